This is an optimization exercise on Yosys and OpenROAD, whose aim is a short achievable clock period, not a production implementation. In this exercise RTL edits were held to simulation tests only and were not proved equivalent to the original. Order is by start time. A run may have started before the one above it ended, and the first run may already hold edits. Some runs may be left out. An edit can pass the tests and still lose a function that they never use. The clock cells of runs 5 to 13 come from the design's own scripts or RTL, not from TritonCTS. The clock input has no modelled driver; a real chip could not lean on it and would need a root buffer or a full tree.

`flow/config.mk`:
```
export PLATFORM = sky130hd
export DESIGN_NAME = rv_decode_top
export DESIGN_NICKNAME = rv_decode_top
export VERILOG_FILES = /design/flow/design.v
export SDC_FILE = /design/flow/constraint.sdc
export NUM_CORES = 4
export LEC_CHECK = 0
export CAP_MARGIN = 20
export CORE_MARGIN = 2
export CORE_UTILIZATION = 40
export SLEW_MARGIN = 20
```
`flow/constraint.sdc`:
```
create_clock -name core_clock -period 3.8 [get_ports {clk}]
set_input_delay 0.7600 -clock core_clock [delete_from_list [all_inputs] [get_ports {clk}]]
set_output_delay 0.7600 -clock core_clock [all_outputs]
set_load 0.01 [all_outputs]
```
`flow/design.v`:
```
package rv_decode_pkg;
	typedef logic [32-1:0] word_t;
	typedef logic [$clog2(32)-1:0] reg_idx_t;
	typedef logic [9:0] mod_t;  
	typedef struct packed {
		logic lui;
		logic auipc;
		logic jal;
		logic jalr;
		logic branch;
		logic load;
		logic store;
		logic arlog_imm;
		logic arlog;
		logic misc_mem;
		logic system;
	} inst_class_t;
	typedef struct packed {
		word_t pc;
		word_t inst;
	} fetch_pkt_t;
	typedef struct packed {
		word_t       pc;
		inst_class_t cls;
		logic        illegal;
		reg_idx_t    rd;
		reg_idx_t    rs1;
		reg_idx_t    rs2;
		mod_t        mod;
		word_t       imm;
	} decode_pkt_t;
	typedef struct packed {
		word_t       pc;
		inst_class_t cls;
		logic        illegal;
		reg_idx_t    rd;
		mod_t        mod;
		word_t       op_a;
		word_t       op_b;
		word_t       store_data;
	} issue_pkt_t;
endpackage
`timescale 1ns/1ps
module inst_fetch_reg
(
	input  logic       clk,
	input  logic       rst,
	input  logic       in_valid,
	input  rv_decode_pkg::fetch_pkt_t in_pkt,
	output logic       f_valid,
	output rv_decode_pkg::fetch_pkt_t f_pkt
);
	always_ff @(posedge clk) begin
		if (rst) begin
			f_valid <= 1'b0;
		end else begin
			f_valid <= in_valid;
		end
	end
	always_ff @(posedge clk) begin
		if (in_valid) begin
			f_pkt <= in_pkt;
		end
	end
endmodule
`timescale 1ns/1ps
module inst_decoder
(
	input  logic        clk,
	input  logic        rst,
	input  logic        f_valid,
	input  rv_decode_pkg::fetch_pkt_t  f_pkt,
	output logic        d_valid,
	output rv_decode_pkg::decode_pkt_t d_pkt
);
	rv_decode_pkg::word_t       ir;
	logic [6:0]  opcode;
	logic [2:0]  funct3;
	logic [6:0]  funct7;
	logic [11:0] imm_i;
	logic [31:12] imm_u;
	logic [11:0] imm_s;
	logic [12:1] imm_b;
	logic [20:1] imm_j;
	rv_decode_pkg::inst_class_t cls;
	rv_decode_pkg::mod_t        mod;
	rv_decode_pkg::word_t       imm;
	assign ir     = f_pkt.inst;
	assign opcode = ir[6:0];
	assign funct3 = ir[14:12];
	assign funct7 = ir[31:25];
	assign imm_i = ir[31:20];
	assign imm_u = ir[31:12];
	assign imm_s = {ir[31:25], ir[11:7]};
	assign imm_b = {ir[31], ir[7], ir[30:25], ir[11:8]};
	assign imm_j = {ir[31], ir[19:12], ir[20], ir[30:21]};
	always_comb begin
		cls = '0;
		case (opcode)
			7'b0110111:       cls.lui       = 1'b1;
			7'b0010111:     cls.auipc     = 1'b1;
			7'b1101111:       cls.jal       = 1'b1;
			7'b1100111:      cls.jalr      = 1'b1;
			7'b1100011:    cls.branch    = 1'b1;
			7'b0000011:      cls.load      = 1'b1;
			7'b0100011:     cls.store     = 1'b1;
			7'b0010011: cls.arlog_imm = 1'b1;
			7'b0110011:     cls.arlog     = 1'b1;
			7'b0001111:  cls.misc_mem  = 1'b1;
			7'b1110011:    cls.system    = 1'b1;
			default:        cls           = '0;  
		endcase
	end
	always_comb begin
		mod      = '0;
		mod[2:0] = funct3;
		if (cls.arlog) begin
			mod[9:3] = funct7;
		end else if (cls.arlog_imm && (funct3 == 3'b001 || funct3 == 3'b101)) begin
			mod[9:3] = funct7;  
		end
	end
	always_comb begin
		imm = '0;
		if (cls.lui || cls.auipc) begin
			imm = {imm_u, 12'b0};
		end else if (cls.jal) begin
			imm = {{11{imm_j[20]}}, imm_j, 1'b0};
		end else if (cls.jalr || cls.load || cls.arlog_imm) begin
			imm = {{20{imm_i[11]}}, imm_i};
		end else if (cls.branch) begin
			imm = {{19{imm_b[12]}}, imm_b, 1'b0};
		end else if (cls.store) begin
			imm = {{20{imm_s[11]}}, imm_s};
		end
	end
	always_ff @(posedge clk) begin
		if (rst) begin
			d_valid <= 1'b0;
		end else begin
			d_valid <= f_valid;
		end
	end
	always_ff @(posedge clk) begin
		if (f_valid) begin
			d_pkt.pc      <= f_pkt.pc;
			d_pkt.cls     <= cls;
			d_pkt.illegal <= ~|cls;  
			d_pkt.rd      <= ir[11:7];
			d_pkt.rs1     <= ir[19:15];
			d_pkt.rs2     <= ir[24:20];
			d_pkt.mod     <= mod;
			d_pkt.imm     <= imm;
		end
	end
endmodule
`timescale 1ns/1ps
module reg_file
(
	input  logic     clk,
	input  logic     rst,
	input  rv_decode_pkg::reg_idx_t rs1,
	input  rv_decode_pkg::reg_idx_t rs2,
	output rv_decode_pkg::word_t    rdata1,
	output rv_decode_pkg::word_t    rdata2,
	input  logic     wb_en,
	input  rv_decode_pkg::reg_idx_t wb_rd,
	input  rv_decode_pkg::word_t    wb_data
);
	rv_decode_pkg::word_t regs [1:32-1];
	always_comb begin
		if (rs1 == '0) begin
			rdata1 = '0;
		end else if (wb_en && wb_rd == rs1) begin
			rdata1 = wb_data;  
		end else begin
			rdata1 = regs[rs1];
		end
	end
	always_comb begin
		if (rs2 == '0) begin
			rdata2 = '0;
		end else if (wb_en && wb_rd == rs2) begin
			rdata2 = wb_data;  
		end else begin
			rdata2 = regs[rs2];
		end
	end
	always_ff @(posedge clk) begin
		if (rst) begin
			for (int i = 1; i < 32; i++) begin
				regs[i] <= '0;
			end
		end else if (wb_en && wb_rd != '0) begin
			regs[wb_rd] <= wb_data;
		end
	end
endmodule
`timescale 1ns/1ps
module operand_stage
(
	input  logic        clk,
	input  logic        rst,
	input  logic        d_valid,
	input  rv_decode_pkg::decode_pkt_t d_pkt,
	output rv_decode_pkg::reg_idx_t    rs1,
	output rv_decode_pkg::reg_idx_t    rs2,
	input  rv_decode_pkg::word_t       rdata1,
	input  rv_decode_pkg::word_t       rdata2,
	output logic        out_valid,
	output rv_decode_pkg::issue_pkt_t  out_pkt
);
	rv_decode_pkg::word_t op_a;
	rv_decode_pkg::word_t op_b;
	logic  use_imm;
	assign rs1 = d_pkt.rs1;
	assign rs2 = d_pkt.rs2;
	always_comb begin
		if (d_pkt.cls.auipc || d_pkt.cls.jal) begin
			op_a = d_pkt.pc;
		end else if (d_pkt.cls.lui) begin
			op_a = '0;
		end else begin
			op_a = rdata1;
		end
	end
	assign use_imm = d_pkt.cls.lui | d_pkt.cls.auipc | d_pkt.cls.jal
		| d_pkt.cls.jalr | d_pkt.cls.load | d_pkt.cls.store
		| d_pkt.cls.arlog_imm;
	assign op_b = use_imm ? d_pkt.imm : rdata2;
	always_ff @(posedge clk) begin
		if (rst) begin
			out_valid <= 1'b0;
		end else begin
			out_valid <= d_valid;
		end
	end
	always_ff @(posedge clk) begin
		if (d_valid) begin
			out_pkt.pc         <= d_pkt.pc;
			out_pkt.cls        <= d_pkt.cls;
			out_pkt.illegal    <= d_pkt.illegal;
			out_pkt.rd         <= d_pkt.rd;
			out_pkt.mod        <= d_pkt.mod;
			out_pkt.op_a       <= op_a;
			out_pkt.op_b       <= op_b;
			out_pkt.store_data <= rdata2;
		end
	end
endmodule
`timescale 1ns/1ps
module decode_pipe
(
	input  logic       clk,
	input  logic       rst,
	input  logic       in_valid,
	input  rv_decode_pkg::fetch_pkt_t in_pkt,
	input  logic       wb_en,
	input  rv_decode_pkg::reg_idx_t   wb_rd,
	input  rv_decode_pkg::word_t      wb_data,
	output logic       out_valid,
	output rv_decode_pkg::issue_pkt_t out_pkt
);
	logic        f_valid;
	rv_decode_pkg::fetch_pkt_t  f_pkt;
	logic        d_valid;
	rv_decode_pkg::decode_pkt_t d_pkt;
	rv_decode_pkg::reg_idx_t    rs1;
	rv_decode_pkg::reg_idx_t    rs2;
	rv_decode_pkg::word_t       rdata1;
	rv_decode_pkg::word_t       rdata2;
	inst_fetch_reg u_fetch_reg (
		.clk      (clk),
		.rst      (rst),
		.in_valid (in_valid),
		.in_pkt   (in_pkt),
		.f_valid  (f_valid),
		.f_pkt    (f_pkt)
	);
	inst_decoder u_decoder (
		.clk     (clk),
		.rst     (rst),
		.f_valid (f_valid),
		.f_pkt   (f_pkt),
		.d_valid (d_valid),
		.d_pkt   (d_pkt)
	);
	reg_file u_reg_file (
		.clk     (clk),
		.rst     (rst),
		.rs1     (rs1),
		.rs2     (rs2),
		.rdata1  (rdata1),
		.rdata2  (rdata2),
		.wb_en   (wb_en),
		.wb_rd   (wb_rd),
		.wb_data (wb_data)
	);
	operand_stage u_operand (
		.clk       (clk),
		.rst       (rst),
		.d_valid   (d_valid),
		.d_pkt     (d_pkt),
		.rs1       (rs1),
		.rs2       (rs2),
		.rdata1    (rdata1),
		.rdata2    (rdata2),
		.out_valid (out_valid),
		.out_pkt   (out_pkt)
	);
endmodule
`timescale 1ns/1ps
module rv_decode_top
(
	input  logic        clk,
	input  logic        rst,
	input  logic        in_valid,
	input  logic [31:0] in_pc,
	input  logic [31:0] in_inst,
	input  logic        wb_en,
	input  logic [4:0]  wb_rd,
	input  logic [31:0] wb_data,
	output logic        out_valid,
	output logic [31:0] out_pc,
	output logic [10:0] out_cls,
	output logic        out_illegal,
	output logic [4:0]  out_rd,
	output logic [9:0]  out_mod,
	output logic [31:0] out_op_a,
	output logic [31:0] out_op_b,
	output logic [31:0] out_store_data
);
	rv_decode_pkg::fetch_pkt_t in_pkt;
	rv_decode_pkg::issue_pkt_t out_pkt;
	assign in_pkt.pc   = in_pc;
	assign in_pkt.inst = in_inst;
	decode_pipe u_decode_pipe (
		.clk       (clk),
		.rst       (rst),
		.in_valid  (in_valid),
		.in_pkt    (in_pkt),
		.wb_en     (wb_en),
		.wb_rd     (wb_rd),
		.wb_data   (wb_data),
		.out_valid (out_valid),
		.out_pkt   (out_pkt)
	);
	assign out_pc         = out_pkt.pc;
	assign out_cls        = out_pkt.cls;
	assign out_illegal    = out_pkt.illegal;
	assign out_rd         = out_pkt.rd;
	assign out_mod        = out_pkt.mod;
	assign out_op_a       = out_pkt.op_a;
	assign out_op_b       = out_pkt.op_b;
	assign out_store_data = out_pkt.store_data;
endmodule
```
`flow/run.sh`:
```
#!/bin/bash
# synth_recipe.tcl (not shown) runs the flow's synth.tcl, then flattens the netlist and writes it again
# the make line also repeats each setting of config.mk as NAME=value (left out here)
make -C /OpenROAD-flow-scripts/flow DESIGN_CONFIG=/design/flow/config.mk WORK_HOME=/design/flow/orfs CLKGATE_MAP_FILE= SYNTH_SCRIPT=/design/flow/synth_recipe.tcl finish
```
==> qor.yml, run 1 <==
max_cap_violations: 0
register_area_um2: 40700
grt_util_all_layers_pct: 29.7
synth_edf_count: 1344
place_inst: 6657
synth_ff_type: "edfxtp_1"
die_w_um: 410
cts_tree: "built"
synth-seq-cells: 1357
grt_max_degree: 108
cp_slowest_stage_delay_ns: 0.89
stdcell_count: 6936
grt-ovfl-total: 0
required_ns: 4.49
portBuffers: 260
synth_area_leader_cell: "edfxtp_1"
yosys_warnings: 4
clockBufferDepth: 3
antenna_found_initial: 8
htreeDepth: 4
synth_common_cells: "edfxtp_1, nor3_1, mux2i_1"
fill_cells: 14080
post_cts_buffers: 0
cp_cell_sequence: "buf_4 -> nand3b_1 -> buf_4 -> o22ai_1 -> or2_1 -> o32ai_2 -> mux2_2"
min_period_over_period_pct: 90.1
drtIter0Drc: 7063
clk_pin_slew_ns: 0.06
cts_resized: 0
via_per_inst: 6.73
core_um2: 163000
ys_async_sr_fraction_pct: 0
fin_nets: 4741
ys_seq_area_share_pct: 61.6
slew_headroom_pct: 21.2
die_y_um: 410
io-pin-count: 261
ant_nets: 0
start_util_pct: 40.4
rsz0062_at_grt: "no"
worstPathArrival_ns: 4.11
syn_inst: 4474
clock.fmax_ghz: 0.292
status: "timing/DRC/antenna clean"
critical_path.slowest_cell: "o32ai_2"
grt_pass1_wl_um: 351000
synth.area.top_cells: "edfxtp_1, mux4_2, nor3_1"
period_minus_slack_ns: 3.43
drt-total-wl_um: 254000
yosysTopAreaCellShare_pct: 61.2
dp_hpwl_um: 154000
cts_num_sinks: 1357
clock_latency_ns: 0.82
crit_path_frequent_cell: "buf_4"
drv_slew: 0
layout-drive-gt1-share_pct: 20.3
dieArea_um2: 168000
syn_avg_cell_area_um2: 14.7
numCtsBuffers: 152
path_buf_inv: 2
critPathCaptureType: "flip-flop"
finalWorstSetupSlack_ns: 0.375
fin_skew_ns: 0.0375
worst_pin_slew_ns: 1.18
syn_to_final_growth_pct: 16.8
hold_path.class: "flip-flop to flip-flop"
root_buffer: "clkbuf_16"
place.gp.congestion: 0.888
postCtsHoldBufs: 0
cp-start-kind: "flip-flop"
worstSetupPathType: "flip-flop to flip-flop"
crit_fanout: 25
synth.most_common_cell: "edfxtp_1"
pre_cts_ws_ns: 0.0568
multi_input_comb_area_um2: 23200
hold_viol_final: 0
post-route-util_pct: 47.2
wire_per_inst_um: 36.6
drc: 0
drt_pass1_iterations: 6
rows: 148
num_vias: 46694
finalSetupViolCount: 0
critPathTopFamily: "compound AO/OA/AOI/OAI gates"
grt_pass1_vias: 45576
hold-worst-slack_ns: 0.405
syn_area_um2: 65900
synth.distinct_cells: 72
-- through the flow --
| stage | area, um2 | setup TNS (ns) |
|---|---|---|
| 6_report | 77000 | 0 |
| 5_1_grt | 77000 | 0 |
| 4_1_cts | 77000 | 0 |
| 3_5_place_dp | 72200 | 0 |
| 3_3_place_gp | 72200 | 0 |
| 2_1_floorplan | 66000 | -12.67 |
-- state kept, by name, summed over array words and instances (netlist names), named ones only --
name,cells
u_decode_pipe.u_operand.out_valid,1
u_decode_pipe.u_operand.out_pkt,155
u_decode_pipe.u_decoder.d_pkt,101
u_decode_pipe.u_fetch_reg.f_pkt,64
u_decode_pipe.u_decoder.d_valid,1
u_decode_pipe.u_reg_file.regs,1024
u_decode_pipe.u_fetch_reg.f_valid,1
-- layout by cell type, fill, tap and decap left out, types with 12 or more instances in the layout --
| cell | instances |
|---|---|
| clkinv_2 | 21 |
| o21bai_4 | 32 |
| buf_12 | 70 |
| mux2_2 | 47 |
| nor4_1 | 20 |
| clkbuf_1 | 30 |
| nor3_1 | 997 |
| nand4_1 | 34 |
| o31ai_1 | 18 |
| edfxtp_1 | 1344 |
| a31oi_1 | 18 |
| a21o_1 | 12 |
| a221oi_1 | 38 |
| conb_1 | 32 |
| o32ai_2 | 31 |
| bufinv_16 | 12 |
| a22oi_1 | 162 |
| or2_1 | 30 |
| inv_1 | 36 |
| a211o_1 | 17 |
| o22ai_1 | 104 |
| clkdlybuf4s50_1 | 259 |
| o21bai_1 | 20 |
| mux2i_1 | 377 |
| buf_4 | 198 |
| and2_1 | 18 |
| clkbuf_16 | 153 |
| o21ai_0 | 21 |
| nor2_1 | 23 |
| clkinv_1 | 43 |
| mux4_2 | 343 |
| nand2_1 | 42 |
-- per-layer routing --
layer / track usage, % / vias up / wire length, um
li1: - / 18460 / -
met1: 38.9 / 24138 / 92700
met2: 45.4 / 3395 / 115000
met3: 6.93 / 699 / 29800
met4: 16.8 / 2 / 16300
met5: 0 / - / 13
-- final cells by class --
type                    instances  share of cell area [%]
clock inverters                89                    1.12
diodes                          6                  0.0195
multi-input cells            2561                    30.1
flip-flops and latches       1357                    52.8
well taps                    2175                    3.53
repair buffers                527                    7.12
inverters                      37                   0.180
clock buffers                 184                    5.14
-- logic make-up after synthesis --
kind of cell / Yosys count / synth area share [%]
AO/OA/AOI/OAI: 516 / 6.13
XOR/XNOR: 10 / 0.133
buffers and inverters: 587 / 4.12
flip-flops: 1357 / 61.6
multiplexers: 767 / 18.3
other: 1 / 0.00569
AND/OR/NAND/NOR: 1236 / 9.72
-- worst paths after layout --
kind / to / slack [ns] / startpoint / cells past startpoint
max: u_decode_pipe.u_operand.out_pkt[52]$_DFFE_PP_ / 0.37 / flip-flop / 7
min: u_decode_pipe.u_decoder.d_pkt[71]$_DFFE_PP_ / 0.41 / u_decode_pipe.u_fetch_reg.f_pkt[34]$_DFFE_PP_ / 0
max reg2reg: u_decode_pipe.u_operand.out_pkt[52]$_DFFE_PP_ / 0.37 / flip-flop / 7
min reg2reg: u_decode_pipe.u_decoder.d_pkt[71]$_DFFE_PP_ / 0.41 / u_decode_pipe.u_fetch_reg.f_pkt[34]$_DFFE_PP_ / 0
Power of run 1 is not shown: the default activity estimate is doubtful for this run.
==> run 2, diff against run 1 <==
==> flow/design.v (replaced) <==
package rv_decode_pkg;
	typedef logic [32-1:0] word_t;
	typedef logic [$clog2(32)-1:0] reg_idx_t;
	typedef logic [9:0] mod_t;  
	typedef struct packed {
		logic lui;
		logic auipc;
		logic jal;
		logic jalr;
		logic branch;
		logic load;
		logic store;
		logic arlog_imm;
		logic arlog;
		logic misc_mem;
		logic system;
	} inst_class_t;
	typedef struct packed {
		word_t pc;
		word_t inst;
	} fetch_pkt_t;
	typedef struct packed {
		word_t       pc;
		inst_class_t cls;
		logic        illegal;
		reg_idx_t    rd;
		reg_idx_t    rs1;
		reg_idx_t    rs2;
		mod_t        mod;
		word_t       imm;
	} decode_pkt_t;
	typedef struct packed {
		word_t       pc;
		inst_class_t cls;
		logic        illegal;
		reg_idx_t    rd;
		mod_t        mod;
		word_t       op_a;
		word_t       op_b;
		word_t       store_data;
	} issue_pkt_t;
endpackage
`timescale 1ns/1ps
module rv_decode_top
(
	input  logic        clk,
	input  logic        rst,
	input  logic        in_valid,
	input  logic [31:0] in_pc,
	input  logic [31:0] in_inst,
	input  logic        wb_en,
	input  logic [4:0]  wb_rd,
	input  logic [31:0] wb_data,
	output logic        out_valid,
	output logic [31:0] out_pc,
	output logic [10:0] out_cls,
	output logic        out_illegal,
	output logic [4:0]  out_rd,
	output logic [9:0]  out_mod,
	output logic [31:0] out_op_a,
	output logic [31:0] out_op_b,
	output logic [31:0] out_store_data
);
	logic        v1;
	logic [31:0] pc1;
	logic [31:0] ir1;
	logic [31:1] rs1_oh1;
	logic [31:1] rs2_oh1;
	logic [31:1] w_oh1;
	logic [31:0] w_data1;
	logic        rst1;
	always_ff @(posedge clk) begin
		if (rst) begin
			v1 <= 1'b0;
		end else begin
			v1 <= in_valid;
		end
	end
	always_ff @(posedge clk) begin
		rst1    <= rst;
		pc1     <= in_pc;
		ir1     <= in_inst;
		w_data1 <= wb_data;
		for (int i = 1; i < 32; i++) begin
			rs1_oh1[i] <= (in_inst[19:15] == i[4:0]);
			rs2_oh1[i] <= (in_inst[24:20] == i[4:0]);
			w_oh1[i]   <= wb_en && !rst && (wb_rd == i[4:0]);
		end
	end
	logic [31:0] regs [1:31];
	always_ff @(posedge clk) begin
		for (int i = 1; i < 32; i++) begin
			if (rst1) begin
				regs[i] <= '0;
			end else if (w_oh1[i]) begin
				regs[i] <= w_data1;
			end
		end
	end
	logic [31:0] rf1;
	logic [31:0] rf2;
	logic        w_hit1;
	logic        w_hit2;
	always_comb begin
		rf1 = '0;
		rf2 = '0;
		for (int i = 1; i < 32; i++) begin
			rf1 = rf1 | ({32{rs1_oh1[i]}} & regs[i]);
			rf2 = rf2 | ({32{rs2_oh1[i]}} & regs[i]);
		end
	end
	assign w_hit1 = |(w_oh1 & rs1_oh1);
	assign w_hit2 = |(w_oh1 & rs2_oh1);
	logic [31:0] r1_w;
	logic [31:0] r2_w;
	assign r1_w = w_hit1 ? w_data1 : rf1;
	assign r2_w = w_hit2 ? w_data1 : rf2;
	logic [6:0]  opcode;
	logic [2:0]  funct3;
	logic [6:0]  funct7;
	logic [4:0]  rs1_idx;
	logic [4:0]  rs2_idx;
	rv_decode_pkg::inst_class_t cls;
	logic [9:0]  mod;
	logic [31:0] imm;
	logic        use_imm;
	logic        use_pc;
	logic        use_r1;
	assign opcode  = ir1[6:0];
	assign funct3  = ir1[14:12];
	assign funct7  = ir1[31:25];
	assign rs1_idx = ir1[19:15];
	assign rs2_idx = ir1[24:20];
	always_comb begin
		cls = '0;
		case (opcode)
			7'b0110111:       cls.lui       = 1'b1;
			7'b0010111:     cls.auipc     = 1'b1;
			7'b1101111:       cls.jal       = 1'b1;
			7'b1100111:      cls.jalr      = 1'b1;
			7'b1100011:    cls.branch    = 1'b1;
			7'b0000011:      cls.load      = 1'b1;
			7'b0100011:     cls.store     = 1'b1;
			7'b0010011: cls.arlog_imm = 1'b1;
			7'b0110011:     cls.arlog     = 1'b1;
			7'b0001111:  cls.misc_mem  = 1'b1;
			7'b1110011:    cls.system    = 1'b1;
			default:        cls           = '0;
		endcase
	end
	always_comb begin
		mod      = '0;
		mod[2:0] = funct3;
		if (cls.arlog || (cls.arlog_imm && funct3[1:0] == 2'b01)) begin
			mod[9:3] = funct7;
		end
	end
	always_comb begin
		imm = '0;
		if (cls.lui || cls.auipc) begin
			imm = {ir1[31:12], 12'b0};
		end else if (cls.jal) begin
			imm = {{12{ir1[31]}}, ir1[19:12], ir1[20], ir1[30:21], 1'b0};
		end else if (cls.jalr || cls.load || cls.arlog_imm) begin
			imm = {{20{ir1[31]}}, ir1[31:20]};
		end else if (cls.store) begin
			imm = {{20{ir1[31]}}, ir1[31:25], ir1[11:7]};
		end
	end
	assign use_imm = cls.lui | cls.auipc | cls.jal | cls.jalr | cls.load
		| cls.store | cls.arlog_imm;
	assign use_pc  = cls.auipc | cls.jal;
	assign use_r1  = ~(cls.auipc | cls.jal | cls.lui);
	logic        v2;
	logic [31:0] pc2;
	rv_decode_pkg::inst_class_t cls2;
	logic        ill2;
	logic [4:0]  rd2;
	logic [9:0]  mod2;
	logic [31:0] a2;
	logic [31:0] b2;
	logic [31:0] sd2;
	logic        fa2;
	logic        fb2;
	logic        fsd2;
	logic [4:0]  rs1_2;
	logic [4:0]  rs2_2;
	logic        fa1;
	logic        fb1;
	logic        fsd1;
	logic        hit1_in;
	logic        hit2_in;
	logic [31:0] a_pre;
	logic [31:0] b_pre;
	assign hit1_in = wb_en && (wb_rd == rs1_idx);
	assign hit2_in = wb_en && (wb_rd == rs2_idx);
	assign fa1  = use_r1 && (rs1_idx != '0);
	assign fb1  = !use_imm && (rs2_idx != '0);
	assign fsd1 = (rs2_idx != '0);
	always_comb begin
		if (use_pc) begin
			a_pre = pc1;
		end else if (cls.lui) begin
			a_pre = '0;
		end else begin
			a_pre = r1_w;
		end
	end
	assign b_pre = use_imm ? imm : r2_w;
	always_ff @(posedge clk) begin
		if (rst) begin
			v2 <= 1'b0;
		end else begin
			v2 <= v1;
		end
	end
	always_ff @(posedge clk) begin
		pc2   <= pc1;
		cls2  <= cls;
		ill2  <= ~|cls;
		rd2   <= ir1[11:7];
		mod2  <= mod;
		a2    <= (fa1 && hit1_in) ? wb_data : a_pre;
		b2    <= (fb1 && hit2_in) ? wb_data : b_pre;
		sd2   <= (fsd1 && hit2_in) ? wb_data : r2_w;
		fa2   <= fa1;
		fb2   <= fb1;
		fsd2  <= fsd1;
		rs1_2 <= rs1_idx;
		rs2_2 <= rs2_idx;
	end
	logic hit1_out;
	logic hit2_out;
	assign hit1_out = wb_en && (wb_rd == rs1_2);
	assign hit2_out = wb_en && (wb_rd == rs2_2);
	always_ff @(posedge clk) begin
		if (rst) begin
			out_valid <= 1'b0;
		end else begin
			out_valid <= v2;
		end
	end
	always_ff @(posedge clk) begin
		out_pc         <= pc2;
		out_cls        <= cls2;
		out_illegal    <= ill2;
		out_rd         <= rd2;
		out_mod        <= mod2;
		out_op_a       <= (fa2 && hit1_out) ? wb_data : a2;
		out_op_b       <= (fb2 && hit2_out) ? wb_data : b2;
		out_store_data <= (fsd2 && hit2_out) ? wb_data : sd2;
	end
endmodule
==> qor.yml, run 2 <==
drt-total-wl_um: 288000
clk_pin_slew_ns: 0.07
htreeDepth: 4
grt_util_all_layers_pct: 36.0
layout-drive-gt1-share_pct: 10.6
num_vias: 54720
cp-start-kind: "flip-flop"
hold-worst-slack_ns: 0.317
synth.most_common_cell: "dfxtp_1"
max_cap_violations: 0
critPathCaptureType: "flip-flop"
antenna_found_initial: 17
place_area_um2: 65200
dp_hpwl_um: 163000
cts_num_sinks: 1508
synth_ff_type: "dfxtp_1"
setup_tns_ns: 0
ant_nets: 0
dieArea_um2: 154000
post_cts_buffers: 0
finalSetupViolCount: 0
crit_fanout: 27
synth.distinct_cells: 46
largest_reg_flops: 992
worst_pin_slew_ns: 1.29
core_um2: 150000
ys_seq_area_share_pct: 49.9
synth_edf_count: 0
final_common_cell: "dfxtp_1"
period_minus_slack_ns: 3.19
status: "timing/DRC/antenna clean"
grt_pass1_vias: 50664
root_buffer: "clkbuf_16"
clockBufferDepth: 3
synth_common_cells: "dfxtp_1, nor2_1, mux2i_1"
clock_latency_ns: 0.82
drc: 0
regMostFlops: "regs"
drt_pass1_iterations: 11
ys_async_sr_fraction_pct: 0
hold_path.class: "flip-flop to flip-flop"
fin_area_um2: 70200
syn_area_um2: 60500
hold_viol_final: 0
drtIter0Drc: 10687
synth-seq-cells: 1508
syn_to_final_growth_pct: 16.0
yosys_warnings: 2
pre_cts_ws_ns: 0.530
drv_slew: 0
grt-ovfl-total: 0
fin_nets: 6200
rows: 142
syn_inst: 6125
postCtsHoldBufs: 0
worstPathArrival_ns: 3.81
final_cell_mix: "dfxtp_1, nor2_1, mux2i_1"
synth.area.top_cells: "dfxtp_1, mux2i_1, a22oi_1"
worstSetupPathType: "flip-flop to flip-flop"
rsz0062_at_grt: "no"
grt_pass1_wl_um: 396000
finalWorstSetupSlack_ns: 0.610
start_util_pct: 40.3
die_w_um: 393
synth_area_leader_cell: "dfxtp_1"
cts_resized: 0
clock.fmax_ghz: 0.313
grt_max_degree: 126
required_ns: 4.42
slew_headroom_pct: 14.3
io-pin-count: 261
yosysTopAreaCellShare_pct: 49.9
fin_skew_ns: 0.0311
wire_per_inst_um: 35.0
min_period_over_period_pct: 84.0
cts_tree: "built"
via_per_inst: 6.65
syn_avg_cell_area_um2: 9.88
die_y_um: 393
place.gp.congestion: 0.960
numCtsBuffers: 152
portBuffers: 260
[run 2: changes by cell type in the layout (fill, tap and decap cells not counted), moves of 63 or more]
| cell | before | now |
|---|---|---|
| a22oi_1 | 162 | 825 |
| mux4_2 | 343 | 0 |
| nand4_1 | 34 | 135 |
| nor2_1 | 23 | 1084 |
| edfxtp_1 | 1344 | 0 |
| dfxtp_2 | 1 | 66 |
| a222oi_1 | 0 | 66 |
| o22ai_1 | 104 | 2 |
| nor3_1 | 997 | 42 |
| mux2i_1 | 377 | 1056 |
| a22o_1 | 5 | 68 |
| or4_1 | 2 | 65 |
| nand3_1 | 5 | 138 |
| dfxtp_1 | 4 | 1410 |
[run 2: critical path, stage by stage, from the launching register on]
cell,delay [ns]
dfxtp_2,0.49
a22o_1,0.32
a221oi_2,0.19
nand3_1,0.09
or4_2,1.14
buf_4,0.32
mux2i_1,0.25
a31oi_1,0.16
[run 2: path summary, 6_finish.rpt]
check | start | to | slack (ns) | cells after the start
worst max register to register | rs2_oh1[1]$_DFF_P_ | b2[27]$_DFF_P_ | 0.61 | 7
worst min-delay path | pc2[2]$_DFF_P_ | out_pc[2]$_DFF_P_ | 0.32 | 0
worst max-delay path | rs2_oh1[1]$_DFF_P_ | b2[27]$_DFF_P_ | 0.61 | 7
worst min register to register | pc2[2]$_DFF_P_ | out_pc[2]$_DFF_P_ | 0.32 | 0
[run 2: metal layers]
metal,vias to the layer above,global-route usage [%],wire [um]
met5,-,1.47,441
met4,38,22.7,23300
met3,1552,16.5,46900
met2,4918,50.3,113000
met1,26038,44.3,105000
li1,22174,-,-
[run 2: layout make-up]
class                      count  area, um2
antenna                        5       12.5
clock buffer                 215       4410
clock inverter                56        604
fill                       14072      79800
inverter                       7       26.3
multi-input combinational   3957      27800
sequential                  1508      30400
tap                         2016       2520
timing repair buffer         469       4380
[run 2: kinds of logic after synthesis]
kind of cell | count (synthesis) | synth area share [%]
DFF | 1508 | 49.9
muxes | 1152 | 19.3
AOI/OAI and AO/OA | 1173 | 14.7
xor gates and xnor gates | 20 | 0.290
buffers and inverters | 660 | 4.17
and+or+nand+nor | 1612 | 11.6
[run 2: through the flow]
stage / std cells / utilization, %
global placement: 7957 / 43.4
finish: 8233 / 46.8
detailed placement: 7957 / 43.4
floorplan: 6125 / -
global route: 8228 / 46.8
CTS: 8228 / 46.8
Power of run 2 is not shown: the default activity estimate is doubtful for this run.
==> run 3, diff against run 2 <==
==> flow/design.v (replaced) <==
package rv_decode_pkg;
	typedef logic [32-1:0] word_t;
	typedef logic [$clog2(32)-1:0] reg_idx_t;
	typedef logic [9:0] mod_t;  
	typedef struct packed {
		logic lui;
		logic auipc;
		logic jal;
		logic jalr;
		logic branch;
		logic load;
		logic store;
		logic arlog_imm;
		logic arlog;
		logic misc_mem;
		logic system;
	} inst_class_t;
	typedef struct packed {
		word_t pc;
		word_t inst;
	} fetch_pkt_t;
	typedef struct packed {
		word_t       pc;
		inst_class_t cls;
		logic        illegal;
		reg_idx_t    rd;
		reg_idx_t    rs1;
		reg_idx_t    rs2;
		mod_t        mod;
		word_t       imm;
	} decode_pkt_t;
	typedef struct packed {
		word_t       pc;
		inst_class_t cls;
		logic        illegal;
		reg_idx_t    rd;
		mod_t        mod;
		word_t       op_a;
		word_t       op_b;
		word_t       store_data;
	} issue_pkt_t;
endpackage
`timescale 1ns/1ps
module rv_decode_top
(
	input  logic        clk,
	input  logic        rst,
	input  logic        in_valid,
	input  logic [31:0] in_pc,
	input  logic [31:0] in_inst,
	input  logic        wb_en,
	input  logic [4:0]  wb_rd,
	input  logic [31:0] wb_data,
	output logic        out_valid,
	output logic [31:0] out_pc,
	output logic [10:0] out_cls,
	output logic        out_illegal,
	output logic [4:0]  out_rd,
	output logic [9:0]  out_mod,
	output logic [31:0] out_op_a,
	output logic [31:0] out_op_b,
	output logic [31:0] out_store_data
);
	logic [31:0] regs [1:31];
	always_ff @(posedge clk) begin
		for (int i = 1; i < 32; i++) begin
			if (rst) begin
				regs[i] <= '0;
			end else if (wb_en && wb_rd == i[4:0]) begin
				regs[i] <= wb_data;
			end
		end
	end
	logic [4:0]  rs1_in;
	logic [4:0]  rs2_in;
	logic [31:1] rs1_oh;
	logic [31:1] rs2_oh;
	logic [31:0] rf1;
	logic [31:0] rf2;
	assign rs1_in = in_inst[19:15];
	assign rs2_in = in_inst[24:20];
	always_comb begin
		rf1 = '0;
		rf2 = '0;
		for (int i = 1; i < 32; i++) begin
			rs1_oh[i] = (rs1_in == i[4:0]);
			rs2_oh[i] = (rs2_in == i[4:0]);
			rf1 = rf1 | ({32{rs1_oh[i]}} & regs[i]);
			rf2 = rf2 | ({32{rs2_oh[i]}} & regs[i]);
		end
	end
	logic [6:0]  opcode;
	logic [2:0]  funct3;
	logic [6:0]  funct7;
	rv_decode_pkg::inst_class_t cls;
	logic [9:0]  mod;
	logic [31:0] imm;
	logic        use_imm;
	logic        use_pc;
	logic        use_r1;
	assign opcode = in_inst[6:0];
	assign funct3 = in_inst[14:12];
	assign funct7 = in_inst[31:25];
	always_comb begin
		cls = '0;
		case (opcode)
			7'b0110111:       cls.lui       = 1'b1;
			7'b0010111:     cls.auipc     = 1'b1;
			7'b1101111:       cls.jal       = 1'b1;
			7'b1100111:      cls.jalr      = 1'b1;
			7'b1100011:    cls.branch    = 1'b1;
			7'b0000011:      cls.load      = 1'b1;
			7'b0100011:     cls.store     = 1'b1;
			7'b0010011: cls.arlog_imm = 1'b1;
			7'b0110011:     cls.arlog     = 1'b1;
			7'b0001111:  cls.misc_mem  = 1'b1;
			7'b1110011:    cls.system    = 1'b1;
			default:        cls           = '0;
		endcase
	end
	always_comb begin
		mod      = '0;
		mod[2:0] = funct3;
		if (cls.arlog || (cls.arlog_imm && funct3[1:0] == 2'b01)) begin
			mod[9:3] = funct7;
		end
	end
	always_comb begin
		imm = '0;
		if (cls.lui || cls.auipc) begin
			imm = {in_inst[31:12], 12'b0};
		end else if (cls.jal) begin
			imm = {{12{in_inst[31]}}, in_inst[19:12], in_inst[20], in_inst[30:21], 1'b0};
		end else if (cls.jalr || cls.load || cls.arlog_imm) begin
			imm = {{20{in_inst[31]}}, in_inst[31:20]};
		end else if (cls.store) begin
			imm = {{20{in_inst[31]}}, in_inst[31:25], in_inst[11:7]};
		end
	end
	assign use_imm = cls.lui | cls.auipc | cls.jal | cls.jalr | cls.load
		| cls.store | cls.arlog_imm;
	assign use_pc  = cls.auipc | cls.jal;
	assign use_r1  = ~(cls.auipc | cls.jal | cls.lui);
	logic hit1_c;
	logic hit2_c;
	assign hit1_c = wb_en && (wb_rd == rs1_in) && (rs1_in != '0);
	assign hit2_c = wb_en && (wb_rd == rs2_in) && (rs2_in != '0);
	logic        v1;
	logic [31:0] pc1;
	rv_decode_pkg::inst_class_t cls1;
	logic        ill1;
	logic [4:0]  rd1;
	logic [9:0]  mod1;
	logic [31:0] imm1;
	logic [4:0]  rs1_1;
	logic [4:0]  rs2_1;
	logic [31:0] rf1_1;
	logic [31:0] rf2_1;
	logic [31:0] w_data1;
	logic        a_pc1;
	logic        a_w1;
	logic        a_rf1;
	logic        b_imm1;
	logic        b_w1;
	logic        b_rf1;
	logic        s_w1;
	logic        s_rf1;
	logic        fa1;
	logic        fb1;
	logic        fs1;
	always_ff @(posedge clk) begin
		if (rst) begin
			v1 <= 1'b0;
		end else begin
			v1 <= in_valid;
		end
	end
	always_ff @(posedge clk) begin
		pc1     <= in_pc;
		cls1    <= cls;
		ill1    <= ~|cls;
		rd1     <= in_inst[11:7];
		mod1    <= mod;
		imm1    <= imm;
		rs1_1   <= rs1_in;
		rs2_1   <= rs2_in;
		rf1_1   <= rf1;
		rf2_1   <= rf2;
		w_data1 <= wb_data;
		a_pc1   <= use_pc;
		a_w1    <= use_r1 && hit1_c;
		a_rf1   <= use_r1 && !hit1_c;
		b_imm1  <= use_imm;
		b_w1    <= !use_imm && hit2_c;
		b_rf1   <= !use_imm && !hit2_c;
		s_w1    <= hit2_c;
		s_rf1   <= !hit2_c;
		fa1     <= use_r1 && (rs1_in != '0);
		fb1     <= !use_imm && (rs2_in != '0);
		fs1     <= (rs2_in != '0);
	end
	logic [31:0] a_sel;
	logic [31:0] b_sel;
	logic [31:0] s_sel;
	logic        hit1_c1;
	logic        hit2_c1;
	assign a_sel = ({32{a_pc1}} & pc1) | ({32{a_w1}} & w_data1)
		| ({32{a_rf1}} & rf1_1);
	assign b_sel = ({32{b_imm1}} & imm1) | ({32{b_w1}} & w_data1)
		| ({32{b_rf1}} & rf2_1);
	assign s_sel = ({32{s_w1}} & w_data1) | ({32{s_rf1}} & rf2_1);
	assign hit1_c1 = wb_en && (wb_rd == rs1_1);
	assign hit2_c1 = wb_en && (wb_rd == rs2_1);
	logic        v2;
	logic [31:0] pc2;
	rv_decode_pkg::inst_class_t cls2;
	logic        ill2;
	logic [4:0]  rd2;
	logic [9:0]  mod2;
	logic [31:0] a2;
	logic [31:0] b2;
	logic [31:0] sd2;
	logic        fa2;
	logic        fb2;
	logic        fs2;
	logic [4:0]  rs1_2;
	logic [4:0]  rs2_2;
	always_ff @(posedge clk) begin
		if (rst) begin
			v2 <= 1'b0;
		end else begin
			v2 <= v1;
		end
	end
	always_ff @(posedge clk) begin
		pc2   <= pc1;
		cls2  <= cls1;
		ill2  <= ill1;
		rd2   <= rd1;
		mod2  <= mod1;
		a2    <= (fa1 && hit1_c1) ? wb_data : a_sel;
		b2    <= (fb1 && hit2_c1) ? wb_data : b_sel;
		sd2   <= (fs1 && hit2_c1) ? wb_data : s_sel;
		fa2   <= fa1;
		fb2   <= fb1;
		fs2   <= fs1;
		rs1_2 <= rs1_1;
		rs2_2 <= rs2_1;
	end
	logic hit1_c2;
	logic hit2_c2;
	assign hit1_c2 = wb_en && (wb_rd == rs1_2);
	assign hit2_c2 = wb_en && (wb_rd == rs2_2);
	always_ff @(posedge clk) begin
		if (rst) begin
			out_valid <= 1'b0;
		end else begin
			out_valid <= v2;
		end
	end
	always_ff @(posedge clk) begin
		out_pc         <= pc2;
		out_cls        <= cls2;
		out_illegal    <= ill2;
		out_rd         <= rd2;
		out_mod        <= mod2;
		out_op_a       <= (fa2 && hit1_c2) ? wb_data : a2;
		out_op_b       <= (fb2 && hit2_c2) ? wb_data : b2;
		out_store_data <= (fs2 && hit2_c2) ? wb_data : sd2;
	end
endmodule
--- a/flow/config.mk
+++ b/flow/config.mk
@@ -6,6 +6,11 @@
 export NUM_CORES = 4
 export LEC_CHECK = 0
+export ABC_CLOCK_PERIOD_IN_PS = 1500
 export CAP_MARGIN = 20
 export CORE_MARGIN = 2
-export CORE_UTILIZATION = 40
+export CORE_UTILIZATION = 55
+export CTS_CLUSTER_DIAMETER = 80
+export CTS_CLUSTER_SIZE = 30
+export PLACE_DENSITY = 0.65
+export SETUP_SLACK_MARGIN = 2.0
 export SLEW_MARGIN = 20
==> qor.yml, run 3 <==
root_buffer: "clkbuf_16"
haltStage: "global routing (5_1_grt)"
synth.most_common_cell: "nand2_1"
grt_util_all_layers_pct: 79.8
yosysTopAreaCellShare_pct: 48.4
yosys_warnings: 2
start_util_pct: 55.3
syn_avg_cell_area_um2: 8.20
io-pin-count: 261
synth_edf_count: 0
cts_num_sinks: 1526
syn_area_um2: 63100
portBuffers: 260
grt_max_degree: 102
synth_common_cells: "nand2_1, dfxtp_1, a21oi_1"
synth_area_leader_cell: "dfxtp_1"
status: "did not finish"
ys_async_sr_fraction_pct: 0
synth_ff_type: "dfxtp_1"
synth.area.top_cells: "dfxtp_1, nand2_1, a21oi_1"
synth-seq-cells: 1526
tool.error: "[ERROR GRT-0116] Global routing finished with congestion. Check the congestion regions in the DRC Viewer."
htreeDepth: 3
die_w_um: 343
grt_pass1_wl_um: 647000
syn_inst: 7693
rows: 124
dp_hpwl_um: 253000
grt_pass1_vias: 76686
synth.distinct_cells: 74
clockBufferDepth: 3
grt-ovfl-total: 4
place_inst: 9141
place.gp.congestion: 1.15
place_area_um2: 70800
ys_seq_area_share_pct: 48.4
die_y_um: 343
numCtsBuffers: 71
[run 3: what timing repair did]
item	4_1_cts
setup buffers	443
hold buffers	0
gates cloned	67
gates resized for setup	1608
pin swaps	264
endpoints found under the setup margin	1454
[run 3: cell families after synthesis]
group           synth area share (%)
mux                             3.89
buf+inv                         4.88
flops                           48.4
xor+xnor                       0.389
simple gates                    21.1
compound gates                  21.3
[run 3: worst min path at each step]
stage                       start                  to  depth (start not counted)
4_1_cts        mod1[9]$_SDFF_PN0_     mod2[9]$_DFF_P_                          0
2_1_floorplan     cls1[0]$_DFF_P_     cls2[0]$_DFF_P_                          0
3_5_place_dp      pc2[31]$_DFF_P_  out_pc[31]$_DFF_P_                          0
3_3_place_gp      cls1[0]$_DFF_P_     cls2[0]$_DFF_P_                          0
[run 3: layer usage]
metal | track usage, % | GRT overflow
met1 | 82.9 | 0
met3 | 69.0 | 1
met4 | 72.7 | 2
met5 | 52.0 | 0
met2 | 90.5 | 1
[run 3: metrics by stage]
step                      utilization, %  setup WS (ns)  hold slack, ns
after floorplan                        -           1.42           0.310
after CTS                           72.1           1.69           0.329
after detailed placement            62.1          0.198           0.312
after global placement              62.0          0.205           0.310
==> run 4, diff against run 3 <==
--- a/flow/design.v
+++ b/flow/design.v
@@ -78,4 +78,6 @@
 	logic [31:0] rf1;
 	logic [31:0] rf2;
+	logic [31:0] rf1h;
+	logic [31:0] rf2h;
 	assign rs1_in = in_inst[19:15];
 	assign rs2_in = in_inst[24:20];
@@ -86,6 +88,14 @@
 			rs1_oh[i] = (rs1_in == i[4:0]);
 			rs2_oh[i] = (rs2_in == i[4:0]);
+		end
+		for (int i = 1; i < 16; i++) begin
 			rf1 = rf1 | ({32{rs1_oh[i]}} & regs[i]);
 			rf2 = rf2 | ({32{rs2_oh[i]}} & regs[i]);
+		end
+		rf1h = '0;
+		rf2h = '0;
+		for (int i = 16; i < 32; i++) begin
+			rf1h = rf1h | ({32{rs1_oh[i]}} & regs[i]);
+			rf2h = rf2h | ({32{rs2_oh[i]}} & regs[i]);
 		end
 	end
@@ -157,4 +167,6 @@
 	logic [31:0] rf1_1;
 	logic [31:0] rf2_1;
+	logic [31:0] rf1h_1;
+	logic [31:0] rf2h_1;
 	logic [31:0] w_data1;
 	logic        a_pc1;
@@ -187,4 +199,6 @@
 		rf1_1   <= rf1;
 		rf2_1   <= rf2;
+		rf1h_1  <= rf1h;
+		rf2h_1  <= rf2h;
 		w_data1 <= wb_data;
 		a_pc1   <= use_pc;
@@ -206,8 +220,9 @@
 	logic        hit2_c1;
 	assign a_sel = ({32{a_pc1}} & pc1) | ({32{a_w1}} & w_data1)
-		| ({32{a_rf1}} & rf1_1);
+		| ({32{a_rf1}} & rf1_1) | ({32{a_rf1}} & rf1h_1);
 	assign b_sel = ({32{b_imm1}} & imm1) | ({32{b_w1}} & w_data1)
-		| ({32{b_rf1}} & rf2_1);
-	assign s_sel = ({32{s_w1}} & w_data1) | ({32{s_rf1}} & rf2_1);
+		| ({32{b_rf1}} & rf2_1) | ({32{b_rf1}} & rf2h_1);
+	assign s_sel = ({32{s_w1}} & w_data1) | ({32{s_rf1}} & rf2_1)
+		| ({32{s_rf1}} & rf2h_1);
 	assign hit1_c1 = wb_en && (wb_rd == rs1_1);
 	assign hit2_c1 = wb_en && (wb_rd == rs2_1);
--- a/flow/config.mk
+++ b/flow/config.mk
@@ -9,8 +9,8 @@
 export CAP_MARGIN = 20
 export CORE_MARGIN = 2
-export CORE_UTILIZATION = 55
+export CORE_UTILIZATION = 38
 export CTS_CLUSTER_DIAMETER = 80
 export CTS_CLUSTER_SIZE = 30
-export PLACE_DENSITY = 0.65
+export PLACE_DENSITY = 0.55
 export SETUP_SLACK_MARGIN = 2.0
 export SLEW_MARGIN = 20
==> qor.yml, run 4 <==
drc: 0
synth.area.top_cells: "dfxtp_1, nand2_1, a21oi_1"
synth_area_leader_cell: "dfxtp_1"
synth-seq-cells: 1590
regMostFlops: "regs"
clockBufferDepth: 3
finalSetupViolCount: 0
dp_hpwl_um: 216000
grt_pass1_wl_um: 493000
min_period_over_period_pct: 54.3
yosys_warnings: 2
drt_pass1_iterations: 10
ant_nets: 0
final_common_cell: "nand2_1"
slew_headroom_pct: 12.8
syn_area_um2: 63900
postCtsHoldBufs: 0
fill_cells: 15794
fin_skew_ns: 0.0528
cp_cell_sequence: "buf_6"
antenna_found_initial: 33
critPathTopFamily: "flip-flops"
clock.fmax_ghz: 0.485
rsz0062_at_grt: "yes"
period_minus_slack_ns: 2.06
syn_avg_cell_area_um2: 8.33
grt_pass1_vias: 60125
die_w_um: 414
critical_path.slowest_cell: "dfxtp_2"
syn_to_final_growth_pct: 25.3
yosysTopAreaCellShare_pct: 49.8
hold_path.class: "input pin to flip-flop"
syn_inst: 7672
path_buf_inv: 1
wire_per_inst_um: 36.2
worstPathArrival_ns: 1.30
synth.distinct_cells: 75
rows: 150
cp-start-kind: "flip-flop"
numCtsBuffers: 97
worst_pin_slew_ns: 1.29
grt_max_degree: 126
ys_async_sr_fraction_pct: 0
largest_reg_flops: 992
io-pin-count: 261
crit_fanout: 1
layout-drive-gt1-share_pct: 19.5
clk_pin_slew_ns: 0.11
cts_tree: "built"
grt-ovfl-total: 0
die_y_um: 414
portBuffers: 260
synth.most_common_cell: "nand2_1"
max_cap_violations: 0
dieArea_um2: 172000
status: "timing/DRC/antenna clean"
synth_edf_count: 0
hold_viol_final: 0
critPathCaptureType: "output pin"
via_per_inst: 6.54
htreeDepth: 3
clock_latency_ns: 0.85
core_um2: 167000
synth_ff_type: "dfxtp_1"
fin_nets: 8052
cts_num_sinks: 1590
cp_slowest_stage_delay_ns: 0.37
start_util_pct: 38.2
synth_common_cells: "nand2_1, dfxtp_1, a21oi_1"
ys_seq_area_share_pct: 49.8
drv_slew: 0
final_cell_mix: "nand2_1, dfxtp_1, a21oi_1"
drtIter0Drc: 13015
grt_util_all_layers_pct: 40.5
worstSetupPathType: "flip-flop to output pin"
place.gp.congestion: 0.981
root_buffer: "clkbuf_16"
num_vias: 67075
setup_tns_ns: 0
required_ns: 3.04
drt-total-wl_um: 371000
-- run 4: changes by cell type after synthesis, sizes merged, moves of 42 or more --
cell     change
mux2i       +49
clkbuf     -105
or4         -42
a21oi       -99
dfxtp       +64
a2111oi     -63
o21ai      +100
nand2      +100
buf         +75
a31oi       +93
and3       -176
-- run 4: layout make-up --
type	instances	area, um2	share of cell area [%]
diodes	22	55.1	0.0687
clock buffers	100	2480	3.10
clock inverters	77	1240	1.55
inverters	6	22.5	0.0281
multi-input cells	5365	31000	38.8
flip-flops and latches	1590	32000	39.9
well taps	2204	2760	3.44
repair buffers	887	10500	13.1
-- run 4: final timing paths --
path | startpoint | to | slack (ns) | depth (start not counted)
worst max-delay path | out_op_b[12]$_DFF_P_ | out_op_b[12] | 1.74 | 1
worst min-delay path | in_inst[5] | cls1[9]$_DFF_P_ | 0.30 | 2
worst max register to register | regs[19][8]$_SDFFE_PP0P_ | rf1h_1[8]$_DFF_P_ | 1.81 | 4
worst min register to register | cls2[0]$_DFF_P_ | out_cls[0]$_DFF_P_ | 0.33 | 0
-- run 4: what timing repair did --
action / CTS / global route
pin swaps: 71 / 76
resized for setup: 1080 / 211
hold endpoints to repair: 0 / 0
setup endpoints to repair: 1491 / 620
setup buffers: 173 / 61
cloned: 22 / 14
-- run 4: logic make-up (layout without fill, tap and decap cells) --
kind of cell | count (synthesis) | after routing | synth area share (%)
simple gates | 2891 | 2893 | 19.2
compound gates | 2181 | 2181 | 21.5
flops | 1590 | 1590 | 49.8
buf+inv | 719 | 1070 | 4.71
mux | 263 | 263 | 4.50
xor+xnor | 28 | 28 | 0.384
other cells | 0 | 22 | 0
-- run 4: metal layers --
metal  routed length [um]  vias up  track usage, %
met5                  287        -           0.222
met4                32400       28            28.6
met3                58200     1624            16.8
met2               145000     5926            56.0
met1               135000    32061            50.5
li1                     -    27436               -
-- run 4: per-stage QoR --
step           cell area, um2  hold WS, ns  utilization [%]  setup slack, ns  instances
6_report                80100        0.299             47.9             1.74      10251
5_1_grt                 80100        0.309             47.9             1.72      10231
4_1_cts                 78300        0.323             46.8             1.73      10154
3_5_place_dp            71300        0.312             42.7            0.425       9782
3_3_place_gp            71300        0.310             42.7            0.417       9782
2_1_floorplan           66700        0.310                -             1.60       7672
Power of run 4 is not shown: the default activity estimate is doubtful for this run.
==> run 5, diff against run 4 <==
--- a/flow/design.v
+++ b/flow/design.v
@@ -74,30 +74,4 @@
 	logic [4:0]  rs1_in;
 	logic [4:0]  rs2_in;
-	logic [31:1] rs1_oh;
-	logic [31:1] rs2_oh;
-	logic [31:0] rf1;
-	logic [31:0] rf2;
-	logic [31:0] rf1h;
-	logic [31:0] rf2h;
-	assign rs1_in = in_inst[19:15];
-	assign rs2_in = in_inst[24:20];
-	always_comb begin
-		rf1 = '0;
-		rf2 = '0;
-		for (int i = 1; i < 32; i++) begin
-			rs1_oh[i] = (rs1_in == i[4:0]);
-			rs2_oh[i] = (rs2_in == i[4:0]);
-		end
-		for (int i = 1; i < 16; i++) begin
-			rf1 = rf1 | ({32{rs1_oh[i]}} & regs[i]);
-			rf2 = rf2 | ({32{rs2_oh[i]}} & regs[i]);
-		end
-		rf1h = '0;
-		rf2h = '0;
-		for (int i = 16; i < 32; i++) begin
-			rf1h = rf1h | ({32{rs1_oh[i]}} & regs[i]);
-			rf2h = rf2h | ({32{rs2_oh[i]}} & regs[i]);
-		end
-	end
 	logic [6:0]  opcode;
 	logic [2:0]  funct3;
@@ -109,4 +83,6 @@
 	logic        use_pc;
 	logic        use_r1;
+	assign rs1_in = in_inst[19:15];
+	assign rs2_in = in_inst[24:20];
 	assign opcode = in_inst[6:0];
 	assign funct3 = in_inst[14:12];
@@ -152,8 +128,4 @@
 	assign use_pc  = cls.auipc | cls.jal;
 	assign use_r1  = ~(cls.auipc | cls.jal | cls.lui);
-	logic hit1_c;
-	logic hit2_c;
-	assign hit1_c = wb_en && (wb_rd == rs1_in) && (rs1_in != '0);
-	assign hit2_c = wb_en && (wb_rd == rs2_in) && (rs2_in != '0);
 	logic        v1;
 	logic [31:0] pc1;
@@ -165,20 +137,9 @@
 	logic [4:0]  rs1_1;
 	logic [4:0]  rs2_1;
-	logic [31:0] rf1_1;
-	logic [31:0] rf2_1;
-	logic [31:0] rf1h_1;
-	logic [31:0] rf2h_1;
-	logic [31:0] w_data1;
-	logic        a_pc1;
-	logic        a_w1;
-	logic        a_rf1;
-	logic        b_imm1;
-	logic        b_w1;
-	logic        b_rf1;
-	logic        s_w1;
-	logic        s_rf1;
-	logic        fa1;
-	logic        fb1;
-	logic        fs1;
+	logic [31:1] rs1_oh1;
+	logic [31:1] rs2_oh1;
+	logic        use_imm1;
+	logic        use_pc1;
+	logic        use_r1_1;
 	always_ff @(posedge clk) begin
 		if (rst) begin
@@ -189,42 +150,42 @@
 	end
 	always_ff @(posedge clk) begin
-		pc1     <= in_pc;
-		cls1    <= cls;
-		ill1    <= ~|cls;
-		rd1     <= in_inst[11:7];
-		mod1    <= mod;
-		imm1    <= imm;
-		rs1_1   <= rs1_in;
-		rs2_1   <= rs2_in;
-		rf1_1   <= rf1;
-		rf2_1   <= rf2;
-		rf1h_1  <= rf1h;
-		rf2h_1  <= rf2h;
-		w_data1 <= wb_data;
-		a_pc1   <= use_pc;
-		a_w1    <= use_r1 && hit1_c;
-		a_rf1   <= use_r1 && !hit1_c;
-		b_imm1  <= use_imm;
-		b_w1    <= !use_imm && hit2_c;
-		b_rf1   <= !use_imm && !hit2_c;
-		s_w1    <= hit2_c;
-		s_rf1   <= !hit2_c;
-		fa1     <= use_r1 && (rs1_in != '0);
-		fb1     <= !use_imm && (rs2_in != '0);
-		fs1     <= (rs2_in != '0);
-	end
-	logic [31:0] a_sel;
-	logic [31:0] b_sel;
-	logic [31:0] s_sel;
-	logic        hit1_c1;
-	logic        hit2_c1;
-	assign a_sel = ({32{a_pc1}} & pc1) | ({32{a_w1}} & w_data1)
-		| ({32{a_rf1}} & rf1_1) | ({32{a_rf1}} & rf1h_1);
-	assign b_sel = ({32{b_imm1}} & imm1) | ({32{b_w1}} & w_data1)
-		| ({32{b_rf1}} & rf2_1) | ({32{b_rf1}} & rf2h_1);
-	assign s_sel = ({32{s_w1}} & w_data1) | ({32{s_rf1}} & rf2_1)
-		| ({32{s_rf1}} & rf2h_1);
-	assign hit1_c1 = wb_en && (wb_rd == rs1_1);
-	assign hit2_c1 = wb_en && (wb_rd == rs2_1);
+		pc1      <= in_pc;
+		cls1     <= cls;
+		ill1     <= ~|cls;
+		rd1      <= in_inst[11:7];
+		mod1     <= mod;
+		imm1     <= imm;
+		rs1_1    <= rs1_in;
+		rs2_1    <= rs2_in;
+		use_imm1 <= use_imm;
+		use_pc1  <= use_pc;
+		use_r1_1 <= use_r1;
+		for (int i = 1; i < 32; i++) begin
+			rs1_oh1[i] <= (rs1_in == i[4:0]);
+			rs2_oh1[i] <= (rs2_in == i[4:0]);
+		end
+	end
+	logic [31:0] rf1_lo;
+	logic [31:0] rf1_hi;
+	logic [31:0] rf2_lo;
+	logic [31:0] rf2_hi;
+	always_comb begin
+		rf1_lo = '0;
+		rf2_lo = '0;
+		rf1_hi = '0;
+		rf2_hi = '0;
+		for (int i = 1; i < 16; i++) begin
+			rf1_lo = rf1_lo | ({32{rs1_oh1[i]}} & regs[i]);
+			rf2_lo = rf2_lo | ({32{rs2_oh1[i]}} & regs[i]);
+		end
+		for (int i = 16; i < 32; i++) begin
+			rf1_hi = rf1_hi | ({32{rs1_oh1[i]}} & regs[i]);
+			rf2_hi = rf2_hi | ({32{rs2_oh1[i]}} & regs[i]);
+		end
+	end
+	logic hit1_c1;
+	logic hit2_c1;
+	assign hit1_c1 = wb_en && (wb_rd == rs1_1) && (rs1_1 != '0);
+	assign hit2_c1 = wb_en && (wb_rd == rs2_1) && (rs2_1 != '0);
 	logic        v2;
 	logic [31:0] pc2;
@@ -233,12 +194,23 @@
 	logic [4:0]  rd2;
 	logic [9:0]  mod2;
-	logic [31:0] a2;
-	logic [31:0] b2;
-	logic [31:0] sd2;
+	logic [31:0] imm2;
+	logic [4:0]  rs1_2;
+	logic [4:0]  rs2_2;
+	logic [31:0] rf1_lo2;
+	logic [31:0] rf1_hi2;
+	logic [31:0] rf2_lo2;
+	logic [31:0] rf2_hi2;
+	logic [31:0] w_data2;
+	logic        a_pc2;
+	logic        a_w2;
+	logic        a_rf2;
+	logic        b_imm2;
+	logic        b_w2;
+	logic        b_rf2;
+	logic        s_w2;
+	logic        s_rf2;
 	logic        fa2;
 	logic        fb2;
 	logic        fs2;
-	logic [4:0]  rs1_2;
-	logic [4:0]  rs2_2;
 	always_ff @(posedge clk) begin
 		if (rst) begin
@@ -249,20 +221,40 @@
 	end
 	always_ff @(posedge clk) begin
-		pc2   <= pc1;
-		cls2  <= cls1;
-		ill2  <= ill1;
-		rd2   <= rd1;
-		mod2  <= mod1;
-		a2    <= (fa1 && hit1_c1) ? wb_data : a_sel;
-		b2    <= (fb1 && hit2_c1) ? wb_data : b_sel;
-		sd2   <= (fs1 && hit2_c1) ? wb_data : s_sel;
-		fa2   <= fa1;
-		fb2   <= fb1;
-		fs2   <= fs1;
-		rs1_2 <= rs1_1;
-		rs2_2 <= rs2_1;
-	end
-	logic hit1_c2;
-	logic hit2_c2;
+		pc2     <= pc1;
+		cls2    <= cls1;
+		ill2    <= ill1;
+		rd2     <= rd1;
+		mod2    <= mod1;
+		imm2    <= imm1;
+		rs1_2   <= rs1_1;
+		rs2_2   <= rs2_1;
+		rf1_lo2 <= rf1_lo;
+		rf1_hi2 <= rf1_hi;
+		rf2_lo2 <= rf2_lo;
+		rf2_hi2 <= rf2_hi;
+		w_data2 <= wb_data;
+		a_pc2   <= use_pc1;
+		a_w2    <= use_r1_1 && hit1_c1;
+		a_rf2   <= use_r1_1 && !hit1_c1;
+		b_imm2  <= use_imm1;
+		b_w2    <= !use_imm1 && hit2_c1;
+		b_rf2   <= !use_imm1 && !hit2_c1;
+		s_w2    <= hit2_c1;
+		s_rf2   <= !hit2_c1;
+		fa2     <= use_r1_1 && (rs1_1 != '0);
+		fb2     <= !use_imm1 && (rs2_1 != '0);
+		fs2     <= (rs2_1 != '0);
+	end
+	logic [31:0] a_sel;
+	logic [31:0] b_sel;
+	logic [31:0] s_sel;
+	logic        hit1_c2;
+	logic        hit2_c2;
+	assign a_sel = ({32{a_pc2}} & pc2) | ({32{a_w2}} & w_data2)
+		| ({32{a_rf2}} & rf1_lo2) | ({32{a_rf2}} & rf1_hi2);
+	assign b_sel = ({32{b_imm2}} & imm2) | ({32{b_w2}} & w_data2)
+		| ({32{b_rf2}} & rf2_lo2) | ({32{b_rf2}} & rf2_hi2);
+	assign s_sel = ({32{s_w2}} & w_data2)
+		| ({32{s_rf2}} & rf2_lo2) | ({32{s_rf2}} & rf2_hi2);
 	assign hit1_c2 = wb_en && (wb_rd == rs1_2);
 	assign hit2_c2 = wb_en && (wb_rd == rs2_2);
@@ -280,7 +272,7 @@
 		out_rd         <= rd2;
 		out_mod        <= mod2;
-		out_op_a       <= (fa2 && hit1_c2) ? wb_data : a2;
-		out_op_b       <= (fb2 && hit2_c2) ? wb_data : b2;
-		out_store_data <= (fs2 && hit2_c2) ? wb_data : sd2;
+		out_op_a       <= (fa2 && hit1_c2) ? wb_data : a_sel;
+		out_op_b       <= (fb2 && hit2_c2) ? wb_data : b_sel;
+		out_store_data <= (fs2 && hit2_c2) ? wb_data : s_sel;
 	end
 endmodule
==> flow/flow/run.sh (new file) <==
#!/bin/bash
# Standard ORFS layout, except that the clock tree is built by flow/tree.tcl
# (a balanced two-level tree of clock buffers, hooked in before the CTS step)
# instead of TritonCTS. All of make's output goes to flow_make.log here.
set -euo pipefail
export PRE_CTS_TCL="$PWD/flow/tree.tcl"
export CTREE_CLOCK_PORT=clk
export CTREE_LEAF_MAX=26
export CTREE_ROOTS=4
bash standard.sh finish > flow_make.log 2>&1
==> flow/flow/tree.tcl (new file) <==
# Manual clock tree, built before the CTS step: the flip-flops are split by
# recursive bisection of their locations into leaf clusters, each driven by a
# clock buffer at its centroid; the leaf buffers are split the same way into a
# few groups, each driven by a root clock buffer that the clock port feeds.
# Every flip-flop sees the same two buffer levels.

set ctree_leaf_max  [expr {[info exists ::env(CTREE_LEAF_MAX)] ? $::env(CTREE_LEAF_MAX) : 28}]
set ctree_roots     [expr {[info exists ::env(CTREE_ROOTS)] ? $::env(CTREE_ROOTS) : 4}]
set ctree_buf       [expr {[info exists ::env(CTREE_BUF)] ? $::env(CTREE_BUF) : "sky130_fd_sc_hd__clkbuf_16"}]

proc ctree_xy {iterm} {
  set bb [[$iterm getInst] getBBox]
  return [list [expr {([$bb xMin] + [$bb xMax]) / 2}] [expr {([$bb yMin] + [$bb yMax]) / 2}]]
}

# items: list of {x y payload}; returns a list of groups of at most maxn items.
proc ctree_bisect {items maxn} {
  set n [llength $items]
  if {$n <= $maxn} { return [list $items] }
  set xs [lsort -integer [lmap i $items {lindex $i 0}]]
  set ys [lsort -integer [lmap i $items {lindex $i 1}]]
  set dx [expr {[lindex $xs end] - [lindex $xs 0]}]
  set dy [expr {[lindex $ys end] - [lindex $ys 0]}]
  set k [expr {$dx >= $dy ? 0 : 1}]
  set sorted [lsort -integer -index $k $items]
  # Split into power-of-two-ish halves so the groups stay balanced.
  set half [expr {$n / 2}]
  return [concat [ctree_bisect [lrange $sorted 0 [expr {$half - 1}]] $maxn] \
                 [ctree_bisect [lrange $sorted $half end] $maxn]]
}

proc ctree_centroid {items} {
  set sx 0; set sy 0
  foreach i $items { set sx [expr {$sx + [lindex $i 0]}]; set sy [expr {$sy + [lindex $i 1]}] }
  set n [llength $items]
  return [list [expr {$sx / $n}] [expr {$sy / $n}]]
}

proc ctree_make_buf {block master name xy net_in} {
  set inst [odb::dbInst_create $block $master $name]
  set w [[$inst getMaster] getWidth]
  set h [[$inst getMaster] getHeight]
  $inst setLocation [expr {[lindex $xy 0] - $w / 2}] [expr {[lindex $xy 1] - $h / 2}]
  $inst setPlacementStatus PLACED
  set out [odb::dbNet_create $block "${name}_net"]
  $out setSigType CLOCK
  [$inst findITerm A] connect $net_in
  [$inst findITerm X] connect $out
  return [list $inst $out]
}

set block [ord::get_db_block]
set master [[ord::get_db] findMaster $ctree_buf]
set clk_net [[[$block findBTerm $::env(CTREE_CLOCK_PORT)] getNet] getName]
set clk_net [$block findNet $clk_net]

set sinks {}
foreach it [$clk_net getITerms] {
  lappend sinks [concat [ctree_xy $it] [list $it]]
}
puts "ctree: [llength $sinks] sinks on [$clk_net getName]"

set leaves [ctree_bisect $sinks $ctree_leaf_max]
puts "ctree: [llength $leaves] leaf clusters"
set leaf_items {}
set li 0
foreach grp $leaves {
  set xy [ctree_centroid $grp]
  # Temporarily on the clock net; moved under a root below.
  lassign [ctree_make_buf $block $master "ctree_leaf_$li" $xy $clk_net] inst net
  foreach s $grp {
    set it [lindex $s 2]
    $it disconnect
    $it connect $net
  }
  lappend leaf_items [concat $xy [list [$inst findITerm A]]]
  incr li
}

set per_root [expr {int(ceil(double([llength $leaf_items]) / $ctree_roots))}]
set groups [ctree_bisect $leaf_items $per_root]
puts "ctree: [llength $groups] root buffers"
set ri 0
foreach grp $groups {
  set xy [ctree_centroid $grp]
  lassign [ctree_make_buf $block $master "ctree_root_$ri" $xy $clk_net] inst net
  foreach s $grp {
    set it [lindex $s 2]
    $it disconnect
    $it connect $net
  }
  incr ri
}
$clk_net setSigType CLOCK

# The clock tree is in place: the CTS step's own synthesis is skipped.
proc clock_tree_synthesis {args} { puts "ctree: clock_tree_synthesis skipped (manual tree)" }
set_propagated_clock [all_clocks]
==> flow/standard.sh (new file) <==
#!/bin/bash
# synth_recipe.tcl (not shown) runs the flow's synth.tcl, then flattens the netlist and writes it again
# the make line also repeats each setting of config.mk as NAME=value (left out here)
make -C /OpenROAD-flow-scripts/flow DESIGN_CONFIG=/design/flow/config.mk WORK_HOME=/design/flow/orfs CLKGATE_MAP_FILE= SYNTH_SCRIPT=/design/flow/synth_recipe.tcl "${@:-finish}"
--- a/flow/config.mk
+++ b/flow/config.mk
@@ -10,6 +10,4 @@
 export CORE_MARGIN = 2
 export CORE_UTILIZATION = 38
-export CTS_CLUSTER_DIAMETER = 80
-export CTS_CLUSTER_SIZE = 30
 export PLACE_DENSITY = 0.55
 export SETUP_SLACK_MARGIN = 2.0
removed: flow/run.sh
==> qor.yml, run 5 <==
status: "timing/DRC/antenna clean"
yosys_warnings: 2
fin_nets: 7342
pre_cts_ws_ns: 0.605
min_period_over_period_pct: 52.8
drt_pass1_iterations: 10
drt-total-wl_um: 336000
yosysTopAreaCellShare_pct: 52.2
register_area_um2: 32100
ant_nets: 0
holdPathEnd: "out_cls[8]$_DFF_P_"
final_cell_mix: "nand2_1, dfxtp_1, a21oi_1"
r2r-start: "rs2_2[3]$_DFF_P_"
synth_edf_count: 0
setup_tns_ns: 0
drv_slew: 0
min_from: "cls2[8]$_DFF_P_"
via_per_inst: 6.68
dieArea_um2: 164000
portBuffers: 260
grt_util_all_layers_pct: 36.5
io-pin-count: 261
critical_path.slowest_cell: "mux2_4"
antenna_found_initial: 29
drtIter0Drc: 11763
worstPathArrival_ns: 2.42
syn_inst: 7101
grt_pass1_vias: 54684
clk_pin_slew_ns: 0.09
worst_pin_slew_ns: 1.12
max_cap_violations: 0
rsz0062_at_grt: "yes"
clock_latency_ns: 0.56
post-route-util_pct: 46.5
place.gp.congestion: 0.927
synth_area_leader_cell: "dfxtp_1"
start_util_pct: 38.4
die_y_um: 404
period_minus_slack_ns: 2.01
synth_common_cells: "nand2_1, dfxtp_1, a21oi_1"
ys_seq_area_share_pct: 52.2
finalSetupViolCount: 0
place_area_um2: 66200
slew_headroom_pct: 24.7
finalWorstSetupSlack_ns: 1.79
crit_fanout: 32
syn_area_um2: 60900
die_w_um: 404
grt_pass1_wl_um: 430000
fin_skew_ns: 0.0473
synth.distinct_cells: 53
rows: 146
required_ns: 4.21
layout-drive-gt1-share_pct: 18.9
synth.area.top_cells: "dfxtp_1, nand2_1, a21oi_1"
clock.fmax_ghz: 0.499
dp_hpwl_um: 173000
r2r_cells: 6
multi_input_comb_area_um2: 28500
worstSetupPathType: "input pin to flip-flop"
hold_depth: 0
grt-ovfl-total: 0
regMostFlops: "regs"
syn_avg_cell_area_um2: 8.58
hold_path.class: "flip-flop to flip-flop"
fin_area_um2: 73800
num_vias: 62317
cp_slowest_stage_delay_ns: 0.38
crit_path_frequent_cell: "buf_12"
fill_cells: 14992
synth_ff_type: "dfxtp_1"
critPathCaptureType: "flip-flop"
drc: 0
r2r_slack_ns: 1.80
core_um2: 159000
syn_to_final_growth_pct: 21.1
final_common_cell: "nand2_1"
cp_cell_sequence: "buf_12 -> xor2_2 -> nor4_2 -> buf_4 -> nand4_4 -> buf_12 -> mux2_4"
hold_viol_final: 0
cp-start-kind: "input pin"
synth-seq-cells: 1588
synth.most_common_cell: "nand2_1"
wire_per_inst_um: 36.0
rr_endpoint: "out_op_b[2]$_DFF_P_"
ys_async_sr_fraction_pct: 0
largest_reg_flops: 992
grt_max_degree: 140
run 5: how the worst max path moves through the flow:
stage                           from  cells after the start                   endpoint
finish                      wb_rd[2]                      7        out_op_b[2]$_DFF_P_
global route                wb_rd[4]                      8        out_op_a[5]$_DFF_P_
CTS                 rs2_2[2]$_DFF_P_                      7  out_store_data[9]$_DFF_P_
detailed placement          wb_rd[2]                      7       out_op_a[22]$_DFF_P_
global placement            wb_rd[1]                      7       out_op_a[23]$_DFF_P_
floorplan                   wb_rd[4]                      6        out_op_b[0]$_DFF_P_
run 5: layer usage:
metal | global-route usage (%) | wire length (um) | vias to the layer above
li1 | - | - | 25273
met1 | 48.0 | 122000 | 29666
met2 | 50.1 | 127000 | 5675
met3 | 13.1 | 55900 | 1671
met4 | 23.8 | 31100 | 32
met5 | 0.0297 | 469 | -
run 5: final cells by class:
class                      instances  area share, %
antenna                           22         0.0746
buffer                            68           2.31
inverter                           7         0.0356
multi-input combinational       4813           38.6
sequential                      1588           43.5
tap                             2072           3.51
timing repair buffer             759           12.0
run 5: what timing repair did:
item | 4_1_cts | 5_1_grt
hold endpoints to repair | 0 | 0
endpoints found under the setup margin | 1430 | 869
gates cloned | 25 | 45
setup buffers | 102 | 95
pin swaps | 26 | 273
hold buffers | 0 | 0
gates resized for setup | 910 | 610
run 5: stage by stage:
step | std cells | hold WS (ns)
2_1_floorplan | 7101 | 0.310
3_5_place_dp | 8972 | 0.312
4_1_cts | 9167 | 0.330
5_1_grt | 9310 | 0.328
6_report | 9329 | 0.318
3_3_place_gp | 8972 | 0.310
run 5: kinds of logic after synthesis:
| kind of cell | after synthesis | share of synthesized area, % |
|---|---|---|
| mux | 97 | 2.16 |
| flops | 1588 | 52.2 |
| compound gates | 2148 | 23.6 |
| simple gates | 2548 | 17.2 |
| buf+inv | 700 | 4.63 |
| xor+xnor | 20 | 0.288 |
run 5: critical path, delay by kind of cell:
kind          cells  cell delay [ns]
mux               1             0.38
simple gates      2             0.46
buf+inv           3             0.52
xor+xnor          1             0.17
Power of run 5 is not shown: the default activity estimate is doubtful for this run.
==> run 6, diff against run 5 <==
--- a/flow/design.v
+++ b/flow/design.v
@@ -62,11 +62,23 @@
 	output logic [31:0] out_store_data
 );
+	logic        rst_w;
+	logic [31:1] w_oh1;
+	logic [31:0] w_data1;
+	logic [31:0] w_data2;
+	always_ff @(posedge clk) begin
+		rst_w   <= rst;
+		w_data1 <= wb_data;
+		w_data2 <= w_data1;
+		for (int i = 1; i < 32; i++) begin
+			w_oh1[i] <= wb_en && !rst && (wb_rd == i[4:0]);
+		end
+	end
 	logic [31:0] regs [1:31];
 	always_ff @(posedge clk) begin
 		for (int i = 1; i < 32; i++) begin
-			if (rst) begin
+			if (rst_w) begin
 				regs[i] <= '0;
-			end else if (wb_en && wb_rd == i[4:0]) begin
-				regs[i] <= wb_data;
+			end else if (w_oh1[i]) begin
+				regs[i] <= w_data1;
 			end
 		end
@@ -184,6 +196,10 @@
 		end
 	end
+	logic hit1_c0;
+	logic hit2_c0;
 	logic hit1_c1;
 	logic hit2_c1;
+	assign hit1_c0 = |(w_oh1 & rs1_oh1);
+	assign hit2_c0 = |(w_oh1 & rs2_oh1);
 	assign hit1_c1 = wb_en && (wb_rd == rs1_1) && (rs1_1 != '0);
 	assign hit2_c1 = wb_en && (wb_rd == rs2_1) && (rs2_1 != '0);
@@ -201,16 +217,17 @@
 	logic [31:0] rf2_lo2;
 	logic [31:0] rf2_hi2;
-	logic [31:0] w_data2;
 	logic        a_pc2;
 	logic        a_w2;
+	logic        a_v2;
 	logic        a_rf2;
 	logic        b_imm2;
 	logic        b_w2;
+	logic        b_v2;
 	logic        b_rf2;
 	logic        s_w2;
+	logic        s_v2;
 	logic        s_rf2;
 	logic        fa2;
 	logic        fb2;
-	logic        fs2;
 	always_ff @(posedge clk) begin
 		if (rst) begin
@@ -233,16 +250,17 @@
 		rf2_lo2 <= rf2_lo;
 		rf2_hi2 <= rf2_hi;
-		w_data2 <= wb_data;
 		a_pc2   <= use_pc1;
 		a_w2    <= use_r1_1 && hit1_c1;
-		a_rf2   <= use_r1_1 && !hit1_c1;
+		a_v2    <= use_r1_1 && !hit1_c1 && hit1_c0;
+		a_rf2   <= use_r1_1 && !hit1_c1 && !hit1_c0;
 		b_imm2  <= use_imm1;
 		b_w2    <= !use_imm1 && hit2_c1;
-		b_rf2   <= !use_imm1 && !hit2_c1;
+		b_v2    <= !use_imm1 && !hit2_c1 && hit2_c0;
+		b_rf2   <= !use_imm1 && !hit2_c1 && !hit2_c0;
 		s_w2    <= hit2_c1;
-		s_rf2   <= !hit2_c1;
-		fa2     <= use_r1_1 && (rs1_1 != '0);
-		fb2     <= !use_imm1 && (rs2_1 != '0);
-		fs2     <= (rs2_1 != '0);
+		s_v2    <= !hit2_c1 && hit2_c0;
+		s_rf2   <= !hit2_c1 && !hit2_c0;
+		fa2     <= use_r1_1;
+		fb2     <= !use_imm1;
 	end
 	logic [31:0] a_sel;
@@ -251,12 +269,16 @@
 	logic        hit1_c2;
 	logic        hit2_c2;
-	assign a_sel = ({32{a_pc2}} & pc2) | ({32{a_w2}} & w_data2)
+	assign a_sel = ({32{a_pc2}} & pc2) | ({32{a_w2}} & w_data1)
+		| ({32{a_v2}} & w_data2)
 		| ({32{a_rf2}} & rf1_lo2) | ({32{a_rf2}} & rf1_hi2);
-	assign b_sel = ({32{b_imm2}} & imm2) | ({32{b_w2}} & w_data2)
+	assign b_sel = ({32{b_imm2}} & imm2) | ({32{b_w2}} & w_data1)
+		| ({32{b_v2}} & w_data2)
 		| ({32{b_rf2}} & rf2_lo2) | ({32{b_rf2}} & rf2_hi2);
-	assign s_sel = ({32{s_w2}} & w_data2)
+	assign s_sel = ({32{s_w2}} & w_data1) | ({32{s_v2}} & w_data2)
 		| ({32{s_rf2}} & rf2_lo2) | ({32{s_rf2}} & rf2_hi2);
+	logic [31:0] wb_fwd;
 	assign hit1_c2 = wb_en && (wb_rd == rs1_2);
 	assign hit2_c2 = wb_en && (wb_rd == rs2_2);
+	assign wb_fwd  = wb_data & {32{wb_rd != '0}};
 	always_ff @(posedge clk) begin
 		if (rst) begin
@@ -272,7 +294,7 @@
 		out_rd         <= rd2;
 		out_mod        <= mod2;
-		out_op_a       <= (fa2 && hit1_c2) ? wb_data : a_sel;
-		out_op_b       <= (fb2 && hit2_c2) ? wb_data : b_sel;
-		out_store_data <= (fs2 && hit2_c2) ? wb_data : s_sel;
+		out_op_a       <= (fa2 && hit1_c2) ? wb_fwd : a_sel;
+		out_op_b       <= (fb2 && hit2_c2) ? wb_fwd : b_sel;
+		out_store_data <= hit2_c2 ? wb_fwd : s_sel;
 	end
 endmodule
==> qor.yml, run 6 <==
synth.distinct_cells: 51
synth_ff_type: "dfxtp_1"
crit_path_frequent_cell: "buf_6"
syn_avg_cell_area_um2: 10.2
syn_to_final_growth_pct: 12.6
grt-ovfl-total: 0
period_minus_slack_ns: 1.88
grt_max_degree: 126
required_ns: 4.27
hold_viol_final: 0
antenna_found_initial: 20
drt-total-wl_um: 281000
rows: 150
r2r_cells: 4
drt_pass1_iterations: 10
grt_pass1_vias: 49755
clock.fmax_ghz: 0.532
crit_fanout: 6
clk_pin_slew_ns: 0.10
cp_cell_sequence: "buf_6 -> buf_6 -> xor2_4 -> nor4_4 -> and3_4 -> buf_6 -> buf_12 -> buf_16 -> mux2i_1"
r2r_slack_ns: 1.93
fin_nets: 6279
holdPathEnd: "mod2[5]$_DFF_P_"
stdcell_count: 8388
ys_async_sr_fraction_pct: 0
io-pin-count: 261
r2r-start: "rs2_oh1[9]$_DFF_P_"
critPathCaptureType: "flip-flop"
status: "timing/DRC/antenna clean"
place_inst: 8213
path_buf_inv: 5
grt_util_all_layers_pct: 31.2
start_util_pct: 38.1
min_from: "mod1[5]$_SDFF_PN0_"
rr_endpoint: "rf2_lo2[27]$_DFF_P_"
drtIter0Drc: 8286
drv_slew: 0
critical_path.slowest_cell: "nor4_4"
slew_headroom_pct: 21.7
wire_per_inst_um: 33.5
worstPathArrival_ns: 2.35
ant_nets: 0
num_vias: 53354
via_per_inst: 6.36
dp_hpwl_um: 169000
setup_tns_ns: 0
layout-drive-gt1-share_pct: 12.2
cp-start-kind: "input pin"
synth.most_common_cell: "dfxtp_1"
largest_reg_flops: 992
postCtsHoldBufs: 0
core_um2: 167000
synth_edf_count: 0
portBuffers: 260
dieArea_um2: 170000
critPathTopFamily: "buffers and inverters"
cp_slowest_stage_delay_ns: 0.31
worstSetupPathType: "input pin to flip-flop"
ys_seq_area_share_pct: 52.1
yosys_warnings: 2
synth-seq-cells: 1654
regMostFlops: "regs"
hold_path.class: "flip-flop to flip-flop"
final_cell_mix: "dfxtp_1, nor2_1, mux2i_1"
yosysTopAreaCellShare_pct: 52.1
synth_common_cells: "dfxtp_1, nor2_1, mux2i_1"
syn_area_um2: 63500
grt_pass1_wl_um: 387000
clock_latency_ns: 0.55
syn_inst: 6209
max_cap_violations: 0
rsz0062_at_grt: "yes"
synth.area.top_cells: "dfxtp_1, mux2i_1, nor2_1"
fin_skew_ns: 0.0272
finalSetupViolCount: 0
hold_depth: 0
place.gp.congestion: 0.925
die_y_um: 413
synth_area_leader_cell: "dfxtp_1"
drc: 0
worst_pin_slew_ns: 1.18
min_period_over_period_pct: 49.5
die_w_um: 413
final_common_cell: "dfxtp_1"
-- run 6: repair_timing --
action,CTS,global route
gates resized for setup,824,85
pin swaps,20,15
gates cloned,7,5
setup endpoints to repair,779,217
setup buffers,50,33
-- run 6: kinds of logic after synthesis --
kind of cell | synth area share (%)
flip-flops | 52.1
AND/OR/NAND/NOR | 10.3
AO/OA/AOI/OAI | 16.5
multiplexers | 16.6
buffers and inverters | 4.12
XOR/XNOR | 0.276
-- run 6: per-stage QoR --
stage               instance area [um2]  hold slack, ns  setup slack, ns  utilization (%)
finish                            71600           0.327             1.92             42.9
detailed placement                68400           0.312            0.747             41.1
global placement                  68400           0.309            0.786             41.1
floorplan                         63900           0.310             1.68                -
global route                      71500           0.337             1.89             42.9
CTS                               70600           0.328             1.97             42.4
-- run 6: worst max path at each step --
stage	startpoint	end	slack, ns	cells past startpoint
after floorplan	wb_rd[1]	out_store_data[10]$_DFF_P_	1.68	7
after CTS	wb_rd[1]	out_store_data[12]$_DFF_P_	1.97	9
final	wb_rd[3]	out_store_data[12]$_DFF_P_	1.92	9
after global routing	wb_rd[3]	out_store_data[8]$_DFF_P_	1.89	9
after global placement	wb_rd[0]	out_op_b[23]$_DFF_P_	0.79	6
after detailed placement	wb_rd[1]	out_store_data[12]$_DFF_P_	0.75	7
-- run 6: cell type report --
class	count	area [um2]
Antenna cell	12	30.0
Buffer	68	1700
Fill cell	15923	95100
Inverter	7	26.3
Multi-Input combinational cell	3877	28400
Sequential cell	1654	33500
Tap cell	2204	2760
Timing Repair Buffer	566	5180
-- run 6: routing by layer --
layer | vias up | global-route usage (%) | wire length [um]
met2 | 3492 | 46.9 | 119000
met4 | 18 | 18.0 | 19800
met1 | 26454 | 41.0 | 111000
met3 | 796 | 7.11 | 31100
li1 | 22594 | - | -
met5 | - | 0 | 119
Power of run 6 is not shown: the default activity estimate is doubtful for this run.
==> run 7, diff against run 6 <==
--- a/flow/design.v
+++ b/flow/design.v
@@ -178,20 +178,16 @@
 		end
 	end
-	logic [31:0] rf1_lo;
-	logic [31:0] rf1_hi;
-	logic [31:0] rf2_lo;
-	logic [31:0] rf2_hi;
-	always_comb begin
-		rf1_lo = '0;
-		rf2_lo = '0;
-		rf1_hi = '0;
-		rf2_hi = '0;
-		for (int i = 1; i < 16; i++) begin
-			rf1_lo = rf1_lo | ({32{rs1_oh1[i]}} & regs[i]);
-			rf2_lo = rf2_lo | ({32{rs2_oh1[i]}} & regs[i]);
-		end
-		for (int i = 16; i < 32; i++) begin
-			rf1_hi = rf1_hi | ({32{rs1_oh1[i]}} & regs[i]);
-			rf2_hi = rf2_hi | ({32{rs2_oh1[i]}} & regs[i]);
+	logic [31:0] rf1_q [0:3];
+	logic [31:0] rf2_q [0:3];
+	always_comb begin
+		for (int q = 0; q < 4; q++) begin
+			rf1_q[q] = '0;
+			rf2_q[q] = '0;
+			for (int j = 0; j < 8; j++) begin
+				if (q * 8 + j != 0) begin
+					rf1_q[q] = rf1_q[q] | ({32{rs1_oh1[q * 8 + j]}} & regs[q * 8 + j]);
+					rf2_q[q] = rf2_q[q] | ({32{rs2_oh1[q * 8 + j]}} & regs[q * 8 + j]);
+				end
+			end
 		end
 	end
@@ -213,8 +209,6 @@
 	logic [4:0]  rs1_2;
 	logic [4:0]  rs2_2;
-	logic [31:0] rf1_lo2;
-	logic [31:0] rf1_hi2;
-	logic [31:0] rf2_lo2;
-	logic [31:0] rf2_hi2;
+	logic [31:0] rf1_q2 [0:3];
+	logic [31:0] rf2_q2 [0:3];
 	logic        a_pc2;
 	logic        a_w2;
@@ -246,8 +240,8 @@
 		rs1_2   <= rs1_1;
 		rs2_2   <= rs2_1;
-		rf1_lo2 <= rf1_lo;
-		rf1_hi2 <= rf1_hi;
-		rf2_lo2 <= rf2_lo;
-		rf2_hi2 <= rf2_hi;
+		for (int q = 0; q < 4; q++) begin
+			rf1_q2[q] <= rf1_q[q];
+			rf2_q2[q] <= rf2_q[q];
+		end
 		a_pc2   <= use_pc1;
 		a_w2    <= use_r1_1 && hit1_c1;
@@ -271,10 +265,10 @@
 	assign a_sel = ({32{a_pc2}} & pc2) | ({32{a_w2}} & w_data1)
 		| ({32{a_v2}} & w_data2)
-		| ({32{a_rf2}} & rf1_lo2) | ({32{a_rf2}} & rf1_hi2);
+		| ({32{a_rf2}} & (rf1_q2[0] | rf1_q2[1] | rf1_q2[2] | rf1_q2[3]));
 	assign b_sel = ({32{b_imm2}} & imm2) | ({32{b_w2}} & w_data1)
 		| ({32{b_v2}} & w_data2)
-		| ({32{b_rf2}} & rf2_lo2) | ({32{b_rf2}} & rf2_hi2);
+		| ({32{b_rf2}} & (rf2_q2[0] | rf2_q2[1] | rf2_q2[2] | rf2_q2[3]));
 	assign s_sel = ({32{s_w2}} & w_data1) | ({32{s_v2}} & w_data2)
-		| ({32{s_rf2}} & rf2_lo2) | ({32{s_rf2}} & rf2_hi2);
+		| ({32{s_rf2}} & (rf2_q2[0] | rf2_q2[1] | rf2_q2[2] | rf2_q2[3]));
 	logic [31:0] wb_fwd;
 	assign hit1_c2 = wb_en && (wb_rd == rs1_2);
==> qor.yml, run 7 <==
hold_path.class: "flip-flop to flip-flop"
clock_latency_ns: 0.68
fill_cells: 16340
drtIter0Drc: 8324
clk_pin_slew_ns: 0.07
worst_pin_slew_ns: 1.13
r2r_cells: 9
crit_fanout: 8
min_from: "pc1[31]$_DFF_P_"
path_buf_inv: 5
pre_cts_ws_ns: 0.577
antenna_found_initial: 23
syn_to_final_growth_pct: 13.3
worstSetupPathType: "flip-flop to flip-flop"
synth.distinct_cells: 51
hold_viol_final: 0
grt_max_degree: 133
holdPathEnd: "pc2[31]$_DFF_P_"
fin_skew_ns: 0.0372
drc: 0
rr_endpoint: "out_op_b[2]$_DFF_P_"
grt_util_all_layers_pct: 29.1
cp_cell_sequence: "xor2_1 -> nor4_2 -> buf_4 -> buf_6 -> nand4_1 -> buf_12 -> buf_8 -> buf_16 -> mux2i_1"
dp_hpwl_um: 170000
syn_avg_cell_area_um2: 10.4
wire_per_inst_um: 31.8
io-pin-count: 261
finalSetupViolCount: 0
num_vias: 53430
start_util_pct: 38.1
drt-total-wl_um: 274000
cp-start-kind: "flip-flop"
core_um2: 173000
ant_nets: 0
synth-seq-cells: 1782
largest_reg_flops: 992
drt_pass1_iterations: 12
max_cap_violations: 0
layout-drive-gt1-share_pct: 12.4
via_per_inst: 6.20
min_period_over_period_pct: 54.1
rows: 153
portBuffers: 260
required_ns: 4.31
regMostFlops: "regs"
setup_tns_ns: 0
synth.most_common_cell: "dfxtp_1"
hold_depth: 0
grt_pass1_wl_um: 381000
yosys_warnings: 6
syn_area_um2: 66100
rsz0062_at_grt: "yes"
r2r-start: "rs2_2[3]$_DFF_P_"
slew_headroom_pct: 24.8
drv_slew: 0
syn_inst: 6350
yosysTopAreaCellShare_pct: 54.0
worstPathArrival_ns: 2.57
dieArea_um2: 177000
grt-ovfl-total: 0
postCtsHoldBufs: 0
cp_slowest_stage_delay_ns: 0.36
finalWorstSetupSlack_ns: 1.74
ys_seq_area_share_pct: 54.0
die_y_um: 421
synth_common_cells: "dfxtp_1, nor2_1, mux2i_1"
period_minus_slack_ns: 2.06
critPathTopFamily: "buffers and inverters"
synth.area.top_cells: "dfxtp_1, mux2i_1, a22oi_1"
die_w_um: 421
ys_async_sr_fraction_pct: 0
r2r_slack_ns: 1.74
critPathCaptureType: "flip-flop"
synth_edf_count: 0
status: "timing/DRC/antenna clean"
synth_ff_type: "dfxtp_1"
synth_area_leader_cell: "dfxtp_1"
final_common_cell: "dfxtp_1"
place.gp.congestion: 0.895
clock.fmax_ghz: 0.486
critical_path.slowest_cell: "nor4_2"
grt_pass1_vias: 50847
fin_nets: 6388
final_cell_mix: "dfxtp_1, nor2_1, mux2i_1"
largestRegisters: "regs x992, rf1_q2 x128, rf2_q2 x128"
-- run 7: stage by stage --
stage	cells	hold WS [ns]	cell area [um2]	utilization [%]
3_5_place_dp	8426	0.312	70500	40.7
4_1_cts	8585	0.318	74300	42.9
2_1_floorplan	6350	0.310	66200	-
5_1_grt	8606	0.318	74900	43.2
6_report	8612	0.300	74900	43.2
3_3_place_gp	8426	0.311	70500	40.7
-- run 7: worst register-to-register path, stage by stage, from the launching register on --
cell     delay, ns
dfxtp_2       0.32
xor2_1        0.16
nor4_2        0.36
buf_4         0.18
buf_6         0.08
nand4_1       0.15
buf_12        0.23
buf_8         0.14
buf_16        0.16
mux2i_1       0.13
-- run 7: worst max-delay path by stage --
stage                           from                          to  slack [ns]  depth (start not counted)
floorplan                   wb_rd[1]  out_store_data[10]$_DFF_P_        1.62                          8
CTS                 rs2_2[3]$_DFF_P_         out_op_b[2]$_DFF_P_        1.81                          9
finish              rs2_2[3]$_DFF_P_         out_op_b[2]$_DFF_P_        1.74                          9
global placement            wb_rd[0]        out_op_b[24]$_DFF_P_        0.61                          6
global route        rs2_2[3]$_DFF_P_         out_op_b[2]$_DFF_P_        1.68                          9
detailed placement          wb_rd[1]        out_op_a[28]$_DFF_P_        0.58                          6
-- run 7: logic make-up (layout without fill, tap and decap cells) --
logic type / Yosys count / after routing / share of synthesized area, %
muxes: 1089 / 1089 / 16.5
AOI/OAI and AO/OA: 1191 / 1191 / 14.1
buffers and inverters: 692 / 623 / 4.21
and+or+nand+nor: 1577 / 1577 / 10.9
DFF: 1782 / 1782 / 54.0
other: 0 / 6 / 0
xor gates and xnor gates: 19 / 19 / 0.252
-- run 7: layout make-up --
cell class	instances	area (um2)	area share, %
Buffer	132	3300	4.41
Inverter	5	18.8	0.0251
Antenna cell	6	15.0	0.0201
Sequential cell	1782	36000	48.1
Timing Repair Buffer	486	4800	6.41
Multi-Input combinational cell	3876	27800	37.1
Tap cell	2325	2910	3.89
-- run 7: metal layers --
| metal | up-vias | global-route usage (%) | share of wire, % |
|---|---|---|---|
| met3 | 978 | 7.71 | 11 |
| met5 | - | 0 | 0.039 |
| met4 | 16 | 16.4 | 7.0 |
| met1 | 26018 | 37.1 | 39 |
| met2 | 3569 | 44.5 | 43 |
| li1 | 22849 | - | - |
-- run 7: timing repair --
item | 4_1_cts | 5_1_grt
setup endpoints to repair | 969 | 457
pin swaps | 5 | 3
gates cloned | 8 | 1
gates resized for setup | 924 | 85
setup buffers | 19 | 18
Power of run 7 is not shown: the default activity estimate is doubtful for this run.
==> run 8, diff against run 7 <==
--- a/flow/design.v
+++ b/flow/design.v
@@ -178,16 +178,20 @@
 		end
 	end
-	logic [31:0] rf1_q [0:3];
-	logic [31:0] rf2_q [0:3];
+	logic [31:0] rf1_lo;
+	logic [31:0] rf1_hi;
+	logic [31:0] rf2_lo;
+	logic [31:0] rf2_hi;
 	always_comb begin
-		for (int q = 0; q < 4; q++) begin
-			rf1_q[q] = '0;
-			rf2_q[q] = '0;
-			for (int j = 0; j < 8; j++) begin
-				if (q * 8 + j != 0) begin
-					rf1_q[q] = rf1_q[q] | ({32{rs1_oh1[q * 8 + j]}} & regs[q * 8 + j]);
-					rf2_q[q] = rf2_q[q] | ({32{rs2_oh1[q * 8 + j]}} & regs[q * 8 + j]);
-				end
-			end
+		rf1_lo = '0;
+		rf2_lo = '0;
+		rf1_hi = '0;
+		rf2_hi = '0;
+		for (int i = 1; i < 16; i++) begin
+			rf1_lo = rf1_lo | ({32{rs1_oh1[i]}} & regs[i]);
+			rf2_lo = rf2_lo | ({32{rs2_oh1[i]}} & regs[i]);
+		end
+		for (int i = 16; i < 32; i++) begin
+			rf1_hi = rf1_hi | ({32{rs1_oh1[i]}} & regs[i]);
+			rf2_hi = rf2_hi | ({32{rs2_oh1[i]}} & regs[i]);
 		end
 	end
@@ -209,6 +213,8 @@
 	logic [4:0]  rs1_2;
 	logic [4:0]  rs2_2;
-	logic [31:0] rf1_q2 [0:3];
-	logic [31:0] rf2_q2 [0:3];
+	logic [31:0] rf1_lo2;
+	logic [31:0] rf1_hi2;
+	logic [31:0] rf2_lo2;
+	logic [31:0] rf2_hi2;
 	logic        a_pc2;
 	logic        a_w2;
@@ -240,8 +246,8 @@
 		rs1_2   <= rs1_1;
 		rs2_2   <= rs2_1;
-		for (int q = 0; q < 4; q++) begin
-			rf1_q2[q] <= rf1_q[q];
-			rf2_q2[q] <= rf2_q[q];
-		end
+		rf1_lo2 <= rf1_lo;
+		rf1_hi2 <= rf1_hi;
+		rf2_lo2 <= rf2_lo;
+		rf2_hi2 <= rf2_hi;
 		a_pc2   <= use_pc1;
 		a_w2    <= use_r1_1 && hit1_c1;
@@ -265,10 +271,10 @@
 	assign a_sel = ({32{a_pc2}} & pc2) | ({32{a_w2}} & w_data1)
 		| ({32{a_v2}} & w_data2)
-		| ({32{a_rf2}} & (rf1_q2[0] | rf1_q2[1] | rf1_q2[2] | rf1_q2[3]));
+		| ({32{a_rf2}} & rf1_lo2) | ({32{a_rf2}} & rf1_hi2);
 	assign b_sel = ({32{b_imm2}} & imm2) | ({32{b_w2}} & w_data1)
 		| ({32{b_v2}} & w_data2)
-		| ({32{b_rf2}} & (rf2_q2[0] | rf2_q2[1] | rf2_q2[2] | rf2_q2[3]));
+		| ({32{b_rf2}} & rf2_lo2) | ({32{b_rf2}} & rf2_hi2);
 	assign s_sel = ({32{s_w2}} & w_data1) | ({32{s_v2}} & w_data2)
-		| ({32{s_rf2}} & (rf2_q2[0] | rf2_q2[1] | rf2_q2[2] | rf2_q2[3]));
+		| ({32{s_rf2}} & rf2_lo2) | ({32{s_rf2}} & rf2_hi2);
 	logic [31:0] wb_fwd;
 	assign hit1_c2 = wb_en && (wb_rd == rs1_2);
--- a/flow/config.mk
+++ b/flow/config.mk
@@ -9,6 +9,6 @@
 export CAP_MARGIN = 20
 export CORE_MARGIN = 2
-export CORE_UTILIZATION = 38
-export PLACE_DENSITY = 0.55
+export CORE_UTILIZATION = 48
+export PLACE_DENSITY = 0.62
 export SETUP_SLACK_MARGIN = 2.0
 export SLEW_MARGIN = 20
==> qor.yml, run 8 <==
drt-total-wl_um: 265000
num_vias: 53418
grt_util_all_layers_pct: 36.5
critPathCaptureType: "flip-flop"
clk_pin_slew_ns: 0.10
synth.area.top_cells: "dfxtp_1, mux2i_1, nor2_1"
hold-worst-slack_ns: 0.329
r2r_cells: 4
antenna_found_initial: 11
rows: 133
post-route-util_pct: 53.4
yosys_warnings: 2
worst_pin_slew_ns: 1.05
synth.most_common_cell: "dfxtp_1"
cp_cell_sequence: "buf_6 -> a22o_1 -> a221oi_1 -> nand4_1"
critPathTopFamily: "compound AO/OA/AOI/OAI gates"
portBuffers: 260
core_um2: 131000
grt_max_degree: 178
min_period_over_period_pct: 51.5
grt-ovfl-total: 0
clock.fmax_ghz: 0.511
syn_to_final_growth_pct: 10.5
rsz0062_at_grt: "yes"
setup_tns_ns: 0
synth_edf_count: 0
period_minus_slack_ns: 1.96
start_util_pct: 48.3
cp-start-kind: "flip-flop"
synth_ff_type: "dfxtp_1"
die_y_um: 368
dp_hpwl_um: 156000
fin_skew_ns: 0.0347
largest_reg_flops: 992
layout-drive-gt1-share_pct: 11.6
hold_path.class: "flip-flop to flip-flop"
holdPathEnd: "out_cls[4]$_DFF_P_"
drc: 0
place_inst: 7736
crit_fanout: 17
die_w_um: 368
status: "timing/DRC/antenna clean"
clock_latency_ns: 0.54
grt_pass1_vias: 49161
grt_pass1_wl_um: 365000
slew_headroom_pct: 30.1
synth.distinct_cells: 51
place.gp.congestion: 0.931
synth-seq-cells: 1654
min_from: "cls2[4]$_DFF_P_"
io-pin-count: 261
ys_seq_area_share_pct: 52.1
drtIter0Drc: 9378
syn_inst: 6209
wire_per_inst_um: 33.5
dieArea_um2: 135000
finalSetupViolCount: 0
ys_async_sr_fraction_pct: 0
final_cell_mix: "dfxtp_1, nor2_1, mux2i_1"
r2r_slack_ns: 1.84
ant_nets: 0
worstSetupPathType: "flip-flop to flip-flop"
syn_area_um2: 63500
hold_depth: 0
postCtsHoldBufs: 0
rr_endpoint: "rf2_lo2[31]$_DFF_P_"
syn_avg_cell_area_um2: 10.2
r2r-start: "rs2_oh1[13]$_DFF_P_"
stdcell_count: 7907
drt_pass1_iterations: 10
synth_area_leader_cell: "dfxtp_1"
regMostFlops: "regs"
required_ns: 4.06
synth_common_cells: "dfxtp_1, nor2_1, mux2i_1"
critical_path.slowest_cell: "dfxtp_4"
via_per_inst: 6.76
cp_slowest_stage_delay_ns: 0.46
worstPathArrival_ns: 2.22
hold_viol_final: 0
final_common_cell: "dfxtp_1"
fin_nets: 6245
yosysTopAreaCellShare_pct: 52.1
max_cap_violations: 0
path_buf_inv: 1
drv_slew: 0
run 8: cell types whose count changed after synthesis, moves of 34 or more:
cell,change
buf_2,-75
dfxtp_1,-128
nand3_1,-70
a22o_1,+320
and3_1,+65
buf_1,+34
o21ai_0,+65
a22oi_1,-640
a221oi_1,+352
nand4_1,-65
nand2_1,+78
run 8: metrics by stage:
stage	cell area, um2	worst slack, ns
floorplan	63900	1.68
global placement	67600	0.582
detailed placement	67600	0.542
CTS	69300	1.97
global route	70100	1.94
finish	70200	1.84
run 8: worst max path at each step:
stage | startpoint | to | slack [ns] | cells past startpoint
after global placement | wb_rd[1] | out_op_b[31]$_DFF_P_ | 0.58 | 6
final | rs2_oh1[13]$_DFF_P_ | rf2_lo2[31]$_DFF_P_ | 1.84 | 4
after CTS | wb_rd[0] | out_op_b[2]$_DFF_P_ | 1.97 | 7
after global routing | rs2_oh1[3]$_DFF_P_ | rf2_lo2[31]$_DFF_P_ | 1.94 | 4
after detailed placement | wb_rd[1] | out_op_b[30]$_DFF_P_ | 0.54 | 6
after floorplan | wb_rd[1] | out_store_data[10]$_DFF_P_ | 1.68 | 7
run 8: cell families (layout without fill, tap and decap cells):
group,after synthesis,count (layout),share of synthesized area (%)
flip-flops,1654,1654,52.1
AO/OA/AOI/OAI,1282,1282,16.5
multiplexers,1056,1056,16.6
XOR/XNOR,20,20,0.276
AND/OR/NAND/NOR,1518,1518,10.3
buffers and inverters,679,608,4.12
other,0,14,0
run 8: worst register-to-register path, stage by stage (launching register included):
cell and delay, ns:
dfxtp_4 0.46, buf_6 0.30, a22o_1 0.22, a221oi_1 0.30
nand4_1 0.40
run 8: cell type report:
type | count | area, um2
sequential | 1654 | 33500
timing repair buffer | 533 | 4610
tap | 1755 | 2200
fill | 11767 | 61300
buffer | 68 | 1700
inverter | 7 | 26.3
multi-input combinational | 3876 | 28100
antenna | 14 | 35.0
run 8: what timing repair did:
item                                    CTS  global route
gates cloned                              3             6
endpoints found under the setup margin  774           517
endpoints found under the hold margin     0             0
resized for setup                       818            50
pin swaps                                14            21
setup buffers                            25            55
run 8: layer usage:
layer	GRT usage, %	up-vias	wire (um)
met4	21.2	6	19000
li1	-	22535	-
met2	53.7	4014	109000
met1	48.3	25963	101000
met5	0	-	136
met3	9.32	900	35300
Power of run 8 is not shown: the default activity estimate is doubtful for this run.
==> run 9, diff against run 8 <==
==> flow/flow/run.sh (replaced) <==
#!/bin/bash
# Standard ORFS layout, except that:
#  - the clock tree is built by flow/tree.tcl (a balanced two-level tree of
#    clock buffers, hooked in before the CTS step) instead of TritonCTS;
#  - flow/io.tcl groups the forwarding datapath pins on one edge.
# All of make's output goes to flow_make.log here.
set -euo pipefail
export PRE_CTS_TCL="$PWD/flow/tree.tcl"
export IO_CONSTRAINTS="$PWD/flow/io.tcl"
export CTREE_CLOCK_PORT=clk
export CTREE_LEAF_MAX=26
export CTREE_ROOTS=4
bash standard.sh finish > flow_make.log 2>&1
==> flow/flow/io.tcl (new file) <==
# Forwarding datapath pins together on the top edge, bit by bit, with the
# write-back index in the middle.
set_io_pin_constraint -region top:* -group -order -pin_names {wb_data[0] out_op_a[0] out_op_b[0] out_store_data[0] wb_data[1] out_op_a[1] out_op_b[1] out_store_data[1] wb_data[2] out_op_a[2] out_op_b[2] out_store_data[2] wb_data[3] out_op_a[3] out_op_b[3] out_store_data[3] wb_data[4] out_op_a[4] out_op_b[4] out_store_data[4] wb_data[5] out_op_a[5] out_op_b[5] out_store_data[5] wb_data[6] out_op_a[6] out_op_b[6] out_store_data[6] wb_data[7] out_op_a[7] out_op_b[7] out_store_data[7] wb_data[8] out_op_a[8] out_op_b[8] out_store_data[8] wb_data[9] out_op_a[9] out_op_b[9] out_store_data[9] wb_data[10] out_op_a[10] out_op_b[10] out_store_data[10] wb_data[11] out_op_a[11] out_op_b[11] out_store_data[11] wb_data[12] out_op_a[12] out_op_b[12] out_store_data[12] wb_data[13] out_op_a[13] out_op_b[13] out_store_data[13] wb_data[14] out_op_a[14] out_op_b[14] out_store_data[14] wb_data[15] out_op_a[15] out_op_b[15] out_store_data[15] wb_en wb_rd[0] wb_rd[1] wb_rd[2] wb_rd[3] wb_rd[4] wb_data[16] out_op_a[16] out_op_b[16] out_store_data[16] wb_data[17] out_op_a[17] out_op_b[17] out_store_data[17] wb_data[18] out_op_a[18] out_op_b[18] out_store_data[18] wb_data[19] out_op_a[19] out_op_b[19] out_store_data[19] wb_data[20] out_op_a[20] out_op_b[20] out_store_data[20] wb_data[21] out_op_a[21] out_op_b[21] out_store_data[21] wb_data[22] out_op_a[22] out_op_b[22] out_store_data[22] wb_data[23] out_op_a[23] out_op_b[23] out_store_data[23] wb_data[24] out_op_a[24] out_op_b[24] out_store_data[24] wb_data[25] out_op_a[25] out_op_b[25] out_store_data[25] wb_data[26] out_op_a[26] out_op_b[26] out_store_data[26] wb_data[27] out_op_a[27] out_op_b[27] out_store_data[27] wb_data[28] out_op_a[28] out_op_b[28] out_store_data[28] wb_data[29] out_op_a[29] out_op_b[29] out_store_data[29] wb_data[30] out_op_a[30] out_op_b[30] out_store_data[30] wb_data[31] out_op_a[31] out_op_b[31] out_store_data[31]}
--- a/flow/config.mk
+++ b/flow/config.mk
@@ -9,6 +9,6 @@
 export CAP_MARGIN = 20
 export CORE_MARGIN = 2
-export CORE_UTILIZATION = 48
-export PLACE_DENSITY = 0.62
+export CORE_UTILIZATION = 38
+export PLACE_DENSITY = 0.55
 export SETUP_SLACK_MARGIN = 2.0
 export SLEW_MARGIN = 20
==> qor.yml, run 9 <==
ant_nets: 0
final_cell_mix: "dfxtp_1, nor2_1, mux2i_1"
synth-seq-cells: 1654
cp_cell_sequence: "buf_6 -> a222oi_1 -> and3_1 -> nand4_1"
required_ns: 4.01
holdPathEnd: "out_cls[10]$_DFF_P_"
worstPathArrival_ns: 2.14
yosys.area_share.xor_xnor_pct: 0.276
finalSetupViolCount: 0
core_um2: 167000
final_common_cell: "dfxtp_1"
grt_pass1_vias: 50492
ys_async_sr_fraction_pct: 0
rr_endpoint: "rf1_lo2[28]$_DFF_P_"
dr.max_layer_used: "met5"
met2_length_um: 128000
grt_util_all_layers_pct: 34.0
synthMuxAreaShare_pct: 16.6
via_per_inst: 6.46
grt_max_degree: 139
fin_nets: 6359
ys_seq_area_share_pct: 52.1
r2r-start: "rs1_oh1[2]$_DFF_P_"
rows: 150
clock_latency_ns: 0.56
portBuffers: 260
slew_headroom_pct: 27.9
syn_to_final_growth_pct: 14.4
num_vias: 54817
dieArea_um2: 170000
synth_comb_area_leader: "multiplexers"
synth_ff_type: "dfxtp_1"
synth_simple_gate_area_share_pct: 10.3
drt_pass1_iterations: 11
worstSetupPathType: "flip-flop to flip-flop"
max_cap_violations: 0
synth_compound_area_share_pct: 16.5
yosys_warnings: 2
synth.distinct_cells: 51
fill_cells: 15983
rsz0062_at_grt: "yes"
hold_viol_final: 0
layout-drive-gt1-share_pct: 14.3
fin_skew_ns: 0.0321
drtIter0Drc: 9484
synth_common_cells: "dfxtp_1, nor2_1, mux2i_1"
min_from: "cls2[10]$_DFF_P_"
dp_hpwl_um: 189000
postCtsHoldBufs: 0
synth.area.top_cells: "dfxtp_1, mux2i_1, nor2_1"
drv_slew: 0
status: "timing/DRC/antenna clean"
crit_fanout: 4
hold_path.class: "flip-flop to flip-flop"
critPathCaptureType: "flip-flop"
antenna_found_initial: 38
wire_per_inst_um: 36.5
r2r_cells: 4
worst_pin_slew_ns: 1.08
yosysTopAreaCellShare_pct: 52.1
r2r_slack_ns: 1.87
die_w_um: 413
syn_avg_cell_area_um2: 10.2
min_period_over_period_pct: 50.8
wl_met1_um: 112000
die_y_um: 413
synth_edf_count: 0
largest_reg_flops: 992
regMostFlops: "regs"
grt-ovfl-total: 0
clock.fmax_ghz: 0.519
place.gp.congestion: 0.947
cp_slowest_stage_delay_ns: 0.47
setup_tns_ns: 0
start_util_pct: 38.1
drc: 0
hold_depth: 0
synth.most_common_cell: "dfxtp_1"
clk_pin_slew_ns: 0.10
synthAdderAreaFrac_pct: 0
dr_wl_met3_um: 37900
period_minus_slack_ns: 1.93
syn_inst: 6209
synth_area_leader_cell: "dfxtp_1"
critical_path.slowest_cell: "nand4_1"
drt-total-wl_um: 309000
syn_area_um2: 63500
cp-start-kind: "flip-flop"
grt_pass1_wl_um: 412000
io-pin-count: 261
==> run 9: final cells by class <==
type / instances / area, um2 / area share (%)
Sequential cell: 1654 / 33600 / 46.2
Inverter: 7 / 26.3 / 0.0361
Tap cell: 2204 / 2760 / 3.79
Antenna cell: 27 / 67.6 / 0.0929
Timing Repair Buffer: 647 / 6260 / 8.61
Multi-Input combinational cell: 3876 / 28300 / 38.9
Buffer: 68 / 1700 / 2.34
==> run 9: per-stage QoR <==
step                hold slack, ns  cell area [um2]  setup WS, ns  util (%)  std cells
CTS                          0.326            71200          1.98      42.7       8367
global route                 0.336            72700          1.90      43.6       8473
global placement             0.310            68400         0.784      41.1       8204
detailed placement           0.312            68400         0.774      41.1       8204
floorplan                    0.310            63900          1.68         -       6209
finish                       0.329            72700          1.87      43.6       8483
==> run 9: routing by layer <==
layer | GRT usage [%] | vias to the layer above
met2 | 50.0 | 3914
li1 | - | 22773
met3 | 9.40 | 1090
met4 | 27.5 | 24
met5 | 0 | -
met1 | 41.7 | 27016
==> run 9: what timing repair did <==
action                                  in CTS  in global routing
gates resized for setup                    918                 93
pin swaps                                   21                 44
setup buffers                               87                 86
cloned                                       8                  3
endpoints found under the setup margin    1139                180
==> run 9: logic make-up (layout without fill, tap and decap cells) <==
logic type / Yosys count / count (layout)
simple gates: 1518 / 1518
buf+inv: 679 / 722
compound gates: 1282 / 1282
flops: 1654 / 1654
xor+xnor: 20 / 20
mux: 1056 / 1056
other cells: 0 / 27
==> run 9: worst max-delay path by stage <==
stage / startpoint / slack, ns / to / depth (start not counted)
2_1_floorplan: wb_rd[1] / 1.68 / out_store_data[10]$_DFF_P_ / 7
3_3_place_gp: wb_rd[0] / 0.78 / out_op_b[30]$_DFF_P_ / 6
3_5_place_dp: wb_rd[3] / 0.77 / out_op_b[30]$_DFF_P_ / 7
4_1_cts: rs1_oh1[2]$_DFF_P_ / 1.98 / rf1_lo2[31]$_DFF_P_ / 5
5_1_grt: rs1_oh1[2]$_DFF_P_ / 1.90 / rf1_lo2[28]$_DFF_P_ / 4
6_report: rs1_oh1[2]$_DFF_P_ / 1.87 / rf1_lo2[28]$_DFF_P_ / 4
==> run 9: critical path: cells and delay by family, from the launching register on <==
kind / cells / cell delay (ns)
flops: 1 / 0.41
compound gates: 1 / 0.31
buf+inv: 1 / 0.16
simple gates: 2 / 0.68
Power of run 9 is not shown: the default activity estimate is doubtful for this run.
==> run 10, diff against run 9 <==
--- a/flow/design.v
+++ b/flow/design.v
@@ -278,7 +278,11 @@
 		| ({32{s_rf2}} & rf2_lo2) | ({32{s_rf2}} & rf2_hi2);
 	logic [31:0] wb_fwd;
+	logic [31:0] a_fwd;
+	logic [31:0] b_fwd;
 	assign hit1_c2 = wb_en && (wb_rd == rs1_2);
 	assign hit2_c2 = wb_en && (wb_rd == rs2_2);
 	assign wb_fwd  = wb_data & {32{wb_rd != '0}};
+	assign a_fwd   = fa2 ? wb_fwd : ({32{a_pc2}} & pc2);
+	assign b_fwd   = fb2 ? wb_fwd : imm2;
 	always_ff @(posedge clk) begin
 		if (rst) begin
@@ -294,6 +298,6 @@
 		out_rd         <= rd2;
 		out_mod        <= mod2;
-		out_op_a       <= (fa2 && hit1_c2) ? wb_fwd : a_sel;
-		out_op_b       <= (fb2 && hit2_c2) ? wb_fwd : b_sel;
+		out_op_a       <= hit1_c2 ? a_fwd : a_sel;
+		out_op_b       <= hit2_c2 ? b_fwd : b_sel;
 		out_store_data <= hit2_c2 ? wb_fwd : s_sel;
 	end
==> qor.yml, run 10 <==
ys_seq_area_share_pct: 51.5
core_um2: 168000
synth.area.top_cells: "dfxtp_1, mux2i_1, nor2_1"
synth_edf_count: 0
max_cap_violations: 0
rows: 150
slew_headroom_pct: 9.12
min_from: "imm1[5]$_SDFF_PP0_"
worstSetupPathType: "flip-flop to flip-flop"
grt_max_degree: 141
cp_cell_sequence: "or2_4 -> a222oi_1 -> mux2i_1"
fill_cells: 16001
required_ns: 4.19
drtIter0Drc: 8877
r2r_slack_ns: 1.73
start_util_pct: 38.4
period_minus_slack_ns: 2.07
grt_pass1_vias: 51698
register_area_um2: 33700
r2r-start: "rf2_hi2[9]$_DFF_P_"
num_vias: 55066
drt-total-wl_um: 303000
critPathCaptureType: "flip-flop"
finalSetupViolCount: 0
min_period_over_period_pct: 54.4
syn_inst: 6351
dp_hpwl_um: 180000
final_cell_mix: "dfxtp_1, nor2_1, mux2i_1"
syn_area_um2: 64300
clk_pin_slew_ns: 0.11
clock_latency_ns: 0.56
critical_path.slowest_cell: "a222oi_1"
grt_util_all_layers_pct: 33.0
cp-start-kind: "flip-flop"
holdPathEnd: "imm2[5]$_DFF_P_"
worstPathArrival_ns: 2.45
synth.distinct_cells: 48
synth_common_cells: "dfxtp_1, nor2_1, mux2i_1"
ys_async_sr_fraction_pct: 0
yosysTopAreaCellShare_pct: 51.5
dieArea_um2: 172000
clock.fmax_ghz: 0.484
syn_to_final_growth_pct: 13.8
multi_input_comb_area_um2: 29100
rsz0062_at_grt: "yes"
via_per_inst: 6.44
hold_depth: 0
hold_path.class: "flip-flop to flip-flop"
fin_nets: 6434
wire_per_inst_um: 35.5
cp_slowest_stage_delay_ns: 1.07
synth-seq-cells: 1654
yosys_warnings: 2
antenna_found_initial: 19
status: "timing/DRC/antenna clean"
synth.most_common_cell: "dfxtp_1"
fin_skew_ns: 0.0455
largest_reg_flops: 992
worst_pin_slew_ns: 1.36
die_y_um: 415
ant_nets: 0
grt_pass1_wl_um: 411000
synth_area_leader_cell: "dfxtp_1"
die_w_um: 415
io-pin-count: 261
r2r_cells: 3
drv_slew: 0
setup_tns_ns: 0
portBuffers: 260
post-route-util_pct: 43.7
hold_viol_final: 0
grt-ovfl-total: 0
place.gp.congestion: 0.943
drc: 0
syn_avg_cell_area_um2: 10.1
rr_endpoint: "out_store_data[9]$_DFF_P_"
synth_ff_type: "dfxtp_1"
final_common_cell: "dfxtp_1"
crit_fanout: 2
layout-drive-gt1-share_pct: 13.4
drt_pass1_iterations: 13
regMostFlops: "regs"
==> run 10: cells by family after synthesis <==
| family | Yosys count | synth area share, % |
|---|---|---|
| AOI/OAI and AO/OA | 1222 | 15.7 |
| xor gates and xnor gates | 20 | 0.272 |
| buffers and inverters | 689 | 4.11 |
| DFF | 1654 | 51.5 |
| muxes | 1088 | 16.9 |
| and+or+nand+nor | 1678 | 11.5 |
==> run 10: critical path: cells and delay by family, from the launching register on <==
kind               cells  cell delay (ns)
AOI/OAI and AO/OA      1             1.07
DFF                    1             0.36
and+or+nand+nor        1             0.28
muxes                  1             0.16
==> run 10: layout make-up <==
cell class	instances	share of cell area (%)
repair buffers	576	7.99
well taps	2204	3.77
flip-flops and latches	1654	46.0
multi-input cells	4022	39.8
plain buffers	68	2.33
inverters	7	0.0359
diodes	16	0.0547
==> run 10: per-stage QoR <==
step                hold slack [ns]  instance area (um2)  std cells  setup WS, ns
global placement              0.310                68800       8313         0.629
detailed placement            0.312                68800       8313         0.618
global route                  0.326                73200       8538          1.86
finish                        0.311                73200       8547          1.73
floorplan                     0.310                64400       6351          1.55
CTS                           0.326                72100       8471          1.91
==> run 10: worst max path at each step <==
stage | depth (start not counted) | slack (ns) | startpoint | to
after floorplan | 9 | 1.55 | wb_rd[2] | out_op_a[23]$_DFF_P_
after global placement | 5 | 0.63 | wb_rd[0] | out_op_a[15]$_DFF_P_
after detailed placement | 5 | 0.62 | wb_rd[0] | out_op_a[24]$_DFF_P_
after CTS | 4 | 1.91 | rs2_oh1[27]$_DFF_P_ | rf2_hi2[10]$_DFF_P_
after global routing | 1 | 1.86 | out_op_b[9]$_DFF_P_ | out_op_b[9]
final | 3 | 1.73 | rf2_hi2[9]$_DFF_P_ | out_store_data[9]$_DFF_P_
==> run 10: timing repair <==
action | 4_1_cts | 5_1_grt
hold buffers | 0 | 0
setup buffers | 68 | 52
resized for setup | 1025 | 110
endpoints found under the hold margin | 0 | 0
setup endpoints to repair | 870 | 477
pin swaps | 38 | 45
cloned | 22 | 3
==> run 10: per-layer routing <==
metal | track usage, % | share of wire (%) | up-vias
met2 | 49.6 | 42 | 3841
met1 | 40.8 | 37 | 27124
li1 | - | - | 23066
met3 | 8.41 | 11 | 1021
met5 | 0 | 0.031 | -
met4 | 24.6 | 9.2 | 14
Power of run 10 is not shown: the default activity estimate is doubtful for this run.
==> run 11, diff against run 10 <==
--- a/flow/design.v
+++ b/flow/design.v
@@ -151,4 +151,6 @@
 	logic [31:1] rs1_oh1;
 	logic [31:1] rs2_oh1;
+	logic [31:1] rs1_ohn1;
+	logic [31:1] rs2_ohn1;
 	logic        use_imm1;
 	logic        use_pc1;
@@ -174,6 +176,8 @@
 		use_r1_1 <= use_r1;
 		for (int i = 1; i < 32; i++) begin
-			rs1_oh1[i] <= (rs1_in == i[4:0]);
-			rs2_oh1[i] <= (rs2_in == i[4:0]);
+			rs1_oh1[i]  <= (rs1_in == i[4:0]);
+			rs2_oh1[i]  <= (rs2_in == i[4:0]);
+			rs1_ohn1[i] <= (rs1_in != i[4:0]);
+			rs2_ohn1[i] <= (rs2_in != i[4:0]);
 		end
 	end
@@ -188,10 +192,14 @@
 		rf2_hi = '0;
 		for (int i = 1; i < 16; i++) begin
-			rf1_lo = rf1_lo | ({32{rs1_oh1[i]}} & regs[i]);
-			rf2_lo = rf2_lo | ({32{rs2_oh1[i]}} & regs[i]);
+			rf1_lo[15:0]  = rf1_lo[15:0]  | ({16{rs1_oh1[i]}}   & regs[i][15:0]);
+			rf1_lo[31:16] = rf1_lo[31:16] | ({16{~rs1_ohn1[i]}} & regs[i][31:16]);
+			rf2_lo[15:0]  = rf2_lo[15:0]  | ({16{rs2_oh1[i]}}   & regs[i][15:0]);
+			rf2_lo[31:16] = rf2_lo[31:16] | ({16{~rs2_ohn1[i]}} & regs[i][31:16]);
 		end
 		for (int i = 16; i < 32; i++) begin
-			rf1_hi = rf1_hi | ({32{rs1_oh1[i]}} & regs[i]);
-			rf2_hi = rf2_hi | ({32{rs2_oh1[i]}} & regs[i]);
+			rf1_hi[15:0]  = rf1_hi[15:0]  | ({16{rs1_oh1[i]}}   & regs[i][15:0]);
+			rf1_hi[31:16] = rf1_hi[31:16] | ({16{~rs1_ohn1[i]}} & regs[i][31:16]);
+			rf2_hi[15:0]  = rf2_hi[15:0]  | ({16{rs2_oh1[i]}}   & regs[i][15:0]);
+			rf2_hi[31:16] = rf2_hi[31:16] | ({16{~rs2_ohn1[i]}} & regs[i][31:16]);
 		end
 	end
@@ -278,11 +286,7 @@
 		| ({32{s_rf2}} & rf2_lo2) | ({32{s_rf2}} & rf2_hi2);
 	logic [31:0] wb_fwd;
-	logic [31:0] a_fwd;
-	logic [31:0] b_fwd;
 	assign hit1_c2 = wb_en && (wb_rd == rs1_2);
 	assign hit2_c2 = wb_en && (wb_rd == rs2_2);
 	assign wb_fwd  = wb_data & {32{wb_rd != '0}};
-	assign a_fwd   = fa2 ? wb_fwd : ({32{a_pc2}} & pc2);
-	assign b_fwd   = fb2 ? wb_fwd : imm2;
 	always_ff @(posedge clk) begin
 		if (rst) begin
@@ -298,6 +302,6 @@
 		out_rd         <= rd2;
 		out_mod        <= mod2;
-		out_op_a       <= hit1_c2 ? a_fwd : a_sel;
-		out_op_b       <= hit2_c2 ? b_fwd : b_sel;
+		out_op_a       <= (fa2 && hit1_c2) ? wb_fwd : a_sel;
+		out_op_b       <= (fb2 && hit2_c2) ? wb_fwd : b_sel;
 		out_store_data <= hit2_c2 ? wb_fwd : s_sel;
 	end
==> qor.yml, run 11 <==
place_area_um2: 70200
drc: 0
worst_pin_slew_ns: 1.24
syn_avg_cell_area_um2: 10.3
place.gp.congestion: 0.979
final_cell_mix: "dfxtp_1, mux2i_1, nor2_1"
clock.fmax_ghz: 0.527
clock_latency_ns: 0.68
wire_per_inst_um: 33.0
dp_hpwl_um: 181000
synth_edf_count: 0
status: "timing/DRC/antenna clean"
drt-total-wl_um: 290000
setup.worst_path.start: "out_store_data[16]$_DFF_P_"
finalSetupViolCount: 0
synth.most_common_cell: "dfxtp_1"
regMostFlops: "regs"
synth_area_leader_cell: "dfxtp_1"
yosys_warnings: 2
cp_cell_sequence: "buf_6"
portBuffers: 260
critical_path.slowest_cell: "dfxtp_4"
die_y_um: 419
die_w_um: 419
yosysTopAreaCellShare_pct: 52.4
r2r_cells: 4
layout-drive-gt1-share_pct: 15.0
fill_cells: 16235
period_minus_slack_ns: 1.90
hold_path.class: "flip-flop to flip-flop"
syn_area_um2: 65500
dieArea_um2: 176000
final_common_cell: "dfxtp_1"
via_per_inst: 6.23
largest_reg_flops: 992
grt_pass1_vias: 51367
critPathCaptureType: "output pin"
antenna_found_initial: 22
setup_tns_ns: 0
io-pin-count: 261
ys_async_sr_fraction_pct: 0
grt-ovfl-total: 0
syn_to_final_growth_pct: 15.7
critPathTopFamily: "flip-flops"
worstSetupPathType: "flip-flop to output pin"
slew_headroom_pct: 17.2
ys_seq_area_share_pct: 52.4
fin_skew_ns: 0.0590
num_vias: 54842
min_from: "pc1[18]$_DFF_P_"
syn_inst: 6392
ant_nets: 0
grt_util_all_layers_pct: 31.5
drv_slew: 0
synth_common_cells: "dfxtp_1, mux2i_1, nor2_1"
required_ns: 3.04
fin_nets: 6584
cp-start-kind: "flip-flop"
rsz0062_at_grt: "yes"
synth.distinct_cells: 54
max_cap_violations: 0
drt_pass1_iterations: 11
grt_pass1_wl_um: 398000
min_period_over_period_pct: 49.9
fin_area_um2: 75800
r2r_slack_ns: 1.94
path_buf_inv: 1
hold_viol_final: 0
r2r-start: "rs1_oh1[31]$_DFF_P_"
core_um2: 172000
rows: 152
cp_slowest_stage_delay_ns: 0.40
rr_endpoint: "a_rf2$_DFF_P_"
hold_depth: 0
synth.area.top_cells: "dfxtp_1, mux2i_1, nor2_1"
start_util_pct: 38.2
holdPathEnd: "pc2[18]$_DFF_P_"
grt_max_degree: 131
synth_ff_type: "dfxtp_1"
worstPathArrival_ns: 1.14
clk_pin_slew_ns: 0.07
postCtsHoldBufs: 0
drtIter0Drc: 8299
crit_fanout: 1
synth-seq-cells: 1716
run 11: stage by stage:
| step | hold WS [ns] | utilization (%) | setup slack, ns | std cells |
|---|---|---|---|---|
| after global routing | 0.329 | 44.2 | 1.89 | 8792 |
| final | 0.325 | 44.2 | 1.90 | 8801 |
| after detailed placement | 0.312 | 40.9 | 0.500 | 8522 |
| after global placement | 0.310 | 40.9 | 0.526 | 8522 |
| after CTS | 0.324 | 43.7 | 1.91 | 8756 |
| after floorplan | 0.310 | - | 1.60 | 6392 |
run 11: worst max-delay path by stage:
stage	end	slack, ns	depth (start not counted)
after global placement	out_op_b[2]$_DFF_P_	0.53	5
final	out_store_data[16]	1.90	1
after detailed placement	out_op_b[31]$_DFF_P_	0.50	5
after CTS	out_pc[6]	1.91	1
after floorplan	out_op_b[0]$_DFF_P_	1.60	8
after global routing	out_pc[5]	1.89	1
run 11: what timing repair did:
action / CTS / global route
pin swaps: 7 / 24
setup endpoints to repair: 740 / 375
endpoints found under the hold margin: 0 / 0
setup buffers: 109 / 28
gates resized for setup: 989 / 167
cloned: 5 / 2
run 11: per-layer routing:
layer / GRT usage [%] / vias to the layer above / share of wire (%)
met4: 19.5 / 10 / 7.7
li1: - / 23283 / -
met1: 40.5 / 26863 / 39
met5: 0 / - / 0.022
met3: 8.84 / 987 / 12
met2: 46.5 / 3699 / 42
run 11: kinds of logic after synthesis:
family / synth area share, %
xor+xnor: 0.267
simple gates: 10.3
compound gates: 16.1
mux: 16.1
flops: 52.4
buf+inv: 4.75
run 11: area by class of cell:
type	instances	area, um2	area share, %
repair buffers	599	5950	7.84
well taps	2310	2890	3.81
plain buffers	120	3000	3.96
multi-input cells	3881	28500	37.6
diodes	14	35.0	0.0462
flip-flops and latches	1716	34700	45.8
inverters	161	766	1.01
Power of run 11 is not shown: the default activity estimate is doubtful for this run.
==> run 12, diff against run 11 <==
--- a/flow/flow/tree.tcl
+++ b/flow/flow/tree.tcl
@@ -14,18 +14,19 @@
 }
 
-# items: list of {x y payload}; returns a list of groups of at most maxn items.
-proc ctree_bisect {items maxn} {
+# items: list of {x y payload}; returns k groups of near-equal size, split
+# recursively along the longer side of their bounding box.
+proc ctree_split {items k} {
   set n [llength $items]
-  if {$n <= $maxn} { return [list $items] }
+  if {$k <= 1 || $n <= 1} { return [list $items] }
   set xs [lsort -integer [lmap i $items {lindex $i 0}]]
   set ys [lsort -integer [lmap i $items {lindex $i 1}]]
   set dx [expr {[lindex $xs end] - [lindex $xs 0]}]
   set dy [expr {[lindex $ys end] - [lindex $ys 0]}]
-  set k [expr {$dx >= $dy ? 0 : 1}]
-  set sorted [lsort -integer -index $k $items]
-  # Split into power-of-two-ish halves so the groups stay balanced.
-  set half [expr {$n / 2}]
-  return [concat [ctree_bisect [lrange $sorted 0 [expr {$half - 1}]] $maxn] \
-                 [ctree_bisect [lrange $sorted $half end] $maxn]]
+  set axis [expr {$dx >= $dy ? 0 : 1}]
+  set sorted [lsort -integer -index $axis $items]
+  set k1 [expr {$k / 2}]
+  set n1 [expr {int(round(double($n) * $k1 / $k))}]
+  return [concat [ctree_split [lrange $sorted 0 [expr {$n1 - 1}]] $k1] \
+                 [ctree_split [lrange $sorted $n1 end] [expr {$k - $k1}]]]
 }
 
@@ -61,5 +62,5 @@
 puts "ctree: [llength $sinks] sinks on [$clk_net getName]"
 
-set leaves [ctree_bisect $sinks $ctree_leaf_max]
+set leaves [ctree_split $sinks [expr {int(ceil(double([llength $sinks]) / $ctree_leaf_max))}]]
 puts "ctree: [llength $leaves] leaf clusters"
 set leaf_items {}
@@ -78,6 +79,5 @@
 }
 
-set per_root [expr {int(ceil(double([llength $leaf_items]) / $ctree_roots))}]
-set groups [ctree_bisect $leaf_items $per_root]
+set groups [ctree_split $leaf_items $ctree_roots]
 puts "ctree: [llength $groups] root buffers"
 set ri 0
==> qor.yml, run 12 <==
status: "timing/DRC/antenna clean"
syn_to_final_growth_pct: 13.3
dp_hpwl_um: 181000
rsz0062_at_grt: "yes"
grt_pass1_vias: 50809
r2r_slack_ns: 1.86
rows: 152
core_um2: 172000
hold_path.class: "flip-flop to flip-flop"
grt_max_degree: 131
regMostFlops: "regs"
ys_async_sr_fraction_pct: 0
rr_endpoint: "rf2_hi2[29]$_DFF_P_"
holdPathEnd: "pc2[12]$_DFF_P_"
drt-total-wl_um: 290000
critPathCaptureType: "flip-flop"
final_common_cell: "dfxtp_1"
synth.area.top_cells: "dfxtp_1, mux2i_1, nor2_1"
setup_tns_ns: 0
via_per_inst: 6.26
die_w_um: 419
grt_pass1_wl_um: 397000
worstSetupPathType: "flip-flop to flip-flop"
min_period_over_period_pct: 51.1
finalSetupViolCount: 0
num_vias: 54894
synth_edf_count: 0
start_util_pct: 38.2
worst_pin_slew_ns: 1.26
dieArea_um2: 176000
largest_reg_flops: 992
r2r_cells: 7
clock_latency_ns: 0.57
required_ns: 4.15
layout-drive-gt1-share_pct: 14.3
worstPathArrival_ns: 2.29
clk_pin_slew_ns: 0.10
place.gp.congestion: 0.979
grt-ovfl-total: 0
drv_slew: 0
cp-start-kind: "flip-flop"
r2r-start: "rs2_ohn1[22]$_DFF_P_"
ys_seq_area_share_pct: 52.4
synth-seq-cells: 1716
fin_nets: 6559
synth_area_leader_cell: "dfxtp_1"
synth.distinct_cells: 54
yosysTopAreaCellShare_pct: 52.4
syn_inst: 6392
ant_nets: 0
portBuffers: 260
wire_per_inst_um: 33.0
hold_viol_final: 0
drc: 0
drt_pass1_iterations: 10
clock.fmax_ghz: 0.515
slew_headroom_pct: 15.9
syn_avg_cell_area_um2: 10.3
final_cell_mix: "dfxtp_1, mux2i_1, nor2_1"
postCtsHoldBufs: 0
grt_util_all_layers_pct: 31.4
drtIter0Drc: 8319
die_y_um: 419
min_from: "pc1[12]$_DFF_P_"
crit_fanout: 8
syn_area_um2: 65500
synth.most_common_cell: "dfxtp_1"
hold_depth: 0
synth_common_cells: "dfxtp_1, mux2i_1, nor2_1"
synth_ff_type: "dfxtp_1"
io-pin-count: 261
yosys_warnings: 2
period_minus_slack_ns: 1.94
fin_skew_ns: 0.0524
fill_cells: 16424
max_cap_violations: 0
antenna_found_initial: 27
==> run 12: cell counts after synthesis <==
No cell type changed its count.
==> run 12: cell families (layout without fill, tap and decap cells) <==
group	count (synthesis)	after routing	synth area share, %
flops	1716	1716	52.4
xor+xnor	20	20	0.267
other cells	0	12	0
compound gates	1282	1282	16.1
simple gates	1522	1523	10.3
mux	1056	1056	16.1
buf+inv	796	855	4.75
==> run 12: routing by layer <==
layer / vias up / part of all wire, % / GRT usage [%]
met5: - / 0.0072 / 0
met4: 4 / 7.2 / 18.5
met3: 937 / 12 / 8.91
met2: 3935 / 42 / 46.7
met1: 26800 / 38 / 40.5
li1: 23218 / - / -
==> run 12: per-stage QoR <==
| step | instance area, um2 | utilization, % | hold WS, ns | instances | setup WS, ns |
|---|---|---|---|---|---|
| after global routing | 74200 | 43.3 | 0.338 | 8764 | 1.85 |
| after global placement | 70200 | 40.9 | 0.310 | 8522 | 0.526 |
| after detailed placement | 70200 | 40.9 | 0.312 | 8522 | 0.500 |
| final | 74200 | 43.3 | 0.329 | 8774 | 1.86 |
| after floorplan | 65600 | - | 0.310 | 6392 | 1.60 |
| after CTS | 73300 | 42.7 | 0.333 | 8710 | 1.96 |
==> run 12: how the worst max path moves through the flow <==
| stage | start | end | slack [ns] | depth (start not counted) |
|---|---|---|---|---|
| after floorplan | wb_rd[3] | out_op_b[0]$_DFF_P_ | 1.60 | 8 |
| after global placement | wb_rd[2] | out_op_b[2]$_DFF_P_ | 0.53 | 5 |
| after detailed placement | wb_rd[2] | out_op_b[31]$_DFF_P_ | 0.50 | 5 |
| after CTS | rs2_oh1[3]$_DFF_P_ | rf2_lo2[5]$_DFF_P_ | 1.96 | 4 |
| after global routing | rs2_ohn1[22]$_DFF_P_ | rf2_hi2[29]$_DFF_P_ | 1.85 | 7 |
| final | rs2_ohn1[22]$_DFF_P_ | rf2_hi2[29]$_DFF_P_ | 1.86 | 7 |
==> run 12: area by class of cell <==
cell class                 instances  area, um2  area share (%)
timing repair buffer             624       5660            7.63
inverter                         161        769            1.04
multi-input combinational       3881      28500            38.4
buffer                            70       1750            2.36
antenna                           12       30.0          0.0404
tap                             2310       2890            3.89
sequential                      1716      34700            46.7
==> run 12: critical path, cell delays in order, from the launching register on <==
cell	delay (ns)
dfxtp_4	0.40
clkinvlp_4	0.16
buf_4	0.18
buf_12	0.14
buf_4	0.14
a22o_1	0.23
a221oi_1	0.22
nand4_1	0.25
==> run 12: what timing repair did <==
item / in CTS / in global routing
setup buffers: 112 / 49
pin swaps: 13 / 26
setup endpoints to repair: 800 / 165
resized for setup: 920 / 131
cloned: 6 / 1
Power of run 12 is not shown: the default activity estimate is doubtful for this run.
==> run 13, diff against run 12 <==
--- a/flow/flow/run.sh
+++ b/flow/flow/run.sh
@@ -9,5 +9,5 @@
 export IO_CONSTRAINTS="$PWD/flow/io.tcl"
 export CTREE_CLOCK_PORT=clk
-export CTREE_LEAF_MAX=26
+export CTREE_LEAF_MAX=20
 export CTREE_ROOTS=4
 bash standard.sh finish > flow_make.log 2>&1
==> qor.yml, run 13 <==
status: "timing/DRC/antenna clean"
max_cap_violations: 0
io-pin-count: 261
clk_pin_slew_ns: 0.09
setup_tns_ns: 0
ant_nets: 0
period_minus_slack_ns: 1.86
fin_skew_ns: 0.0603
grt_util_all_layers_pct: 31.6
ys_seq_area_share_pct: 52.4
worst_pin_slew_ns: 1.21
yosys_warnings: 2
min_from: "cls2[8]$_DFF_P_"
place.gp.congestion: 0.979
layout-drive-gt1-share_pct: 14.6
critPathCaptureType: "flip-flop"
via_per_inst: 6.25
final_cell_mix: "dfxtp_1, mux2i_1, nor2_1"
num_vias: 54964
synth_ff_type: "dfxtp_1"
largest_reg_flops: 992
rr_endpoint: "rf1_hi2[9]$_DFF_P_"
yosysTopAreaCellShare_pct: 52.4
r2r-start: "rs1_oh1[25]$_DFF_P_"
crit_fanout: 8
grt_pass1_vias: 51104
wire_per_inst_um: 33.1
worstSetupPathType: "input pin to flip-flop"
regMostFlops: "regs"
synth_common_cells: "dfxtp_1, mux2i_1, nor2_1"
syn_area_um2: 65500
synth.most_common_cell: "dfxtp_1"
drtIter0Drc: 8144
drt_pass1_iterations: 11
clock_latency_ns: 0.61
rows: 152
cp-start-kind: "input pin"
synth_area_leader_cell: "dfxtp_1"
hold_path.class: "flip-flop to flip-flop"
drt-total-wl_um: 291000
start_util_pct: 38.2
antenna_found_initial: 17
syn_inst: 6392
grt-ovfl-total: 0
worstPathArrival_ns: 2.27
syn_avg_cell_area_um2: 10.3
finalSetupViolCount: 0
synth.distinct_cells: 54
hold_viol_final: 0
slew_headroom_pct: 19.1
grt_max_degree: 131
holdPathEnd: "out_cls[8]$_DFF_P_"
rsz0062_at_grt: "yes"
synth_edf_count: 0
dp_hpwl_um: 181000
syn_to_final_growth_pct: 14.7
required_ns: 4.21
synth-seq-cells: 1716
synth.area.top_cells: "dfxtp_1, mux2i_1, nor2_1"
portBuffers: 260
dieArea_um2: 176000
r2r_slack_ns: 1.94
final_common_cell: "dfxtp_1"
fin_nets: 6574
hold_depth: 0
die_y_um: 419
postCtsHoldBufs: 0
ys_async_sr_fraction_pct: 0
r2r_cells: 4
die_w_um: 419
drc: 0
core_um2: 172000
grt_pass1_wl_um: 399000
clock.fmax_ghz: 0.538
min_period_over_period_pct: 48.9
drv_slew: 0
==> run 13: cell count changes in the layout (fill, tap and decap cells not counted), moves of 4 or more <==
cell           change
buf_2             -53
buf_4              -6
dlygate4sd2_1      -4
clkbuf_16         +20
buf_6             +48
buf_12             +5
==> run 13: worst max-delay path by stage <==
stage / startpoint / slack (ns) / cells after the start / to
global route: rs2_ohn1[22]$_DFF_P_ / 1.90 / 5 / rf2_hi2[20]$_DFF_P_
floorplan: wb_rd[3] / 1.60 / 8 / out_op_b[0]$_DFF_P_
detailed placement: wb_rd[2] / 0.50 / 5 / out_op_b[31]$_DFF_P_
CTS: rs2_ohn1[27]$_DFF_P_ / 1.96 / 5 / rf2_hi2[17]$_DFF_P_
global placement: wb_rd[2] / 0.53 / 5 / out_op_b[2]$_DFF_P_
finish: in_inst[17] / 1.94 / 3 / rs1_ohn1[22]$_DFF_P_
==> run 13: critical path, stage by stage <==
cell,delay [ns]
clkdlybuf4s50_1,0.82
nor2b_2,0.51
nand3_1,0.17
==> run 13: timing repair <==
item | in CTS | in global routing
pin swaps | 13 | 22
endpoints found under the setup margin | 766 | 257
cloned | 6 | 1
setup buffers | 125 | 32
resized for setup | 982 | 131
==> run 13: per-stage QoR <==
| stage | util [%] | instance area [um2] | hold slack (ns) | setup slack [ns] | std cells |
|---|---|---|---|---|---|
| 2_1_floorplan | - | 65600 | 0.310 | 1.60 | 6392 |
| 3_3_place_gp | 40.9 | 70200 | 0.310 | 0.526 | 8522 |
| 3_5_place_dp | 40.9 | 70200 | 0.312 | 0.500 | 8522 |
| 4_1_cts | 43.3 | 74300 | 0.329 | 1.96 | 8743 |
| 5_1_grt | 43.8 | 75100 | 0.333 | 1.90 | 8781 |
| 6_report | 43.8 | 75100 | 0.322 | 1.94 | 8789 |
==> run 13: cells by family (layout without fill, tap and decap cells) <==
kind of cell | count (synthesis) | after routing | share of synthesized area (%)
compound gates | 1282 | 1282 | 16.1
xor+xnor | 20 | 20 | 0.267
buf+inv | 796 | 870 | 4.75
flops | 1716 | 1716 | 52.4
mux | 1056 | 1056 | 16.1
other cells | 0 | 12 | 0
simple gates | 1522 | 1523 | 10.3
==> run 13: per-layer routing <==
layer	vias to the layer above	routed length, um	part of all wire, %	global-route usage (%)
li1	23242	-	-	-
met1	26982	113000	39	40.6
met2	3813	122000	42	46.9
met3	923	34300	12	8.73
met4	4	21200	7.3	19.1
met5	-	36	0.012	0
==> run 13: layout make-up <==
cell class	count	area, um2
Antenna cell	12	30.0
Buffer	90	2250
Fill cell	16294	96400
Inverter	161	773
Multi-Input combinational cell	3881	28500
Sequential cell	1716	34700
Tap cell	2310	2890
Timing Repair Buffer	619	6030
Power of run 13 is not shown: the default activity estimate is doubtful for this run.

==> port drivers added, routing unchanged <==
Ports are ideal in the flow. The routed layouts listed here were re-timed in OpenROAD. Step 1 (the two cells are an assumption about what drives the block):
set clk [get_ports {clk}]
set_driving_cell -lib_cell sky130_fd_sc_hd__clkbuf_16 $clk
set_driving_cell -lib_cell sky130_fd_sc_hd__buf_2 [delete_from_list [all_inputs] $clk]
Step 2 also shifts input and output timing later by t, the mid clock arrival at the registers, as if the neighbouring blocks saw the same clock. Slacks: ideal / step 1 / step 2; pairs: ideal / step 1.
run	t, ns	setup slack, ns	clock arrival spread, ns	slew at the worst register clock pin (ns)
run 1	0.893	0.375 / 0.375 / -0.071	0.046 / 0.047	0.07 / 0.07
run 2	0.891	0.610 / 0.610 / 0.437	0.035 / 0.034	0.07 / 0.07
run 4	0.920	1.737 / 1.601 / 0.680	0.080 / 0.079	0.12 / 0.12
run 5	0.736	1.794 / 1.794 / 1.207	0.056 / 0.057	0.12 / 0.12
run 6	0.730	1.920 / 1.810 / 1.193	0.031 / 0.030	0.11 / 0.11
run 7	0.847	1.743 / 1.675 / 1.049	0.048 / 0.047	0.08 / 0.08
run 8	0.700	1.844 / 1.816 / 1.414	0.042 / 0.043	0.11 / 0.11
run 9	0.726	1.871 / 1.813 / 1.371	0.043 / 0.043	0.11 / 0.11
run 10	0.727	1.733 / 1.684 / 1.245	0.050 / 0.050	0.11 / 0.11
run 11	0.825	1.903 / 1.726 / 1.287	0.063 / 0.063	0.12 / 0.12
run 12	0.717	1.858 / 1.819 / 1.376	0.060 / 0.059	0.11 / 0.11
run 13	0.756	1.941 / 1.782 / 1.324	0.066 / 0.066	0.10 / 0.10
With both steps, setup timing fails in run 1, where it was met with ideal ports. For run 4, which loses most, drivers alone change the setup slack by -0.136 ns; drivers and shift together by -1.057 ns.
